Context: an optimization exercise on an open-source flow, tuned for small area. The choices shown serve that exercise and are no tape-out recipe.
RTL that was checked went through simulation tests only; none was proved equivalent to the original.
Order is by start time. A run may have started before the one above it ended, and the first run may already hold edits.
The series may have gaps, and a smaller design here may also do less where the tests do not look.
Only the layout flow was run in runs 5 and 12; the RTL was not checked for function there.

File: config.mk
export PLATFORM = sky130hd
export DESIGN_NAME = dcache_top
export DESIGN_NICKNAME = dcache_top
export VERILOG_FILES = /design/flow/design.v
export SDC_FILE = /design/flow/constraint.sdc
export NUM_CORES = 4
export LEC_CHECK = 0
export CAP_MARGIN = 20
export CORE_MARGIN = 2
export CORE_UTILIZATION = 40
export PLACE_DENSITY = 0.6
export SLEW_MARGIN = 20
File: constraint.sdc
create_clock -name core_clock -period 8.0 [get_ports {clk}]
set_input_delay 1.6000 -clock core_clock [delete_from_list [all_inputs] [get_ports {clk}]]
set_output_delay 1.6000 -clock core_clock [all_outputs]
set_load 0.01 [all_outputs]
File: design.v
`timescale 1ns/1ns
module dcache_top (
    input  logic        clk,
    input  logic        resetn,
    input  logic [1:0]  req_op,
    input  logic [31:0] req_addr,
    input  logic [31:0] req_wdata,
    input  logic [3:0]  req_strb,
    output logic        stall,
    output logic [31:0] rdata,
    output logic [31:0] ar_addr,
    output logic        ar_valid,
    input  logic        ar_ready,
    input  logic [31:0] r_data,
    input  logic        r_valid,
    input  logic        r_last,
    output logic [31:0] aw_addr,
    output logic        aw_valid,
    input  logic        aw_ready,
    output logic [31:0] w_data,
    output logic        w_valid,
    output logic        w_last,
    input  logic        b_valid
);
    localparam logic [2:0] st_idle = 3'd0;   
    localparam logic [2:0] st_aw   = 3'd1;   
    localparam logic [2:0] st_w    = 3'd2;   
    localparam logic [2:0] st_b    = 3'd3;   
    localparam logic [2:0] st_ar   = 3'd4;   
    localparam logic [2:0] st_r    = 3'd5;   
    localparam logic [2:0] st_fill = 3'd6;   
    logic [2:0]    state;
    logic [5:0]    dcnt;
    logic [1:0]    bcnt;
    logic [2047:0] dring;
    logic [415:0]  tring;
    logic [127:0]  fbuf;
    logic [31:0] head;
    logic [23:0] htag;
    logic        hdirty;
    logic        hvalid;
    logic [3:0]  idx;
    logic        line_here;
    logic        tag_hit;
    logic        done;
    logic        wr_now;
    logic        miss_now;
    logic        beat_slot;
    logic        drain;
    logic        fill_now;
    logic [31:0] head_in;
    logic [25:0] thead_in;
    logic [31:0] fb_in;
    logic        fb_en;
    assign head   = dring[31:0];
    assign htag   = tring[23:0];
    assign hdirty = tring[24];
    assign hvalid = tring[25];
    assign idx    = req_addr[7:4];
    assign line_here = (dcnt[3:0] == idx);
    assign tag_hit   = hvalid && (htag == req_addr[31:8]);
    assign done      = (state == st_idle) && line_here && (dcnt[5:4] == req_addr[3:2]) && tag_hit;
    assign wr_now    = done && req_op[1];
    assign miss_now  = (state == st_idle) && (req_op != 2'd0) && line_here && !tag_hit;
    assign beat_slot = line_here && (dcnt[5:4] == bcnt);
    assign drain     = (state == st_fill) && beat_slot;
    assign fill_now  = drain && (bcnt == 2'd3);
    assign stall = !done;
    assign rdata = head;
    assign ar_addr  = {req_addr[31:4], 4'd0};
    assign ar_valid = (state == st_ar);
    assign aw_addr  = {fbuf[127:104], idx, 4'd0};
    assign aw_valid = (state == st_aw);
    assign w_data   = head;
    assign w_valid  = (state == st_w) && beat_slot;
    assign w_last   = (bcnt == 2'd3);
    always_comb begin
        for (int b = 0; b < 4; b++) begin
            if (drain) begin
                head_in[8 * b +: 8] = fbuf[8 * b +: 8];
            end else if (wr_now && req_strb[b]) begin
                head_in[8 * b +: 8] = req_wdata[8 * b +: 8];
            end else begin
                head_in[8 * b +: 8] = head[8 * b +: 8];
            end
        end
    end
    assign thead_in = {hvalid || fill_now,
                       fill_now ? 1'b0 : (hdirty || wr_now),
                       fill_now ? req_addr[31:8] : htag};
    always_ff @(posedge clk) begin
        dring <= {head_in, dring[2047:32]};
        tring <= {thead_in, tring[415:26]};
        if (!resetn) begin
            for (int i = 0; i < 16; i++) begin
                tring[26 * i + 25] <= 1'b0;
            end
        end
    end
    assign fb_en = (state == st_idle) || r_valid || drain;
    assign fb_in = {(state == st_idle) ? htag : r_data[31:8], r_data[7:0]};
    always_ff @(posedge clk) begin
        if (fb_en) begin
            fbuf <= {fb_in, fbuf[127:32]};
        end
    end
    always_ff @(posedge clk) begin
        if (!resetn) begin
            state <= st_idle;
            dcnt  <= '0;
            bcnt  <= '0;
        end else begin
            dcnt <= dcnt + 1'b1;
            if (w_valid || drain) begin
                bcnt <= bcnt + 1'b1;
            end
            case (state)
                st_idle: if (miss_now) state <= (hvalid && hdirty) ? st_aw : st_ar;
                st_aw:   if (aw_ready) state <= st_w;
                st_w:    if (beat_slot && bcnt == 2'd3) state <= st_b;
                st_b:    if (b_valid) state <= st_ar;
                st_ar:   if (ar_ready) state <= st_r;
                st_r:    if (r_valid && r_last) state <= st_fill;
                st_fill: if (fill_now) state <= st_idle;
                default: state <= st_idle;
            endcase
        end
    end
endmodule
File: run.sh
#!/bin/bash
# synth_recipe.tcl (not shown) runs the flow's synth.tcl, then flattens the netlist and writes it again
# the make line also repeats each setting of config.mk as NAME=value (left out here)
make -C /OpenROAD-flow-scripts/flow DESIGN_CONFIG=/design/flow/config.mk WORK_HOME=/design/flow/orfs CLKGATE_MAP_FILE= SYNTH_SCRIPT=/design/flow/synth_recipe.tcl finish
==> flow_metrics.py, run 1 <==
metrics = {
    "clock_network": {
        "cts_tree": "done",
        "cts-resized-gates": 0,
        "cts_buffer_depth": 3,
        "clock_latency_ns": 0.79,
        "cts.reportedPaths.clkPinSlew_ns": 0.06,
        "htree_levels": 4,
        "cts-root-buf": "clkbuf_16",
        "post-cts-setup-buffer-count": 0,
        "hold_buffers": 0,
        "cts_buffers": 223,
        "clock_sinks": 2603,
    },
    "timing": {
        "worstMarginPinSlew_ns": 0.914,
        "fin_tns_setup_ns": 0,
        "skew_ns": 0.0252,
        "layout_min_cycle_time_ns": 6.33,
        "slew_headroom_pct": 39.1,
        "fin_crit_sh_pct": 79.1,
        "finalHoldViolations": 0,
        "max_freq_mhz": 158,
        "slew_viol_final": 0,
        "rsz0062_at_grt": "no",
        "setup_violations": 0,
    },
    "layout": {
        "fillCellCount": 11736,
        "num-nets-final": 3525,
        "layout-drive-gt1-share_pct": 12.2,
        "syn_to_final_growth_pct": 20.6,
        "instances_no_fill": 5502,
    },
    "logic_synthesis": {
        "ys_top_cells_by_area": "dfxtp_1, edfxtp_1, buf_4, mux2_2, o41ai_1",
        "yosysSeqAreaShare_pct": 93.8,
        "syn-instance-count": 3107,
        "netlist_area_um2": 56900,
        "ys_ff_latch": 2603,
        "yosys.area_share.simple_pct": 1.23,
        "synth-adder-area-share_pct": 0.0439,
        "muxShareOfSynthArea_pct": 1.00,
        "synth_cell_type_count": 38,
        "yosysTopAreaCell": "dfxtp_1",
        "ys_warn_count": 1,
        "synth-edff-count": 128,
        "synth_xor_area_share_pct": 0.569,
        "synth_compound_area_share_pct": 1.32,
        "async_reset_ff_share_pct": 0,
        "synth_comb_area_leader": "buffers and inverters",
        "synth_area_per_cell_um2": 18.3,
        "synth_top_area_share_pct": 87.0,
        "synth_ff_type": "dfxtp_1",
    },
    "detailed_routing": {
        "vias": 21275,
        "drtPass1Iterations": 5,
        "viasPerCell": 3.87,
        "drt_wl_total_um": 75700,
        "drcViolationCount": 0,
        "wl_per_cell_um": 13.8,
        "ant_nets": 0,
        "drt_first_iter_violations": 931,
    },
    "placed_design": {
        "port_buffers": 231,
        "place_hpwl_um": 45300,
        "dp_cells": 5079,
        "gp_congestion": 0.728,
    },
    "worst_setup_path": {
        "path_max_fanout": 3,
        "required_ns": 6.40,
        "worstSetupStartpointType": "input port",
        "cp.arrival_ns": 4.73,
        "worst-setup-path-type": "input port to output port",
        "end_kind": "output port",
    },
    "global_routing": {
        "grt_pass1_vias": 21072,
        "grt_max_degree": 77,
        "grt_pass1_wl_um": 117000,
        "antenna_found_initial": 26,
        "gr-total-overflow": 0,
        "track_usage_pct": 10.5,
    },
    "flow_run": {
        "maxCapViolCount": 0,
    },
    "die": {
        "die_y_um": 381,
        "start_util_pct": 40.3,
        "ios": 242,
        "rows": 138,
        "dieArea_um2": 145000,
        "fp.dieW_um": 381,
        "core_area_um2": 141000,
    },
    "hold_path": {
        "hp-class": "flip-flop to flip-flop",
    },
    "outcome": {
        "outcome": "timing/DRC/antenna clean",
    },
}
## layer usage
metal	vias to the layer above	track usage, %	wire length [um]
met5	-	0	192
met4	32	4.36	1900
met3	201	4.02	5840
met2	481	13.9	29100
met1	10064	15.2	38600
li1	10497	-	-
## worst max-delay path, stage by stage
cell,delay [ns]
clkdlybuf4s50_1,0.51
xnor2_1,0.50
nand4_1,0.44
or4_2,0.75
inv_2,0.08
nand2_1,0.13
clkdlybuf4s50_1,0.69
## synth_stat cells (2+ instances only)
cell	n
xor2_1	5
a31oi_1	35
nand2_1	10
dfxtp_1	2475
a21oi_1	39
nand4_1	6
and2_1	23
buf_2	4
nor3_1	3
and3_1	33
or3_1	3
o21ai_0	2
nor2b_1	5
inv_1	4
buf_6	4
xnor2_1	32
nor2_1	36
or4_1	2
mux2i_1	2
ha_1	2
o41ai_1	33
mux2_2	48
clkbuf_1	25
nand3_1	3
buf_4	133
edfxtp_1	128
## stage by stage
step	hold slack (ns)	utilization, %	setup WS (ns)	area, um2
after floorplan	0.310	-	2.06	57000
after global placement	0.309	42.8	1.47	60600
after detailed placement	0.312	42.8	1.46	60600
after CTS	0.306	48.6	1.46	68700
after global routing	0.308	48.6	1.56	68700
final	0.310	48.6	1.67	68700
## area by class of cell
cell class | count | area [um2] | area share [%]
Antenna cell | 4 | 10.0 | 0.0146
Clock inverter | 86 | 1340 | 1.95
Timing Repair Buffer | 241 | 2390 | 3.49
Clock buffer | 333 | 6750 | 9.82
Tap cell | 1890 | 2360 | 3.44
Multi-Input combinational cell | 340 | 2420 | 3.52
Sequential cell | 2603 | 53400 | 77.7
Inverter | 5 | 18.8 | 0.0273
## path summary, 6_finish.rpt
path | startpoint | end | slack (ns) | cells past startpoint
max | req_addr[28] | stall | 1.67 | 7
min | dring[147]$_DFF_P_ | dring[115]$_DFF_P_ | 0.31 | 0
max reg2reg | dcnt[3]$_SDFF_PN0_ | fbuf[24]$_DFFE_PP_ | 4.26 | 7
min reg2reg | dring[147]$_DFF_P_ | dring[115]$_DFF_P_ | 0.31 | 0
## cells in the final DEF (no fill, tap or decap), types with 4 or more instances in the layout
cell and count:
dfxtp_1 2475, clkbuf_16 234, clkdlybuf4s50_1 230, edfxtp_1 128, clkbuf_8 52, mux2_2 48
clkbuf_1 47, a21oi_1 39, nor2_1 36, a31oi_1 35, o41ai_1 33, and3_1 33
xnor2_1 32, clkinv_2 31, bufinv_16 30, and2_1 22, nand2_1 9, buf_4 9
conb_1 8, nand4_1 6, clkinv_4 6, xor2_1 5, inv_1 5, nor2b_1 5
clkinvlp_4 5, diode_2 4, inv_16 4, clkinv_8 4
## state kept, by name (all words and copies together), names as in the netlist
signal	count
fbuf	128
state	3
dring	2048
dcnt	6
bcnt	2
tring	416
## kinds of logic after synthesis
family,after synthesis
and+or+nand+nor,128
xor gates and xnor gates,37
other,1
DFF,2603
muxes,51
AOI/OAI and AO/OA,114
buffers and inverters,171
adders and majority gates,2
Power of run 1 is not shown: the default activity estimate is doubtful for this run.
==> run 2: changes to the inputs <==
--- a/config.mk
+++ b/config.mk
@@ -10,2 +10,4 @@
 export CORE_UTILIZATION = 40
+export CTS_BUF_LIST = sky130_fd_sc_hd__clkbuf_8
+export CTS_CLUSTER_SIZE = 16
 export PLACE_DENSITY = 0.6
==> flow_metrics.py, run 2 <==
metrics = {
    "worst_setup_path": {
        "r2r_end": "fbuf[126]$_DFFE_PP_",
        "path_max_fanout": 3,
        "worst-setup-path-type": "input port to output port",
        "worstSetupStartpointType": "input port",
        "reg2reg_slack_ns": 4.29,
        "cp.arrival_ns": 4.66,
        "r2r_start": "dcnt[0]$_SDFF_PN0_",
        "reg2reg_depth": 7,
        "required_ns": 6.40,
        "end_kind": "output port",
    },
    "global_routing": {
        "globalRouteMet1Util_pct": 14.9,
        "antenna_found_initial": 23,
        "grt_pass1_wl_um": 120000,
        "grt_pass1_vias": 22412,
        "grt-busiest-layer": "met1",
        "track_usage_pct": 10.8,
        "gr-total-overflow": 0,
        "grtUsageMet2_pct": 14.0,
        "grt_max_degree": 77,
        "gr-usage-met3_pct": 4.58,
    },
    "layout": {
        "reg_top3": "dring: 2048 flops, tring: 416 flops, fbuf: 128 flops",
        "layout-drive-gt1-share_pct": 15.0,
        "syn_to_final_growth_pct": 19.5,
        "largest_register_ff_count": 2048,
        "final_common_cell": "dfxtp_1",
        "top_register": "dring",
        "stdcell_area_um2": 68000,
        "num-nets-final": 3679,
        "layout_common_cells": "dfxtp_1, clkbuf_8, clkdlybuf4s50_1",
    },
    "die": {
        "core_area_um2": 141000,
        "start_util_pct": 40.3,
        "die_y_um": 381,
        "fp.dieW_um": 381,
        "rows": 138,
        "dieArea_um2": 145000,
        "ios": 242,
    },
    "timing": {
        "fin_tns_setup_ns": 0,
        "max_freq_mhz": 160,
        "worstMarginPinSlew_ns": 0.939,
        "setup_violations": 0,
        "fin_crit_sh_pct": 78.2,
        "rsz0062_at_grt": "no",
        "slew_headroom_pct": 37.2,
        "slew_viol_final": 0,
        "layout_min_cycle_time_ns": 6.26,
        "finalHoldViolations": 0,
        "skew_ns": 0.0582,
    },
    "logic_synthesis": {
        "async_reset_ff_share_pct": 0,
        "ys_top_cells_by_area": "dfxtp_1, edfxtp_1, buf_4, mux2_2, o41ai_1",
        "netlist_area_um2": 56900,
        "synth_top_area_share_pct": 87.0,
        "yosysTopAreaCell": "dfxtp_1",
        "synth_cell_type_count": 38,
        "synth_area_per_cell_um2": 18.3,
        "synth_ff_type": "dfxtp_1",
        "ys_warn_count": 1,
        "syn-instance-count": 3107,
        "yosysMostFrequentCell": "dfxtp_1",
        "synth-edff-count": 128,
        "yosysSeqAreaShare_pct": 93.8,
        "synthTopCellsByCount": "dfxtp_1, buf_4, edfxtp_1",
        "ys_ff_latch": 2603,
    },
    "placed_design": {
        "post_dp_cell_area_um2": 60600,
        "place_hpwl_um": 45300,
        "port_buffers": 231,
        "gp_congestion": 0.728,
    },
    "hold_path": {
        "whs_endpoint": "tring[267]$_DFF_P_",
        "hp-class": "flip-flop to flip-flop",
        "min_path_cells": 0,
        "hold_start": "tring[293]$_DFF_P_",
    },
    "clock_network": {
        "htree_levels": 5,
        "cts-resized-gates": 0,
        "cts-root-buf": "clkbuf_8",
        "clock_sinks": 2603,
        "cts_buffer_depth": 4,
        "cts.reportedPaths.clkPinSlew_ns": 0.06,
        "cts_buffers": 377,
        "clock_latency_ns": 0.95,
        "post-cts-setup-buffer-count": 0,
        "hold_buffers": 0,
        "cts_tree": "done",
    },
    "detailed_routing": {
        "drt_first_iter_violations": 779,
        "wl_per_cell_um": 13.5,
        "drcViolationCount": 0,
        "drtPass1Iterations": 5,
        "vias": 22072,
        "viasPerCell": 3.84,
        "ant_nets": 0,
        "drt_wl_total_um": 77400,
    },
    "flow_run": {
        "maxCapViolCount": 0,
    },
    "outcome": {
        "outcome": "timing/DRC/antenna clean",
    },
}
==> run 2: cell count changes in the layout (fill, tap and decap cells not counted), moves of 2 or more <==
cell / change
inv_1: +147
clkbuf_1: -47
clkinv_1: +4
clkbuf_8: +418
diode_2: +5
inv_16: -4
clkinv_8: -3
clkbuf_16: -234
inv_4: -2
clkinv_4: -5
clkinvlp_4: -2
bufinv_16: -23
clkinv_2: -11
==> run 2: cell families after synthesis <==
kind of cell | after synthesis | synth area share, %
flops | 2603 | 93.8
mux | 51 | 1.00
compound gates | 114 | 1.32
buf+inv | 171 | 2.07
simple gates | 128 | 1.23
xor+xnor | 37 | 0.569
other cells | 1 | 0.00659
fa+ha+maj | 2 | 0.0439
==> run 2: final cells by class <==
| type | instances | area, um2 |
|---|---|---|
| fillers | 11909 | 73400 |
| flip-flops and latches | 2603 | 53400 |
| clock buffers | 470 | 6470 |
| multi-input cells | 340 | 2420 |
| repair buffers | 241 | 2390 |
| well taps | 1890 | 2360 |
| clock inverters | 188 | 966 |
| diodes | 9 | 22.5 |
| inverters | 5 | 18.8 |
==> run 2: per-layer routing <==
layer / wire length (um) / part of all wire, %
met5: 174 / 0.22
met3: 6040 / 7.8
met2: 29900 / 39
met4: 2510 / 3.2
met1: 38700 / 50
==> run 2: per-stage QoR <==
step	utilization [%]	instances	worst slack [ns]	hold WS, ns
after floorplan	-	3114	2.06	0.310
after global placement	42.8	5079	1.47	0.309
after detailed placement	42.8	5079	1.46	0.312
after CTS	48.1	5737	1.46	0.265
after global routing	48.1	5740	1.56	0.269
final	48.1	5746	1.74	0.277
==> run 2: worst max-delay path by stage <==
stage	from	end	slack [ns]
2_1_floorplan	req_addr[6]	fbuf[0]$_DFFE_PP_	2.06
3_3_place_gp	req_addr[29]	stall	1.47
3_5_place_dp	req_addr[29]	stall	1.46
4_1_cts	req_addr[29]	stall	1.46
5_1_grt	req_addr[29]	stall	1.56
6_report	req_addr[28]	stall	1.74
==> run 2: worst max-delay path: stages <==
cell,delay [ns]
clkdlybuf4s50_1,0.51
xnor2_1,0.48
nand4_1,0.42
or4_2,0.75
inv_2,0.08
nand2_1,0.12
clkdlybuf4s50_1,0.68
Power of run 2 is not shown: the default activity estimate is doubtful for this run.
==> run 3: changes to the inputs <==
--- a/config.mk
+++ b/config.mk
@@ -11,3 +11,4 @@
 export CTS_BUF_LIST = sky130_fd_sc_hd__clkbuf_8
-export CTS_CLUSTER_SIZE = 16
+export CTS_CLUSTER_DIAMETER = 60
+export CTS_CLUSTER_SIZE = 20
 export PLACE_DENSITY = 0.6
==> flow_metrics.py, run 3 <==
metrics = {
    "outcome": {
        "outcome": "timing/DRC/antenna clean",
    },
    "global_routing": {
        "grt_max_degree": 77,
        "grt_pass1_wl_um": 112000,
        "antenna_found_initial": 32,
        "globalRouteMet1Util_pct": 14.7,
        "grt_pass1_vias": 19903,
        "gr-total-overflow": 0,
        "track_usage_pct": 10.2,
        "gr-usage-met3_pct": 4.07,
        "grtUsageMet2_pct": 13.3,
        "grt-busiest-layer": "met1",
    },
    "worst_setup_path": {
        "path_cells": "clkdlybuf4s50_1, xnor2_1, nand4_1, or4_2, inv_2, nand2_1, clkdlybuf4s50_1",
        "max_stage_delay_ns": 0.75,
        "path_max_fanout": 3,
        "cp.arrival_ns": 4.79,
        "slowest_stage": "or4_2",
        "crit_family": "simple AND/OR/NAND/NOR gates",
        "end_kind": "output port",
        "required_ns": 6.40,
        "crit_buf_inv": 3,
        "worst-setup-path-type": "input port to output port",
        "crit_path_frequent_cell": "clkdlybuf4s50_1",
        "worstSetupStartpointType": "input port",
    },
    "detailed_routing": {
        "vias": 20557,
        "ant_nets": 0,
        "drtPass1Iterations": 5,
        "drt_first_iter_violations": 943,
        "wl_per_cell_um": 13.9,
        "drcViolationCount": 0,
        "drt_wl_total_um": 73500,
        "viasPerCell": 3.88,
    },
    "placed_design": {
        "place_hpwl_um": 45300,
        "port_buffers": 231,
        "gp_congestion": 0.728,
    },
    "timing": {
        "max_freq_mhz": 157,
        "rsz0062_at_grt": "no",
        "slew_headroom_pct": 36.0,
        "finalHoldViolations": 0,
        "skew_ns": 0.0397,
        "fin_tns_setup_ns": 0,
        "layout_min_cycle_time_ns": 6.39,
        "fin_crit_sh_pct": 79.8,
        "worstMarginPinSlew_ns": 0.957,
        "setup_violations": 0,
        "slew_viol_final": 0,
    },
    "logic_synthesis": {
        "synthTopCellsByCount": "dfxtp_1, buf_4, edfxtp_1",
        "ys_warn_count": 1,
        "netlist_area_um2": 56900,
        "synth-edff-count": 128,
        "syn-instance-count": 3107,
        "synth_area_per_cell_um2": 18.3,
        "yosysSeqAreaShare_pct": 93.8,
        "synth_ff_type": "dfxtp_1",
        "async_reset_ff_share_pct": 0,
        "synth_top_area_share_pct": 87.0,
        "ys_ff_latch": 2603,
        "yosysTopAreaCell": "dfxtp_1",
        "ys_top_cells_by_area": "dfxtp_1, edfxtp_1, buf_4, mux2_2, o41ai_1",
        "yosysMostFrequentCell": "dfxtp_1",
        "synth_cell_type_count": 38,
    },
    "hold_path": {
        "hp-class": "flip-flop to flip-flop",
    },
    "layout": {
        "final_util_pct": 44.8,
        "fillCellCount": 12135,
        "syn_to_final_growth_pct": 11.2,
        "layout_common_cells": "dfxtp_1, clkdlybuf4s50_1, clkbuf_8",
        "num-nets-final": 3456,
        "seqCellArea_um2": 53400,
        "reg_top3": "dring: 2048 flops, tring: 416 flops, fbuf: 128 flops",
        "multi_input_area_um2": 2420,
        "layout-drive-gt1-share_pct": 7.55,
        "top_register": "dring",
        "final_common_cell": "dfxtp_1",
        "largest_register_ff_count": 2048,
    },
    "clock_network": {
        "cts-resized-gates": 0,
        "clock_latency_ns": 0.86,
        "cts-root-buf": "clkbuf_8",
        "hold_buffers": 0,
        "post-cts-setup-buffer-count": 0,
        "cts_buffers": 154,
        "cts.reportedPaths.clkPinSlew_ns": 0.11,
        "clock_sinks": 2603,
        "htree_levels": 4,
        "cts_tree": "done",
        "cts_buffer_depth": 3,
    },
    "die": {
        "die_y_um": 381,
        "fp.dieW_um": 381,
        "ios": 242,
        "rows": 138,
        "dieArea_um2": 145000,
        "start_util_pct": 40.3,
        "core_area_um2": 141000,
    },
    "flow_run": {
        "maxCapViolCount": 0,
    },
}
-- run 3: cell counts after synthesis --
No cell type changed its count.
-- run 3: worst paths after layout --
check	from	end	slack, ns	cells after the start
hold / removal	dring[1381]$_DFF_P_	dring[1349]$_DFF_P_	0.31	0
hold reg to reg	dring[1381]$_DFF_P_	dring[1349]$_DFF_P_	0.31	0
setup reg to reg	dcnt[0]$_SDFF_PN0_	fbuf[55]$_DFFE_PP_	4.19	7
setup / recovery	req_addr[28]	stall	1.61	7
-- run 3: kinds of logic (layout without fill, tap and decap cells) --
kind of cell / Yosys count / after routing / synth area share, %
other cells: 1 / 20 / 0.00659
xor+xnor: 37 / 37 / 0.569
mux: 51 / 51 / 1.00
flops: 2603 / 2603 / 93.8
simple gates: 128 / 128 / 1.23
fa+ha+maj: 2 / 2 / 0.0439
compound gates: 114 / 114 / 1.32
buf+inv: 171 / 460 / 2.07
-- run 3: area by class of cell --
type	instances	area share, %
clock inverters	53	0.755
inverters	5	0.0296
well taps	1890	3.74
multi-input cells	340	3.82
flip-flops and latches	2603	84.3
repair buffers	241	3.78
diodes	12	0.0474
clock buffers	161	3.50
-- run 3: routing by layer --
metal  vias up  wire length (um)  part of all wire (%)
li1      10208                 -                     -
met1      9699             37400                    51
met2       435             27600                    37
met3       187              6500                   8.8
met4        28              1980                   2.7
met5         -               170                  0.23
-- run 3: stage by stage --
step                      std cells  hold slack (ns)  area, um2  worst slack [ns]
after floorplan                3114            0.310      57000              2.06
after global placement         5079            0.309      60600              1.47
after detailed placement       5079            0.312      60600              1.46
after CTS                      5293            0.306      63300              1.46
after global routing           5296            0.314      63300              1.56
final                          5305            0.310      63300              1.61
-- run 3: worst reg2reg max path: cells and delay by family (launching register included) --
| kind | cells | cell delay, ns |
|---|---|---|
| buffers and inverters | 2 | 0.87 |
| XOR/XNOR | 1 | 0.14 |
| flip-flops | 1 | 0.42 |
| AND/OR/NAND/NOR | 4 | 1.91 |
Power of run 3 is not shown: the default activity estimate is doubtful for this run.
==> run 4: changes to the inputs <==
==> flow/run.sh (new file) <==
#!/bin/bash
# Standard ORFS layout (standard.sh, unchanged synthesis), with two
# changes: the clock tree is built from clkbuf_8 without CTS dummy loads, and
# port buffers use buf_1. Each tool's output is logged under orfs/logs; the
# make output goes to flow_make.log in this folder.
set -euo pipefail
export CTS_ARGS="-sink_clustering_enable -repair_clock_nets -buf_list sky130_fd_sc_hd__clkbuf_8 -sink_clustering_size 20 -sink_clustering_max_diameter 60 -dont_use_dummy_load"
export BUFFER_PORTS_ARGS="-buffer_cell sky130_fd_sc_hd__buf_1"
bash standard.sh finish > flow_make.log 2>&1
==> standard.sh (new file) <==
#!/bin/bash
# synth_recipe.tcl (not shown) runs the flow's synth.tcl, then flattens the netlist and writes it again
# the make line also repeats each setting of config.mk as NAME=value (left out here)
make -C /OpenROAD-flow-scripts/flow DESIGN_CONFIG=/design/flow/config.mk WORK_HOME=/design/flow/orfs CLKGATE_MAP_FILE= SYNTH_SCRIPT=/design/flow/synth_recipe.tcl "${@:-finish}"
removed: run.sh
==> flow_metrics.py, run 4 <==
metrics = {
    "placed_design": {
        "port_buffers": 231,
        "place_hpwl_um": 45700,
        "gp_congestion": 0.732,
        "post_dp_cell_area_um2": 59100,
    },
    "worst_setup_path": {
        "path_cells": "buf_1, xnor2_1, nand4_1, or4_2, nor2_4, nand2_1, buf_1",
        "worstSetupStartpointType": "input port",
        "reg2reg_depth": 7,
        "r2r_end": "fbuf[104]$_DFFE_PP_",
        "r2r_start": "dcnt[2]$_SDFF_PN0_",
        "required_ns": 6.40,
        "startpoint": "req_addr[29]",
        "cp.arrival_ns": 4.48,
        "slowest_stage": "or4_2",
        "cp-endpoint": "stall",
        "end_kind": "output port",
        "worst-setup-path-type": "input port to output port",
        "max_stage_delay_ns": 1.08,
        "crit_path_frequent_cell": "buf_1",
        "reg2reg_slack_ns": 4.19,
        "path_max_fanout": 34,
    },
    "layout": {
        "num-nets-final": 3458,
        "layout_common_cells": "dfxtp_1, buf_1, clkbuf_8",
        "final_common_cell": "dfxtp_1",
        "stdcell_area_um2": 61300,
        "reg_top3": "dring: 2048 flops, tring: 416 flops, fbuf: 128 flops",
        "largest_register_ff_count": 2048,
        "final_util_pct": 43.4,
        "layout-drive-gt1-share_pct": 6.76,
        "syn_to_final_growth_pct": 7.65,
        "top_register": "dring",
    },
    "global_routing": {
        "grt_max_degree": 52,
        "antenna_found_initial": 36,
        "grtUsageMet2_pct": 13.3,
        "gr-usage-met3_pct": 3.79,
        "grt_pass1_wl_um": 111000,
        "gr-total-overflow": 0,
        "track_usage_pct": 10.1,
        "grt-busiest-layer": "met1",
        "globalRouteMet1Util_pct": 14.9,
        "grt_pass1_vias": 19509,
    },
    "detailed_routing": {
        "ant_nets": 0,
        "drt_wl_total_um": 73500,
        "drcViolationCount": 0,
        "wl_per_cell_um": 14.0,
        "viasPerCell": 3.91,
        "vias": 20513,
        "drt_first_iter_violations": 1049,
        "drtPass1Iterations": 5,
    },
    "logic_synthesis": {
        "yosysSeqAreaShare_pct": 93.8,
        "syn-instance-count": 3107,
        "ys_ff_latch": 2603,
        "yosysTopAreaCell": "dfxtp_1",
        "synth_ff_type": "dfxtp_1",
        "synthTopCellsByCount": "dfxtp_1, buf_4, edfxtp_1",
        "yosysMostFrequentCell": "dfxtp_1",
        "ys_top_cells_by_area": "dfxtp_1, edfxtp_1, buf_4, mux2_2, o41ai_1",
        "async_reset_ff_share_pct": 0,
        "synth-edff-count": 128,
        "synth_cell_type_count": 38,
        "synth_top_area_share_pct": 87.0,
        "netlist_area_um2": 56900,
        "synth_area_per_cell_um2": 18.3,
        "ys_warn_count": 1,
    },
    "timing": {
        "slew_headroom_pct": 34.9,
        "holdWs_ns": 0.251,
        "max_freq_mhz": 164,
        "layout_min_cycle_time_ns": 6.08,
        "worstMarginPinSlew_ns": 0.976,
        "slew_viol_final": 0,
        "fin_tns_setup_ns": 0,
        "fin_crit_sh_pct": 76.1,
        "skew_ns": 0.0766,
        "rsz0062_at_grt": "no",
        "finalHoldViolations": 0,
        "setup_violations": 0,
    },
    "outcome": {
        "outcome": "timing/DRC/antenna clean",
    },
    "flow_run": {
        "maxCapViolCount": 0,
    },
    "hold_path": {
        "hp-class": "flip-flop to flip-flop",
    },
    "clock_network": {
        "cts-resized-gates": 0,
        "cts_tree": "done",
        "hold_buffers": 0,
        "cts_buffers": 156,
        "htree_levels": 4,
        "cts.reportedPaths.clkPinSlew_ns": 0.11,
        "post-cts-setup-buffer-count": 0,
        "cts-root-buf": "clkbuf_8",
        "clock_latency_ns": 0.87,
        "clock_sinks": 2603,
        "cts_buffer_depth": 3,
    },
    "die": {
        "dieArea_um2": 145000,
        "core_area_um2": 141000,
        "fp.dieW_um": 381,
        "rows": 138,
        "start_util_pct": 40.3,
        "ios": 242,
        "die_y_um": 381,
    },
}
run 4: layer usage:
metal / share of wire, % / up-vias
met3: 7.9 / 189
met4: 2.7 / 32
li1: - / 10137
met1: 52 / 9655
met5: 0.27 / -
met2: 37 / 500
run 4: worst min path at each step:
stage	startpoint	endpoint	slack (ns)	cells past startpoint
CTS	dring[443]$_DFF_P_	dring[411]$_DFF_P_	0.24	0
global route	dring[443]$_DFF_P_	dring[411]$_DFF_P_	0.24	0
detailed placement	dring[1109]$_DFF_P_	dring[1077]$_DFF_P_	0.31	0
floorplan	dring[32]$_DFF_P_	dring[0]$_DFF_P_	0.31	0
global placement	dring[2037]$_DFF_P_	dring[2005]$_DFF_P_	0.31	0
finish	dring[443]$_DFF_P_	dring[411]$_DFF_P_	0.25	0
run 4: layout make-up:
type	count	area [um2]
inverter	5	18.8
tap	1890	2360
sequential	2603	53400
antenna	8	20.0
fill	12372	80100
timing repair buffer	241	943
clock buffer	156	2150
multi-input combinational	340	2420
run 4: critical path, delay by kind of cell:
kind | cells | cell delay (ns)
xor gates and xnor gates | 1 | 0.59
buffers and inverters | 2 | 0.33
and+or+nand+nor | 4 | 1.92
run 4: cells by family after synthesis:
| kind of cell | share of synthesized area, % |
|---|---|
| fa+ha+maj | 0.0439 |
| compound gates | 1.32 |
| xor+xnor | 0.569 |
| flops | 93.8 |
| mux | 1.00 |
| buf+inv | 2.07 |
| other cells | 0.00659 |
| simple gates | 1.23 |
run 4: through the flow:
stage               worst slack, ns  cells
detailed placement             1.54   5079
finish                         1.92   5243
global route                   1.64   5238
CTS                            1.54   5235
global placement               1.56   5079
floorplan                      2.06   3114
Power of run 4 is not shown: the default activity estimate is doubtful for this run.
==> run 5: changes to the inputs <==
--- a/design.v
+++ b/design.v
@@ -42,4 +42,8 @@
     logic [3:0]  idx;
-    logic        line_here;
-    logic        tag_hit;
+    logic [5:0]  dcnt_nx;
+    logic        nx_line;
+    logic        nx_tag_ok;
+    logic        nx_check;
+    logic        hit_q;
+    logic        miss_q;
     logic        done;
@@ -59,8 +63,14 @@
     assign idx    = req_addr[7:4];
-    assign line_here = (dcnt[3:0] == idx);
-    assign tag_hit   = hvalid && (htag == req_addr[31:8]);
-    assign done      = (state == st_idle) && line_here && (dcnt[5:4] == req_addr[3:2]) && tag_hit;
+    assign dcnt_nx   = dcnt + 1'b1;
+    assign nx_line   = (dcnt_nx[3:0] == idx);
+    assign nx_tag_ok = tring[51] && (tring[49:26] == req_addr[31:8]);
+    assign nx_check  = resetn && (state == st_idle) && (req_op != 2'd0) && !done && nx_line;
+    always_ff @(posedge clk) begin
+        hit_q  <= nx_check && nx_tag_ok && (dcnt_nx[5:4] == req_addr[3:2]);
+        miss_q <= nx_check && !nx_tag_ok;
+    end
+    assign done      = (state == st_idle) && hit_q;
     assign wr_now    = done && req_op[1];
-    assign miss_now  = (state == st_idle) && (req_op != 2'd0) && line_here && !tag_hit;
-    assign beat_slot = line_here && (dcnt[5:4] == bcnt);
+    assign miss_now  = (state == st_idle) && miss_q;
+    assign beat_slot = (dcnt == {bcnt, idx});
     assign drain     = (state == st_fill) && beat_slot;
@@ -112,3 +122,3 @@
         end else begin
-            dcnt <= dcnt + 1'b1;
+            dcnt <= dcnt_nx;
             if (w_valid || drain) begin
--- a/flow/run.sh
+++ b/flow/run.sh
@@ -6,3 +6,3 @@
 set -euo pipefail
-export CTS_ARGS="-sink_clustering_enable -repair_clock_nets -buf_list sky130_fd_sc_hd__clkbuf_8 -sink_clustering_size 20 -sink_clustering_max_diameter 60 -dont_use_dummy_load"
+export CTS_ARGS="-sink_clustering_enable -repair_clock_nets -buf_list sky130_fd_sc_hd__clkbuf_16 -sink_clustering_size 36 -sink_clustering_max_diameter 70 -dont_use_dummy_load"
 export BUFFER_PORTS_ARGS="-buffer_cell sky130_fd_sc_hd__buf_1"
--- a/config.mk
+++ b/config.mk
@@ -10,5 +10,5 @@
 export CORE_UTILIZATION = 40
-export CTS_BUF_LIST = sky130_fd_sc_hd__clkbuf_8
-export CTS_CLUSTER_DIAMETER = 60
-export CTS_CLUSTER_SIZE = 20
+export CTS_BUF_LIST = sky130_fd_sc_hd__clkbuf_16
+export CTS_CLUSTER_DIAMETER = 70
+export CTS_CLUSTER_SIZE = 36
 export PLACE_DENSITY = 0.6
==> flow_metrics.py, run 5 <==
metrics = {
    "outcome": {
        "outcome": "timing/DRC/antenna clean",
    },
    "clock_network": {
        "htree_levels": 3,
        "post-cts-setup-buffer-count": 0,
        "clock_sinks": 2605,
        "clock_latency_ns": 0.76,
        "cts-resized-gates": 0,
        "cts_buffers": 115,
        "cts.reportedPaths.clkPinSlew_ns": 0.10,
        "cts_buffer_depth": 3,
        "hold_buffers": 0,
        "cts-root-buf": "clkbuf_16",
        "cts_tree": "done",
    },
    "logic_synthesis": {
        "muxShareOfSynthArea_pct": 1.69,
        "synth_compound_area_share_pct": 0.448,
        "yosysSeqAreaShare_pct": 94.3,
        "ys_warn_count": 1,
        "synth_comb_area_leader": "buffers and inverters",
        "synth_cell_type_count": 43,
        "netlist_area_um2": 56600,
        "synthTopCellsByCount": "dfxtp_1, buf_4, edfxtp_1",
        "ys_ff_latch": 2605,
        "synth-adder-area-share_pct": 0.0442,
        "synth_top_area_share_pct": 87.6,
        "yosys.area_share.simple_pct": 0.959,
        "yosysMostFrequentCell": "dfxtp_1",
        "synth_area_per_cell_um2": 18.7,
        "synth_xor_area_share_pct": 0.619,
        "syn-instance-count": 3029,
        "ys_top_cells_by_area": "dfxtp_1, edfxtp_1, buf_4, mux2i_1, mux2_2",
        "yosysTopAreaCell": "dfxtp_1",
        "synth_ff_type": "dfxtp_1",
        "async_reset_ff_share_pct": 0,
        "synth-edff-count": 128,
    },
    "worst_setup_path": {
        "reg2reg_depth": 4,
        "crit_family": "simple AND/OR/NAND/NOR gates",
        "crit_buf_inv": 2,
        "required_ns": 6.40,
        "cp.arrival_ns": 3.40,
        "reg2reg_slack_ns": 4.32,
        "path_cells": "buf_1, xor2_1, nor4_2, and3_1, nor2b_1, buf_1",
        "r2r_start": "state[2]$_SDFFE_PN0P_",
        "path_max_fanout": 4,
        "worst-setup-path-type": "input port to output port",
        "r2r_end": "fbuf[48]$_DFFE_PP_",
        "slowest_stage": "buf_1",
        "worstSetupStartpointType": "input port",
        "end_kind": "output port",
        "max_stage_delay_ns": 0.57,
        "crit_path_frequent_cell": "buf_1",
    },
    "detailed_routing": {
        "vias": 19222,
        "drtPass1Iterations": 4,
        "drt_wl_total_um": 67500,
        "drt_first_iter_violations": 784,
        "viasPerCell": 3.75,
        "ant_nets": 0,
        "drcViolationCount": 0,
        "wl_per_cell_um": 13.2,
    },
    "die": {
        "dieArea_um2": 145000,
        "rows": 138,
        "core_area_um2": 141000,
        "ios": 242,
        "fp.dieW_um": 380,
        "start_util_pct": 40.1,
        "die_y_um": 380,
    },
    "hold_path": {
        "hold_start": "dring[837]$_DFF_P_",
        "min_path_cells": 0,
        "whs_endpoint": "dring[805]$_DFF_P_",
        "hp-class": "flip-flop to flip-flop",
    },
    "timing": {
        "slew_viol_final": 0,
        "slew_headroom_pct": 28.8,
        "fin_crit_sh_pct": 62.5,
        "worstMarginPinSlew_ns": 1.06,
        "max_freq_mhz": 200,
        "skew_ns": 0.113,
        "setup_violations": 0,
        "fin_tns_setup_ns": 0,
        "rsz0062_at_grt": "no",
        "layout_min_cycle_time_ns": 5.00,
        "finalHoldViolations": 0,
    },
    "layout": {
        "fillCellCount": 12264,
        "layout_common_cells": "dfxtp_1, buf_1, edfxtp_1",
        "reg_top3": "dring: 2048 flops, tring: 416 flops, fbuf: 128 flops",
        "num-nets-final": 3351,
        "layout-drive-gt1-share_pct": 5.40,
        "final_common_cell": "dfxtp_1",
        "seqCellArea_um2": 53400,
        "syn_to_final_growth_pct": 9.06,
        "top_register": "dring",
        "multi_input_area_um2": 2180,
        "largest_register_ff_count": 2048,
    },
    "placed_design": {
        "port_buffers": 231,
        "gp_congestion": 0.707,
        "place_hpwl_um": 40100,
    },
    "global_routing": {
        "track_usage_pct": 9.32,
        "antenna_found_initial": 11,
        "grt_max_degree": 67,
        "grt_pass1_wl_um": 103000,
        "gr-total-overflow": 0,
        "grt_pass1_vias": 18333,
    },
    "flow_run": {
        "maxCapViolCount": 0,
    },
}
## run 5: cell types whose count changed after synthesis, sizes merged, moves of 3 or more
cell    change
nor4        +4
and2        -3
xnor2      -14
a31oi      -34
o41ai      -33
buf         -3
a21oi       -5
clkbuf     -16
mux2i      +33
and3       -31
xor2       +17
## run 5: routing by layer
layer	up-vias	routed length, um	GRT usage (%)
met3	143	3610	2.60
met4	2	2260	3.41
met1	9063	36600	14.2
met2	297	25100	12.5
li1	9717	-	-
met5	-	16	0
## run 5: metrics by stage
step                hold WS (ns)  utilization (%)  setup WS, ns  area [um2]  std cells
detailed placement         0.312             41.7          2.97       58900       5013
global placement           0.310             41.7          2.99       58900       5013
finish                     0.234             43.8          3.00       61800       5131
CTS                        0.226             43.8          2.97       61800       5128
global route               0.226             43.8          2.87       61800       5128
floorplan                  0.310                -          2.24       56700       3036
## run 5: logic make-up (layout without fill, tap and decap cells)
logic type,after synthesis,in the layout
AOI/OAI and AO/OA,46,46
xor gates and xnor gates,40,40
adders and majority gates,2,2
buffers and inverters,150,352
DFF,2605,2605
muxes,83,83
other,1,11
and+or+nand+nor,102,102
## run 5: worst reg2reg max path: cells and delay by family, from the launching register on
kind | cells | cell delay [ns]
buf+inv | 1 | 0.92
simple gates | 3 | 1.83
flops | 1 | 0.49
## run 5: worst max path at each step
stage / start / to / depth (start not counted)
after floorplan: req_addr[5] / fbuf[0]$_DFFE_PP_ / 6
after global placement: req_addr[5] / w_valid / 6
after detailed placement: req_addr[5] / w_valid / 6
after CTS: req_addr[5] / w_valid / 6
after global routing: req_addr[5] / w_valid / 6
final: req_addr[5] / w_valid / 6
## run 5: area by class of cell
type | count | share of cell area [%]
sequential | 2605 | 86.5
clock buffer | 115 | 4.66
tap | 1890 | 3.83
multi-input combinational | 281 | 3.53
timing repair buffer | 234 | 1.44
inverter | 3 | 0.0182
antenna | 3 | 0.0122
Power of run 5 is not shown: the default activity estimate is doubtful for this run.
==> run 6: changes to the inputs <==
--- a/design.v
+++ b/design.v
@@ -46,2 +46,3 @@
     logic        nx_check;
+    logic        swept;
     logic        hit_q;
@@ -66,3 +67,3 @@
     assign nx_tag_ok = tring[51] && (tring[49:26] == req_addr[31:8]);
-    assign nx_check  = resetn && (state == st_idle) && (req_op != 2'd0) && !done && nx_line;
+    assign nx_check  = swept && (req_op != 2'd0) && nx_line;
     always_ff @(posedge clk) begin
@@ -97,3 +98,3 @@
     end
-    assign thead_in = {hvalid || fill_now,
+    assign thead_in = {swept && (hvalid || fill_now),
                        fill_now ? 1'b0 : (hdirty || wr_now),
@@ -103,7 +104,2 @@
         tring <= {thead_in, tring[415:26]};
-        if (!resetn) begin
-            for (int i = 0; i < 16; i++) begin
-                tring[26 * i + 25] <= 1'b0;
-            end
-        end
     end
@@ -119,2 +115,3 @@
             state <= st_idle;
+            swept <= 1'b0;
             dcnt  <= '0;
@@ -123,2 +120,5 @@
             dcnt <= dcnt_nx;
+            if (&dcnt[3:0]) begin
+                swept <= 1'b1;
+            end
             if (w_valid || drain) begin
--- a/flow/run.sh
+++ b/flow/run.sh
@@ -6,3 +6,3 @@
 set -euo pipefail
-export CTS_ARGS="-sink_clustering_enable -repair_clock_nets -buf_list sky130_fd_sc_hd__clkbuf_16 -sink_clustering_size 36 -sink_clustering_max_diameter 70 -dont_use_dummy_load"
+export CTS_ARGS="-sink_clustering_enable -repair_clock_nets -buf_list sky130_fd_sc_hd__clkbuf_8 -sink_clustering_size 20 -sink_clustering_max_diameter 60 -dont_use_dummy_load"
 export BUFFER_PORTS_ARGS="-buffer_cell sky130_fd_sc_hd__buf_1"
--- a/config.mk
+++ b/config.mk
@@ -9,7 +9,7 @@
 export CORE_MARGIN = 2
-export CORE_UTILIZATION = 40
-export CTS_BUF_LIST = sky130_fd_sc_hd__clkbuf_16
-export CTS_CLUSTER_DIAMETER = 70
-export CTS_CLUSTER_SIZE = 36
-export PLACE_DENSITY = 0.6
+export CORE_UTILIZATION = 65
+export CTS_BUF_LIST = sky130_fd_sc_hd__clkbuf_8
+export CTS_CLUSTER_DIAMETER = 60
+export CTS_CLUSTER_SIZE = 20
+export PLACE_DENSITY = 0.8
 export SLEW_MARGIN = 20
==> flow_metrics.py, run 6 <==
metrics = {
    "layout": {
        "largest_register_ff_count": 2048,
        "fillCellCount": 5434,
        "layout-drive-gt1-share_pct": 6.41,
        "final_util_pct": 69.3,
        "syn_to_final_growth_pct": 5.96,
        "final_common_cell": "dfxtp_1",
        "num-nets-final": 3372,
        "top_register": "dring",
        "reg_top3": "dring: 2048 flops, tring: 416 flops, fbuf: 128 flops",
        "layout_common_cells": "dfxtp_1, buf_1, clkbuf_8",
    },
    "outcome": {
        "outcome": "timing/DRC/antenna clean",
    },
    "flow_run": {
        "maxCapViolCount": 0,
    },
    "timing": {
        "fin_tns_setup_ns": 0,
        "setup_violations": 0,
        "skew_ns": 0.0929,
        "fin_crit_sh_pct": 63.6,
        "slew_viol_final": 0,
        "max_freq_mhz": 197,
        "slew_headroom_pct": 32.0,
        "finalHoldViolations": 0,
        "worstMarginPinSlew_ns": 1.01,
        "layout_min_cycle_time_ns": 5.08,
        "rsz0062_at_grt": "no",
    },
    "detailed_routing": {
        "viasPerCell": 4.38,
        "drtPass1Iterations": 4,
        "drt_wl_total_um": 68400,
        "wl_per_cell_um": 15.5,
        "drcViolationCount": 0,
        "ant_nets": 0,
        "drt_first_iter_violations": 902,
        "vias": 19343,
    },
    "logic_synthesis": {
        "syn-instance-count": 3014,
        "async_reset_ff_share_pct": 0,
        "synth-edff-count": 128,
        "yosysMostFrequentCell": "dfxtp_1",
        "synthTopCellsByCount": "dfxtp_1, buf_4, edfxtp_1",
        "synth_top_area_share_pct": 87.7,
        "ys_top_cells_by_area": "dfxtp_1, edfxtp_1, buf_4, mux2i_1, mux2_2",
        "ys_ff_latch": 2606,
        "synth_area_per_cell_um2": 18.8,
        "synth_cell_type_count": 40,
        "yosysTopAreaCell": "dfxtp_1",
        "ys_warn_count": 1,
        "synth_ff_type": "dfxtp_1",
        "yosysSeqAreaShare_pct": 94.5,
        "netlist_area_um2": 56600,
    },
    "hold_path": {
        "whs_endpoint": "dring[1720]$_DFF_P_",
        "hp-class": "flip-flop to flip-flop",
        "hold_start": "dring[1752]$_DFF_P_",
        "min_path_cells": 0,
    },
    "worst_setup_path": {
        "path_max_fanout": 4,
        "r2r_start": "state[2]$_SDFFE_PN0P_",
        "reg2reg_slack_ns": 4.25,
        "reg2reg_depth": 5,
        "worstSetupStartpointType": "input port",
        "worst-setup-path-type": "input port to output port",
        "r2r_end": "fbuf[30]$_DFFE_PP_",
        "end_kind": "output port",
        "cp.arrival_ns": 3.48,
        "required_ns": 6.40,
    },
    "clock_network": {
        "cts-resized-gates": 0,
        "cts_tree": "done",
        "clock_latency_ns": 0.82,
        "cts-root-buf": "clkbuf_8",
        "post-cts-setup-buffer-count": 0,
        "hold_buffers": 0,
        "cts_buffer_depth": 3,
        "clock_sinks": 2606,
        "htree_levels": 4,
        "cts.reportedPaths.clkPinSlew_ns": 0.10,
        "cts_buffers": 150,
    },
    "die": {
        "start_util_pct": 65.4,
        "dieArea_um2": 89400,
        "core_area_um2": 86500,
        "ios": 242,
        "fp.dieW_um": 299,
        "rows": 108,
        "die_y_um": 299,
    },
    "global_routing": {
        "gr-total-overflow": 0,
        "grt_pass1_vias": 19348,
        "grt_max_degree": 69,
        "antenna_found_initial": 9,
        "grt_pass1_wl_um": 105000,
        "track_usage_pct": 15.5,
    },
    "placed_design": {
        "place_hpwl_um": 42200,
        "port_buffers": 231,
        "gp_congestion": 0.760,
    },
}
==> run 6: cell count changes in the layout (fill, tap and decap cells not counted), moves of 3 or more <==
| cell | before | now |
|---|---|---|
| xor2_1 | 22 | 18 |
| diode_2 | 3 | 6 |
| and2_1 | 20 | 4 |
| xnor2_1 | 18 | 22 |
| clkbuf_8 | 0 | 150 |
| clkbuf_16 | 115 | 0 |
==> run 6: layout make-up <==
cell class,count,area (um2),share of cell area [%]
flip-flops and latches,2606,53500,89.1
multi-input cells,265,2080,3.47
clock buffers,150,2060,3.44
well taps,1155,1450,2.41
repair buffers,234,890,1.48
inverters,4,15.0,0.0250
diodes,6,15.0,0.0250
==> run 6: stage by stage <==
stage / std cells / setup slack [ns] / hold WS, ns / cell area, um2
final: 4420 / 2.92 / 0.256 / 60000
after global routing: 4415 / 2.83 / 0.250 / 60000
after CTS: 4414 / 2.95 / 0.253 / 59900
after detailed placement: 4264 / 2.95 / 0.312 / 57900
after global placement: 4264 / 2.95 / 0.310 / 57900
after floorplan: 3021 / 2.17 / 0.310 / 56600
==> run 6: routing by layer <==
layer | global-route usage, % | wire length (um) | up-vias
met1 | 23.5 | 35300 | 9135
met5 | 0 | 28 | -
met2 | 22.1 | 27800 | 349
met4 | 5.21 | 1580 | 4
li1 | - | - | 9721
met3 | 3.85 | 3660 | 134
==> run 6: how the worst max path moves through the flow <==
| stage | slack (ns) | to | cells past startpoint | from |
|---|---|---|---|---|
| 2_1_floorplan | 2.17 | fbuf[0]$_DFFE_PP_ | 6 | req_addr[6] |
| 3_3_place_gp | 2.95 | w_valid | 6 | req_addr[4] |
| 3_5_place_dp | 2.95 | w_valid | 6 | req_addr[4] |
| 4_1_cts | 2.95 | w_valid | 6 | req_addr[4] |
| 5_1_grt | 2.83 | w_valid | 6 | req_addr[7] |
| 6_report | 2.92 | w_valid | 6 | req_addr[7] |
==> run 6: logic make-up (layout without fill, tap and decap cells) <==
| logic type | after synthesis | in the layout | synth area share [%] |
|---|---|---|---|
| DFF | 2606 | 2606 | 94.5 |
| buffers and inverters | 150 | 388 | 1.93 |
| muxes | 85 | 85 | 1.73 |
| and+or+nand+nor | 83 | 83 | 0.754 |
| AOI/OAI and AO/OA | 47 | 47 | 0.467 |
| xor gates and xnor gates | 40 | 40 | 0.619 |
| adders and majority gates | 2 | 2 | 0.0442 |
| other | 1 | 14 | 0.00663 |
==> run 6: critical path, stage by stage <==
cell	delay, ns
buf_1	0.11
xnor2_1	0.23
and4b_1	0.30
and3_1	0.32
nor2b_1	0.70
buf_1	0.21
Power of run 6 is not shown: the default activity estimate is doubtful for this run.
==> run 7: changes to the inputs <==
--- a/flow/run.sh
+++ b/flow/run.sh
@@ -6,3 +6,3 @@
 set -euo pipefail
-export CTS_ARGS="-sink_clustering_enable -repair_clock_nets -buf_list sky130_fd_sc_hd__clkbuf_8 -sink_clustering_size 20 -sink_clustering_max_diameter 60 -dont_use_dummy_load"
+export CTS_ARGS="-sink_clustering_enable -repair_clock_nets -buf_list sky130_fd_sc_hd__clkbuf_8 -sink_clustering_size 22 -sink_clustering_max_diameter 60 -dont_use_dummy_load"
 export BUFFER_PORTS_ARGS="-buffer_cell sky130_fd_sc_hd__buf_1"
--- a/config.mk
+++ b/config.mk
@@ -9,7 +9,7 @@
 export CORE_MARGIN = 2
-export CORE_UTILIZATION = 65
+export CORE_UTILIZATION = 40
 export CTS_BUF_LIST = sky130_fd_sc_hd__clkbuf_8
 export CTS_CLUSTER_DIAMETER = 60
-export CTS_CLUSTER_SIZE = 20
-export PLACE_DENSITY = 0.8
+export CTS_CLUSTER_SIZE = 22
+export PLACE_DENSITY = 0.6
 export SLEW_MARGIN = 20
==> flow_metrics.py, run 7 <==
metrics = {
    "worst_setup_path": {
        "path_cells": "buf_1, xnor2_1, and4b_1, and3_1, nor2b_1, buf_1",
        "crit_path_frequent_cell": "buf_1",
        "worstSetupStartpointType": "input port",
        "cp.arrival_ns": 4.02,
        "crit_family": "simple AND/OR/NAND/NOR gates",
        "worst-setup-path-type": "input port to output port",
        "reg2reg_slack_ns": 4.19,
        "crit_buf_inv": 2,
        "end_kind": "output port",
        "max_stage_delay_ns": 0.86,
        "required_ns": 6.40,
        "path_max_fanout": 4,
        "slowest_stage": "nor2b_1",
    },
    "detailed_routing": {
        "vias": 19435,
        "wl_per_cell_um": 13.3,
        "drtPass1Iterations": 4,
        "viasPerCell": 3.77,
        "drt_wl_total_um": 68600,
        "drt_first_iter_violations": 857,
        "drcViolationCount": 0,
        "ant_nets": 0,
    },
    "flow_run": {
        "maxCapViolCount": 0,
    },
    "die": {
        "die_y_um": 380,
        "fp.dieW_um": 380,
        "start_util_pct": 40.1,
        "core_area_um2": 141000,
        "rows": 138,
        "dieArea_um2": 144000,
        "ios": 242,
    },
    "timing": {
        "setup_violations": 0,
        "finalHoldViolations": 0,
        "worstMarginPinSlew_ns": 1.06,
        "fin_tns_setup_ns": 0,
        "slew_viol_final": 0,
        "max_freq_mhz": 178,
        "fin_crit_sh_pct": 70.2,
        "slew_headroom_pct": 29.5,
        "layout_min_cycle_time_ns": 5.62,
        "skew_ns": 0.0832,
        "rsz0062_at_grt": "no",
    },
    "logic_synthesis": {
        "yosysSeqAreaShare_pct": 94.5,
        "async_reset_ff_share_pct": 0,
        "ys_warn_count": 1,
        "yosysTopAreaCell": "dfxtp_1",
        "synthTopCellsByCount": "dfxtp_1, buf_4, edfxtp_1",
        "yosysMostFrequentCell": "dfxtp_1",
        "ys_top_cells_by_area": "dfxtp_1, edfxtp_1, buf_4, mux2i_1, mux2_2",
        "synth_area_per_cell_um2": 18.8,
        "synth_cell_type_count": 40,
        "synth_top_area_share_pct": 87.7,
        "synth_ff_type": "dfxtp_1",
        "netlist_area_um2": 56600,
        "syn-instance-count": 3014,
        "ys_ff_latch": 2606,
        "synth-edff-count": 128,
    },
    "layout": {
        "largest_register_ff_count": 2048,
        "final_common_cell": "dfxtp_1",
        "layout_common_cells": "dfxtp_1, buf_1, clkbuf_8",
        "num-nets-final": 3376,
        "reg_top3": "dring: 2048 flops, tring: 416 flops, fbuf: 128 flops",
        "syn_to_final_growth_pct": 7.67,
        "top_register": "dring",
        "layout-drive-gt1-share_pct": 6.53,
    },
    "global_routing": {
        "track_usage_pct": 9.67,
        "gr-total-overflow": 0,
        "grt_pass1_wl_um": 106000,
        "antenna_found_initial": 18,
        "grt_max_degree": 66,
        "grt_pass1_vias": 18895,
    },
    "clock_network": {
        "cts-resized-gates": 0,
        "clock_latency_ns": 0.89,
        "post-cts-setup-buffer-count": 0,
        "cts_tree": "done",
        "clock_sinks": 2606,
        "cts_buffers": 153,
        "hold_buffers": 0,
        "cts.reportedPaths.clkPinSlew_ns": 0.11,
        "cts-root-buf": "clkbuf_8",
        "cts_buffer_depth": 3,
        "htree_levels": 4,
    },
    "hold_path": {
        "hp-class": "flip-flop to flip-flop",
    },
    "placed_design": {
        "gp_congestion": 0.738,
        "place_hpwl_um": 41100,
        "port_buffers": 231,
    },
    "outcome": {
        "outcome": "timing/DRC/antenna clean",
    },
}
[run 7: per-layer routing]
layer	part of all wire [%]	vias up	track usage, %
met4	3.0	16	3.95
met2	38	358	13.0
met3	6.2	160	3.26
met1	53	9166	14.1
met5	0.14	-	0
li1	-	9735	-
[run 7: final timing paths]
check / startpoint / endpoint / cells after the start
max reg2reg: state[2]$_SDFFE_PN0P_ / dring[2036]$_DFF_P_ / 6
max: req_addr[4] / w_valid / 6
min reg2reg: dring[834]$_DFF_P_ / dring[802]$_DFF_P_ / 0
min: dring[834]$_DFF_P_ / dring[802]$_DFF_P_ / 0
[run 7: worst register-to-register path: cells and delay by family (launching register included)]
kind	cells	cell delay, ns
and+or+nand+nor	3	1.62
muxes	1	0.85
DFF	1	0.52
buffers and inverters	1	0.47
AOI/OAI and AO/OA	1	0.15
[run 7: kinds of logic after synthesis]
group | count (synthesis) | synth area share [%]
AOI/OAI and AO/OA | 47 | 0.467
xor gates and xnor gates | 40 | 0.619
adders and majority gates | 2 | 0.0442
buffers and inverters | 150 | 1.93
DFF | 2606 | 94.5
muxes | 85 | 1.73
other | 1 | 0.00663
and+or+nand+nor | 83 | 0.754
[run 7: final cells by class]
type	count	area, um2
fill	12319	80100
clock buffer	153	2110
tap	1890	2360
sequential	2606	53500
antenna	5	12.5
multi-input combinational	265	2080
timing repair buffer	235	897
inverter	4	15.0
[run 7: stage by stage]
stage / hold WS [ns] / cells / area [um2] / setup slack (ns) / util (%)
after global placement: 0.309 / 5000 / 58800 / 2.56 / 41.7
after detailed placement: 0.312 / 5000 / 58800 / 2.55 / 41.7
after floorplan: 0.310 / 3021 / 56600 / 2.17 / -
after global routing: 0.256 / 5154 / 60900 / 2.44 / 43.2
final: 0.260 / 5158 / 60900 / 2.38 / 43.2
after CTS: 0.259 / 5153 / 60900 / 2.54 / 43.2
Power of run 7 is not shown: the default activity estimate is doubtful for this run.
==> run 8: changes to the inputs <==
==> flow/run.sh (replaced) <==
#!/bin/bash
# Standard ORFS layout (standard.sh, unchanged synthesis), with two
# changes: the clock tree is built with the buffer and clustering below, without CTS dummy loads, and
# port buffers use buf_1. Each tool's output is logged under orfs/logs; the
# make output goes to flow_make.log in this folder.
set -euo pipefail
export CTS_ARGS="-sink_clustering_enable -repair_clock_nets -buf_list sky130_fd_sc_hd__clkbuf_8 -sink_clustering_size 20 -sink_clustering_max_diameter 60 -dont_use_dummy_load"
export BUFFER_PORTS_ARGS="-buffer_cell sky130_fd_sc_hd__buf_1"
bash standard.sh finish > flow_make.log 2>&1
--- a/config.mk
+++ b/config.mk
@@ -9,7 +9,7 @@
 export CORE_MARGIN = 2
-export CORE_UTILIZATION = 40
+export CORE_UTILIZATION = 65
 export CTS_BUF_LIST = sky130_fd_sc_hd__clkbuf_8
 export CTS_CLUSTER_DIAMETER = 60
-export CTS_CLUSTER_SIZE = 22
-export PLACE_DENSITY = 0.6
+export CTS_CLUSTER_SIZE = 20
+export PLACE_DENSITY = 0.8
 export SLEW_MARGIN = 20
==> flow_metrics.py, run 8 <==
metrics = {
    "outcome": {
        "outcome": "timing/DRC/antenna clean",
    },
    "global_routing": {
        "antenna_found_initial": 9,
        "grt_pass1_vias": 19348,
        "grt_max_degree": 69,
        "grt_pass1_wl_um": 105000,
        "gr-total-overflow": 0,
        "track_usage_pct": 15.5,
    },
    "clock_network": {
        "hold_buffers": 0,
        "cts-root-buf": "clkbuf_8",
        "clock_latency_ns": 0.82,
        "cts-resized-gates": 0,
        "cts_tree": "done",
        "htree_levels": 4,
        "post-cts-setup-buffer-count": 0,
        "cts_buffers": 150,
        "cts.reportedPaths.clkPinSlew_ns": 0.10,
        "cts_buffer_depth": 3,
        "clock_sinks": 2606,
    },
    "worst_setup_path": {
        "worst-setup-path-type": "input port to output port",
        "reg2reg_slack_ns": 4.25,
        "required_ns": 6.40,
        "crit_family": "simple AND/OR/NAND/NOR gates",
        "slowest_stage": "nor2b_1",
        "reg2reg_depth": 5,
        "r2r_end": "fbuf[30]$_DFFE_PP_",
        "path_cells": "buf_1, xnor2_1, and4b_1, and3_1, nor2b_1, buf_1",
        "crit_buf_inv": 2,
        "end_kind": "output port",
        "path_depth": 6,
        "crit_path_frequent_cell": "buf_1",
        "path_max_fanout": 4,
        "worstSetupStartpointType": "input port",
        "cp.arrival_ns": 3.48,
        "max_stage_delay_ns": 0.70,
        "r2r_start": "state[2]$_SDFFE_PN0P_",
    },
    "layout": {
        "layout_common_cells": "dfxtp_1, buf_1, clkbuf_8",
        "layout-drive-gt1-share_pct": 6.41,
        "reg_top3": "dring: 2048 flops, tring: 416 flops, fbuf: 128 flops",
        "num-nets-final": 3372,
        "largest_register_ff_count": 2048,
        "instances_no_fill": 4420,
        "top_register": "dring",
        "syn_to_final_growth_pct": 5.96,
        "final_common_cell": "dfxtp_1",
        "stdcell_area_um2": 60000,
    },
    "timing": {
        "layout_min_cycle_time_ns": 5.08,
        "skew_ns": 0.0929,
        "fin_crit_sh_pct": 63.6,
        "max_freq_mhz": 197,
        "fin_ws_ns": 2.92,
        "slew_headroom_pct": 32.0,
        "worstMarginPinSlew_ns": 1.01,
        "fin_tns_setup_ns": 0,
        "finalHoldViolations": 0,
        "setup_violations": 0,
        "slew_viol_final": 0,
        "rsz0062_at_grt": "no",
    },
    "die": {
        "core_area_um2": 86500,
        "dieArea_um2": 89400,
        "die_y_um": 299,
        "ios": 242,
        "rows": 108,
        "start_util_pct": 65.4,
        "fp.dieW_um": 299,
    },
    "logic_synthesis": {
        "synth_top_area_share_pct": 87.7,
        "synth_comb_area_leader": "buffers and inverters",
        "synth-edff-count": 128,
        "synth_xor_area_share_pct": 0.619,
        "yosys.area_share.simple_pct": 0.754,
        "synth-adder-area-share_pct": 0.0442,
        "async_reset_ff_share_pct": 0,
        "synth_ff_type": "dfxtp_1",
        "netlist_area_um2": 56600,
        "synth_compound_area_share_pct": 0.467,
        "muxShareOfSynthArea_pct": 1.73,
        "ys_warn_count": 1,
        "yosysMostFrequentCell": "dfxtp_1",
        "yosysTopAreaCell": "dfxtp_1",
        "synthTopCellsByCount": "dfxtp_1, buf_4, edfxtp_1",
        "ys_ff_latch": 2606,
        "syn-instance-count": 3014,
        "yosysSeqAreaShare_pct": 94.5,
        "synth_cell_type_count": 40,
        "ys_top_cells_by_area": "dfxtp_1, edfxtp_1, buf_4, mux2i_1, mux2_2",
        "synth_area_per_cell_um2": 18.8,
    },
    "detailed_routing": {
        "wl_per_cell_um": 15.5,
        "drcViolationCount": 0,
        "drtPass1Iterations": 4,
        "drt_wl_total_um": 68400,
        "viasPerCell": 4.38,
        "ant_nets": 0,
        "drt_first_iter_violations": 902,
        "vias": 19343,
    },
    "hold_path": {
        "hold_start": "dring[1752]$_DFF_P_",
        "hp-class": "flip-flop to flip-flop",
        "whs_endpoint": "dring[1720]$_DFF_P_",
        "min_path_cells": 0,
    },
    "placed_design": {
        "gp_congestion": 0.760,
        "port_buffers": 231,
        "dp_cells": 4264,
        "post_dp_cell_area_um2": 57900,
        "place_hpwl_um": 42200,
        "place_ws_ns": 2.95,
    },
    "flow_run": {
        "maxCapViolCount": 0,
    },
}
run 8: cell counts after synthesis:
No cell type changed its count.
run 8: worst max-delay path by stage:
| stage | from | to | slack [ns] |
|---|---|---|---|
| floorplan | req_addr[6] | fbuf[0]$_DFFE_PP_ | 2.17 |
| global placement | req_addr[4] | w_valid | 2.95 |
| detailed placement | req_addr[4] | w_valid | 2.95 |
| CTS | req_addr[4] | w_valid | 2.95 |
| global route | req_addr[7] | w_valid | 2.83 |
| finish | req_addr[7] | w_valid | 2.92 |
run 8: cell families after synthesis:
kind of cell               Yosys count
and+or+nand+nor                     83
muxes                               85
other                                1
AOI/OAI and AO/OA                   47
xor gates and xnor gates            40
buffers and inverters              150
adders and majority gates            2
DFF                               2606
run 8: metal layers:
| layer | share of wire, % | up-vias | track usage [%] |
|---|---|---|---|
| met5 | 0.041 | - | 0 |
| met4 | 2.3 | 4 | 5.21 |
| met3 | 5.4 | 134 | 3.85 |
| met2 | 41 | 349 | 22.1 |
| met1 | 52 | 9135 | 23.5 |
| li1 | - | 9721 | - |
run 8: per-stage QoR:
step / util (%) / hold WS (ns)
5_1_grt: 69.3 / 0.250
4_1_cts: 69.3 / 0.253
3_3_place_gp: 66.9 / 0.310
6_report: 69.3 / 0.256
2_1_floorplan: - / 0.310
3_5_place_dp: 66.9 / 0.312
run 8: layout make-up:
| type | instances | area, um2 |
|---|---|---|
| inverter | 4 | 15.0 |
| clock buffer | 150 | 2060 |
| tap | 1155 | 1450 |
| antenna | 6 | 15.0 |
| multi-input combinational | 265 | 2080 |
| sequential | 2606 | 53500 |
| fill | 5434 | 26500 |
| timing repair buffer | 234 | 890 |
Power of run 8 is not shown: the default activity estimate is doubtful for this run.
==> run 9: changes to the inputs <==
==> flow/run.sh (replaced) <==
#!/bin/bash
# Standard ORFS layout (standard.sh, unchanged synthesis), with two
# changes: the clock tree is built from clkbuf_8 without CTS dummy loads, and
# port buffers use buf_1. Each tool's output is logged under orfs/logs; the
# make output goes to flow_make.log in this folder.
set -euo pipefail
export CTS_ARGS="-sink_clustering_enable -repair_clock_nets -buf_list sky130_fd_sc_hd__clkbuf_4 -sink_clustering_size 10 -sink_clustering_max_diameter 40 -dont_use_dummy_load"
export BUFFER_PORTS_ARGS="-buffer_cell sky130_fd_sc_hd__buf_1"
bash standard.sh finish > flow_make.log 2>&1
--- a/config.mk
+++ b/config.mk
@@ -10,5 +10,5 @@
 export CORE_UTILIZATION = 65
-export CTS_BUF_LIST = sky130_fd_sc_hd__clkbuf_8
-export CTS_CLUSTER_DIAMETER = 60
-export CTS_CLUSTER_SIZE = 20
+export CTS_BUF_LIST = sky130_fd_sc_hd__clkbuf_4
+export CTS_CLUSTER_DIAMETER = 40
+export CTS_CLUSTER_SIZE = 10
 export PLACE_DENSITY = 0.8
==> flow_metrics.py, run 9 <==
metrics = {
    "outcome": {
        "outcome": "timing/DRC/antenna clean",
    },
    "die": {
        "rows": 108,
        "start_util_pct": 65.4,
        "core_area_um2": 86500,
        "fp.dieW_um": 299,
        "die_y_um": 299,
        "ios": 242,
        "dieArea_um2": 89400,
    },
    "global_routing": {
        "grt_pass1_wl_um": 109000,
        "grt_pass1_vias": 20908,
        "grt_max_degree": 69,
        "track_usage_pct": 16.0,
        "antenna_found_initial": 10,
        "gr-total-overflow": 0,
    },
    "worst_setup_path": {
        "reg2reg_slack_ns": 4.29,
        "worstSetupStartpointType": "input port",
        "required_ns": 6.40,
        "end_kind": "output port",
        "cp.arrival_ns": 3.53,
        "worst-setup-path-type": "input port to output port",
        "path_max_fanout": 4,
    },
    "detailed_routing": {
        "viasPerCell": 4.42,
        "ant_nets": 0,
        "wl_per_cell_um": 15.1,
        "drtPass1Iterations": 7,
        "drcViolationCount": 0,
        "vias": 20299,
        "drt_first_iter_violations": 890,
        "drt_wl_total_um": 69400,
    },
    "placed_design": {
        "post_dp_cell_area_um2": 57900,
        "port_buffers": 231,
        "gp_congestion": 0.760,
        "place_hpwl_um": 42200,
        "place_ws_ns": 2.95,
    },
    "timing": {
        "max_freq_mhz": 195,
        "fin_tns_setup_ns": 0,
        "slew_viol_final": 0,
        "layout_min_cycle_time_ns": 5.13,
        "finalHoldViolations": 0,
        "worstMarginPinSlew_ns": 1.09,
        "skew_ns": 0.127,
        "slew_headroom_pct": 26.8,
        "rsz0062_at_grt": "no",
        "setup_violations": 0,
        "fin_ws_ns": 2.87,
        "fin_crit_sh_pct": 64.1,
    },
    "clock_network": {
        "htree_levels": 5,
        "cts-resized-gates": 0,
        "cts_buffer_depth": 4,
        "post-cts-setup-buffer-count": 0,
        "cts_buffers": 314,
        "clock_latency_ns": 1.10,
        "cts_tree": "done",
        "hold_buffers": 0,
        "clock_sinks": 2606,
        "cts.reportedPaths.clkPinSlew_ns": 0.09,
        "cts-root-buf": "clkbuf_4",
    },
    "logic_synthesis": {
        "synthTopCellsByCount": "dfxtp_1, buf_4, edfxtp_1",
        "synth-edff-count": 128,
        "async_reset_ff_share_pct": 0,
        "synth_top_area_share_pct": 87.7,
        "yosysTopAreaCell": "dfxtp_1",
        "synth_area_per_cell_um2": 18.8,
        "yosysMostFrequentCell": "dfxtp_1",
        "netlist_area_um2": 56600,
        "syn-instance-count": 3014,
        "synth_cell_type_count": 40,
        "synth_ff_type": "dfxtp_1",
        "ys_top_cells_by_area": "dfxtp_1, edfxtp_1, buf_4, mux2i_1, mux2_2",
        "ys_warn_count": 1,
        "ys_ff_latch": 2606,
        "yosysSeqAreaShare_pct": 94.5,
    },
    "layout": {
        "num-nets-final": 3536,
        "layout-drive-gt1-share_pct": 10.9,
        "largest_register_ff_count": 2048,
        "fillCellCount": 5476,
        "final_common_cell": "dfxtp_1",
        "layout_common_cells": "dfxtp_1, clkbuf_4, buf_1",
        "multi_input_area_um2": 2080,
        "reg_top3": "dring: 2048 flops, tring: 416 flops, fbuf: 128 flops",
        "stdcell_area_um2": 60300,
        "syn_to_final_growth_pct": 6.50,
        "seqCellArea_um2": 53500,
        "top_register": "dring",
        "final_util_pct": 69.7,
    },
    "hold_path": {
        "hp-class": "flip-flop to flip-flop",
    },
    "flow_run": {
        "maxCapViolCount": 0,
    },
}
[run 9: final timing paths]
kind                         end                  start  cells after the start
max                      w_valid            req_addr[7]                      6
min          dring[1149]$_DFF_P_    dring[1181]$_DFF_P_                      0
max reg2reg   fbuf[67]$_DFFE_PP_  state[2]$_SDFFE_PN0P_                      5
min reg2reg  dring[1149]$_DFF_P_    dring[1181]$_DFF_P_                      0
[run 9: final cells by class]
cell class,count,share of cell area (%)
well taps,1155,2.40
clock buffers,314,3.91
repair buffers,234,1.48
inverters,4,0.0249
flip-flops and latches,2606,88.7
multi-input cells,265,3.45
diodes,10,0.0415
[run 9: cells by family after synthesis]
kind of cell               after synthesis  synth area share [%]
adders and majority gates                2                0.0442
AOI/OAI and AO/OA                       47                 0.467
other                                    1               0.00663
DFF                                   2606                  94.5
buffers and inverters                  150                  1.93
xor gates and xnor gates                40                 0.619
and+or+nand+nor                         83                 0.754
muxes                                   85                  1.73
[run 9: routing by layer]
layer  vias up  routed length (um)  GRT usage, %
li1      10178                   -             -
met1      9491               35500          23.6
met2       452               29100          22.4
met3       174                3100          4.23
met4         4                1740          7.52
met5         -                  24             0
[run 9: metrics by stage]
| step | cells | hold WS, ns |
|---|---|---|
| finish | 4588 | 0.249 |
| detailed placement | 4264 | 0.312 |
| global route | 4583 | 0.249 |
| CTS | 4578 | 0.238 |
| floorplan | 3021 | 0.310 |
| global placement | 4264 | 0.310 |
[run 9: critical path, stage by stage]
cell	delay, ns
buf_1	0.11
xnor2_1	0.23
and4b_1	0.30
and3_1	0.32
nor2b_1	0.74
buf_1	0.21
Power of run 9 is not shown: the default activity estimate is doubtful for this run.
==> run 10: changes to the inputs <==
--- a/flow/run.sh
+++ b/flow/run.sh
@@ -6,3 +6,3 @@
 set -euo pipefail
-export CTS_ARGS="-sink_clustering_enable -repair_clock_nets -buf_list sky130_fd_sc_hd__clkbuf_4 -sink_clustering_size 10 -sink_clustering_max_diameter 40 -dont_use_dummy_load"
+export CTS_ARGS="-sink_clustering_enable -repair_clock_nets -buf_list sky130_fd_sc_hd__clkbuf_8 -sink_clustering_size 22 -sink_clustering_max_diameter 55 -dont_use_dummy_load"
 export BUFFER_PORTS_ARGS="-buffer_cell sky130_fd_sc_hd__buf_1"
--- a/config.mk
+++ b/config.mk
@@ -9,7 +9,7 @@
 export CORE_MARGIN = 2
-export CORE_UTILIZATION = 65
-export CTS_BUF_LIST = sky130_fd_sc_hd__clkbuf_4
-export CTS_CLUSTER_DIAMETER = 40
-export CTS_CLUSTER_SIZE = 10
-export PLACE_DENSITY = 0.8
+export CORE_UTILIZATION = 70
+export CTS_BUF_LIST = sky130_fd_sc_hd__clkbuf_8
+export CTS_CLUSTER_DIAMETER = 55
+export CTS_CLUSTER_SIZE = 22
+export PLACE_DENSITY = 0.85
 export SLEW_MARGIN = 20
==> flow_metrics.py, run 10 <==
metrics = {
    "detailed_routing": {
        "met3_wirelength_um": 2700,
        "drt_wl_total_um": 73300,
        "wl_met2_um": 33700,
        "drt_first_iter_violations": 871,
        "top_layer": "met5",
        "wl_per_cell_um": 17.0,
        "vias": 19395,
        "wl_met1_um": 35300,
        "viasPerCell": 4.50,
        "drcViolationCount": 0,
        "ant_nets": 0,
        "drtPass1Iterations": 5,
    },
    "clock_network": {
        "cts-root-buf": "clkbuf_8",
        "cts.reportedPaths.clkPinSlew_ns": 0.12,
        "clock_sinks": 2606,
        "hold_buffers": 0,
        "cts_tree": "done",
        "post-cts-setup-buffer-count": 0,
        "cts_buffers": 141,
        "clock_latency_ns": 0.81,
        "cts_buffer_depth": 3,
        "htree_levels": 4,
        "cts-resized-gates": 0,
    },
    "global_routing": {
        "grt_pass1_wl_um": 113000,
        "antenna_found_initial": 4,
        "grt_pass1_vias": 20309,
        "grt_max_degree": 66,
        "track_usage_pct": 18.0,
        "gr-total-overflow": 0,
    },
    "layout": {
        "final_common_cell": "dfxtp_1",
        "syn_to_final_growth_pct": 5.52,
        "stdcell_area_um2": 59700,
        "top_register": "dring",
        "final_util_pct": 74.4,
        "largest_register_ff_count": 2048,
        "layout_common_cells": "dfxtp_1, buf_1, clkbuf_8",
        "instances_no_fill": 4312,
        "fillCellCount": 4140,
        "reg_top3": "dring: 2048 flops, tring: 416 flops, fbuf: 128 flops",
        "num-nets-final": 3364,
        "layout-drive-gt1-share_pct": 6.18,
    },
    "placed_design": {
        "gp_congestion": 0.886,
        "dp_cells": 4170,
        "port_buffers": 231,
        "place_hpwl_um": 45200,
        "post_dp_cell_area_um2": 57800,
    },
    "worst_setup_path": {
        "r2r_end": "dring[2023]$_DFF_P_",
        "reg2reg_slack_ns": 5.00,
        "end_kind": "output port",
        "path_max_fanout": 4,
        "worst-setup-path-type": "input port to output port",
        "cp.arrival_ns": 3.25,
        "reg2reg_depth": 6,
        "r2r_start": "state[2]$_SDFFE_PN0P_",
        "worstSetupStartpointType": "input port",
        "required_ns": 6.40,
    },
    "die": {
        "die_y_um": 288,
        "rows": 104,
        "core_area_um2": 80300,
        "ios": 242,
        "start_util_pct": 70.5,
        "dieArea_um2": 83100,
        "fp.dieW_um": 288,
    },
    "timing": {
        "skew_ns": 0.0787,
        "fin_crit_sh_pct": 60.6,
        "slew_viol_final": 0,
        "setup_violations": 0,
        "max_freq_mhz": 206,
        "finalHoldViolations": 0,
        "fin_tns_setup_ns": 0,
        "slew_headroom_pct": 40.8,
        "worstMarginPinSlew_ns": 0.887,
        "rsz0062_at_grt": "no",
        "layout_min_cycle_time_ns": 4.85,
    },
    "logic_synthesis": {
        "netlist_area_um2": 56600,
        "ys_top_cells_by_area": "dfxtp_1, edfxtp_1, buf_4, mux2i_1, mux2_2",
        "async_reset_ff_share_pct": 0,
        "yosysMostFrequentCell": "dfxtp_1",
        "ys_warn_count": 1,
        "synth_area_per_cell_um2": 18.8,
        "yosysSeqAreaShare_pct": 94.5,
        "synth_ff_type": "dfxtp_1",
        "syn-instance-count": 3014,
        "ys_ff_latch": 2606,
        "synth-edff-count": 128,
        "synthTopCellsByCount": "dfxtp_1, buf_4, edfxtp_1",
        "synth_cell_type_count": 40,
        "yosysTopAreaCell": "dfxtp_1",
        "synth_top_area_share_pct": 87.7,
    },
    "outcome": {
        "outcome": "timing/DRC/antenna clean",
    },
    "hold_path": {
        "min_path_cells": 0,
        "hp-class": "flip-flop to flip-flop",
        "hold_start": "tring[50]$_DFF_P_",
        "whs_endpoint": "tring[24]$_DFF_P_",
    },
    "flow_run": {
        "maxCapViolCount": 0,
    },
}
## run 10: changes by cell type in the layout (fill, tap and decap cells not counted), sizes merged
cell	delta
diode	-9
clkbuf	-173
buf	+1
## run 10: logic make-up (layout without fill, tap and decap cells)
kind of cell	count (synthesis)	count (layout)	synth area share, %
xor gates and xnor gates	40	40	0.619
other	1	9	0.00663
AOI/OAI and AO/OA	47	47	0.467
muxes	85	85	1.73
buffers and inverters	150	380	1.93
DFF	2606	2606	94.5
adders and majority gates	2	2	0.0442
and+or+nand+nor	83	83	0.754
## run 10: worst max-delay path by stage
stage                      startpoint                 to  slack (ns)
after floorplan           req_addr[6]  fbuf[0]$_DFFE_PP_        2.17
after global placement    req_addr[4]            w_valid        3.17
after detailed placement  req_addr[4]            w_valid        3.19
after CTS                 req_addr[4]            w_valid        3.17
after global routing      req_addr[4]            w_valid        3.09
final                     req_addr[4]            w_valid        3.15
## run 10: per-layer routing
layer  up-vias  track usage, %
met5         -               0
met4         2            6.04
met3       130            3.44
met2       399            28.1
met1      9165            25.8
li1       9699               -
## run 10: metrics by stage
| stage | hold slack (ns) | setup WS [ns] |
|---|---|---|
| 6_report | 0.265 | 3.15 |
| 3_5_place_dp | 0.312 | 3.19 |
| 5_1_grt | 0.260 | 3.09 |
| 2_1_floorplan | 0.310 | 2.17 |
| 3_3_place_gp | 0.310 | 3.17 |
| 4_1_cts | 0.268 | 3.17 |
## run 10: layout make-up
class | instances | area [um2] | area share (%)
Antenna cell | 1 | 2.50 | 0.00419
Tap cell | 1060 | 1330 | 2.22
Multi-Input combinational cell | 265 | 2080 | 3.49
Inverter | 4 | 15.0 | 0.0251
Sequential cell | 2606 | 53500 | 89.5
Timing Repair Buffer | 235 | 897 | 1.50
Clock buffer | 141 | 1940 | 3.25
## run 10: critical path, cell delays in order
cell and delay (ns):
buf_1 0.48, xnor2_1 0.22, and4b_1 0.28, and3_1 0.31
nor2b_1 0.18, buf_1 0.16
Power of run 10 is not shown: the default activity estimate is doubtful for this run.
==> run 11: changes to the inputs <==
--- a/flow/run.sh
+++ b/flow/run.sh
@@ -6,3 +6,3 @@
 set -euo pipefail
-export CTS_ARGS="-sink_clustering_enable -repair_clock_nets -buf_list sky130_fd_sc_hd__clkbuf_8 -sink_clustering_size 22 -sink_clustering_max_diameter 55 -dont_use_dummy_load"
+export CTS_ARGS="-sink_clustering_enable -repair_clock_nets -buf_list sky130_fd_sc_hd__clkbuf_8 -sink_clustering_size 20 -sink_clustering_max_diameter 60 -dont_use_dummy_load"
 export BUFFER_PORTS_ARGS="-buffer_cell sky130_fd_sc_hd__buf_1"
--- a/config.mk
+++ b/config.mk
@@ -9,7 +9,7 @@
 export CORE_MARGIN = 2
-export CORE_UTILIZATION = 70
+export CORE_UTILIZATION = 75
 export CTS_BUF_LIST = sky130_fd_sc_hd__clkbuf_8
-export CTS_CLUSTER_DIAMETER = 55
-export CTS_CLUSTER_SIZE = 22
-export PLACE_DENSITY = 0.85
+export CTS_CLUSTER_DIAMETER = 60
+export CTS_CLUSTER_SIZE = 20
+export PLACE_DENSITY = 0.9
 export SLEW_MARGIN = 20
==> flow_metrics.py, run 11 <==
metrics = {
    "layout": {
        "reg_top3": "dring: 2048 flops, tring: 416 flops, fbuf: 128 flops",
        "fillCellCount": 3369,
        "final_util_pct": 80.0,
        "stdcell_area_um2": 59700,
        "layout-drive-gt1-share_pct": 6.36,
        "syn_to_final_growth_pct": 5.48,
        "num-nets-final": 3370,
        "largest_register_ff_count": 2048,
        "multi_input_area_um2": 2080,
        "seqCellArea_um2": 53500,
        "layout_common_cells": "dfxtp_1, buf_1, clkbuf_8",
        "final_common_cell": "dfxtp_1",
        "top_register": "dring",
    },
    "timing": {
        "rsz0062_at_grt": "no",
        "max_freq_mhz": 204,
        "fin_crit_sh_pct": 61.3,
        "slew_viol_final": 0,
        "setup_violations": 0,
        "worstMarginPinSlew_ns": 0.993,
        "finalHoldViolations": 0,
        "skew_ns": 0.0665,
        "holdWs_ns": 0.282,
        "slew_headroom_pct": 33.8,
        "layout_min_cycle_time_ns": 4.91,
        "fin_tns_setup_ns": 0,
    },
    "clock_network": {
        "cts_buffer_depth": 3,
        "cts.reportedPaths.clkPinSlew_ns": 0.11,
        "htree_levels": 4,
        "clock_latency_ns": 0.80,
        "hold_buffers": 0,
        "cts_tree": "done",
        "clock_sinks": 2606,
        "cts-root-buf": "clkbuf_8",
        "cts_buffers": 148,
        "cts-resized-gates": 0,
        "post-cts-setup-buffer-count": 0,
    },
    "worst_setup_path": {
        "worst-setup-path-type": "input port to output port",
        "crit_family": "simple AND/OR/NAND/NOR gates",
        "r2r_end": "fbuf[42]$_DFFE_PP_",
        "crit_buf_inv": 2,
        "cp.arrival_ns": 3.31,
        "path_max_fanout": 4,
        "r2r_start": "dcnt[2]$_SDFF_PN0_",
        "path_cells": "buf_1, xnor2_1, and4b_1, and3_1, nor2b_1, buf_1",
        "required_ns": 6.40,
        "reg2reg_depth": 6,
        "worstSetupStartpointType": "input port",
        "reg2reg_slack_ns": 4.45,
        "slowest_stage": "buf_1",
        "max_stage_delay_ns": 0.52,
        "end_kind": "output port",
        "crit_path_frequent_cell": "buf_1",
    },
    "detailed_routing": {
        "drt_first_iter_violations": 913,
        "viasPerCell": 4.62,
        "drcViolationCount": 0,
        "drt_wl_total_um": 74100,
        "drtPass1Iterations": 5,
        "wl_per_cell_um": 17.5,
        "ant_nets": 0,
        "vias": 19542,
    },
    "die": {
        "ios": 242,
        "start_util_pct": 75.9,
        "dieArea_um2": 77700,
        "core_area_um2": 74600,
        "die_y_um": 279,
        "rows": 100,
        "fp.dieW_um": 279,
    },
    "global_routing": {
        "gr-total-overflow": 0,
        "grt_max_degree": 68,
        "grt_pass1_vias": 20653,
        "grt_pass1_wl_um": 116000,
        "track_usage_pct": 19.7,
        "antenna_found_initial": 3,
    },
    "logic_synthesis": {
        "ys_top_cells_by_area": "dfxtp_1, edfxtp_1, buf_4, mux2i_1, mux2_2",
        "async_reset_ff_share_pct": 0,
        "synth_top_area_share_pct": 87.7,
        "syn-instance-count": 3014,
        "synth-edff-count": 128,
        "yosysSeqAreaShare_pct": 94.5,
        "yosysMostFrequentCell": "dfxtp_1",
        "ys_warn_count": 1,
        "ys_ff_latch": 2606,
        "synthTopCellsByCount": "dfxtp_1, buf_4, edfxtp_1",
        "synth_area_per_cell_um2": 18.8,
        "synth_ff_type": "dfxtp_1",
        "netlist_area_um2": 56600,
        "synth_cell_type_count": 40,
        "yosysTopAreaCell": "dfxtp_1",
    },
    "placed_design": {
        "post_dp_cell_area_um2": 57700,
        "port_buffers": 231,
        "place_hpwl_um": 46600,
        "gp_congestion": 0.877,
    },
    "hold_path": {
        "hp-class": "flip-flop to flip-flop",
        "hold_start": "dring[609]$_DFF_P_",
        "min_path_cells": 0,
        "whs_endpoint": "dring[577]$_DFF_P_",
    },
    "flow_run": {
        "maxCapViolCount": 0,
    },
    "outcome": {
        "outcome": "timing/DRC/antenna clean",
    },
}
==> run 11: cells by family after synthesis <==
| logic type | Yosys count | synth area share, % |
|---|---|---|
| compound gates | 47 | 0.467 |
| buf+inv | 150 | 1.93 |
| other cells | 1 | 0.00663 |
| xor+xnor | 40 | 0.619 |
| flops | 2606 | 94.5 |
| fa+ha+maj | 2 | 0.0442 |
| mux | 85 | 1.73 |
| simple gates | 83 | 0.754 |
==> run 11: worst register-to-register path, delay by kind of cell (launching register included) <==
| kind | cells | cell delay [ns] |
|---|---|---|
| buffers and inverters | 2 | 1.28 |
| DFF | 1 | 0.44 |
| xor gates and xnor gates | 1 | 0.27 |
| and+or+nand+nor | 3 | 1.10 |
==> run 11: final cells by class <==
type,count,share of cell area (%)
Sequential cell,2606,89.5
Inverter,4,0.0252
Multi-Input combinational cell,265,3.49
Antenna cell,1,0.00419
Timing Repair Buffer,234,1.49
Clock buffer,148,3.41
Tap cell,969,2.03
==> run 11: worst max-delay path by stage <==
stage	startpoint	to	slack (ns)	cells after the start
final	req_addr[4]	w_valid	3.09	6
after global routing	req_addr[4]	w_valid	3.02	6
after CTS	req_addr[4]	w_valid	3.11	6
after detailed placement	req_addr[4]	fbuf[41]$_DFFE_PP_	2.81	7
after global placement	req_addr[4]	fbuf[107]$_DFFE_PP_	2.91	7
after floorplan	req_addr[6]	fbuf[0]$_DFFE_PP_	2.17	6
==> run 11: metrics by stage <==
step	setup slack (ns)	instances
2_1_floorplan	2.17	3021
3_3_place_gp	2.91	4078
3_5_place_dp	2.81	4078
4_1_cts	3.11	4226
5_1_grt	3.02	4227
6_report	3.09	4227
==> run 11: metal layers <==
layer,vias to the layer above,routed length [um],track usage (%)
met5,-,16,0
met4,2,1790,6.40
met3,124,2800,4.01
met2,386,34600,31.3
met1,9318,34900,27.6
li1,9712,-,-
Power of run 11 is not shown: the default activity estimate is doubtful for this run.
==> run 12: changes to the inputs <==
--- a/design.v
+++ b/design.v
@@ -49,2 +49,3 @@
     logic        miss_q;
+    logic        line_q;
     logic        done;
@@ -71,2 +72,3 @@
         miss_q <= nx_check && !nx_tag_ok;
+        line_q <= nx_line;
     end
@@ -75,3 +77,3 @@
     assign miss_now  = (state == st_idle) && miss_q;
-    assign beat_slot = (dcnt == {bcnt, idx});
+    assign beat_slot = line_q && (dcnt[5:4] == bcnt);   
     assign drain     = (state == st_fill) && beat_slot;
--- a/config.mk
+++ b/config.mk
@@ -9,3 +9,3 @@
 export CORE_MARGIN = 2
-export CORE_UTILIZATION = 75
+export CORE_UTILIZATION = 65
 export CTS_BUF_LIST = sky130_fd_sc_hd__clkbuf_8
@@ -13,3 +13,3 @@
 export CTS_CLUSTER_SIZE = 20
-export PLACE_DENSITY = 0.9
+export PLACE_DENSITY = 0.8
 export SLEW_MARGIN = 20
==> flow_metrics.py, run 12 <==
metrics = {
    "placed_design": {
        "port_buffers": 231,
        "place_ws_ns": 4.13,
        "gp_congestion": 0.768,
        "place_hpwl_um": 40900,
    },
    "logic_synthesis": {
        "synth-edff-count": 128,
        "yosysMostFrequentCell": "dfxtp_1",
        "synth_compound_area_share_pct": 0.474,
        "ys_top_cells_by_area": "dfxtp_1, edfxtp_1, buf_4, mux2i_1, mux2_2",
        "async_reset_ff_share_pct": 0,
        "synth_ff_type": "dfxtp_1",
        "synth_area_per_cell_um2": 18.8,
        "synth_comb_area_leader": "buffers and inverters",
        "ys_warn_count": 1,
        "yosysSeqAreaShare_pct": 94.6,
        "synth_top_area_share_pct": 87.8,
        "yosysTopAreaCell": "dfxtp_1",
        "synth_xor_area_share_pct": 0.597,
        "netlist_area_um2": 56500,
        "ys_ff_latch": 2607,
        "yosys.area_share.simple_pct": 0.792,
        "synthTopCellsByCount": "dfxtp_1, buf_4, edfxtp_1",
        "muxShareOfSynthArea_pct": 1.62,
        "syn-instance-count": 3008,
        "synth_cell_type_count": 42,
        "synth-adder-area-share_pct": 0.0443,
    },
    "timing": {
        "rsz0062_at_grt": "no",
        "slew_viol_final": 0,
        "layout_min_cycle_time_ns": 3.83,
        "max_freq_mhz": 261,
        "slew_headroom_pct": 31.6,
        "finalHoldViolations": 0,
        "skew_ns": 0.0832,
        "setup_violations": 0,
        "fin_ws_ns": 4.17,
        "worstMarginPinSlew_ns": 1.03,
        "fin_crit_sh_pct": 47.8,
        "fin_tns_setup_ns": 0,
    },
    "detailed_routing": {
        "drtPass1Iterations": 5,
        "drt_wl_total_um": 67300,
        "vias": 19357,
        "wl_per_cell_um": 15.2,
        "drcViolationCount": 0,
        "drt_first_iter_violations": 749,
        "viasPerCell": 4.38,
        "ant_nets": 0,
    },
    "worst_setup_path": {
        "path_max_fanout": 73,
        "r2r_start": "state[1]$_SDFFE_PN0P_",
        "path_cells": "nand4_1, nor2_4, buf_4, or3_4, buf_4",
        "cp.arrival_ns": 4.18,
        "worstSetupStartpointType": "flip-flop",
        "crit_path_frequent_cell": "buf_4",
        "max_stage_delay_ns": 0.89,
        "crit_buf_inv": 2,
        "reg2reg_slack_ns": 4.17,
        "reg2reg_depth": 5,
        "end_kind": "flip-flop",
        "worst-setup-path-type": "flip-flop to flip-flop",
        "r2r_end": "fbuf[52]$_DFFE_PP_",
        "required_ns": 8.36,
        "crit_family": "buffers and inverters",
        "slowest_stage": "buf_4",
    },
    "hold_path": {
        "whs_endpoint": "dring[1576]$_DFF_P_",
        "hp-class": "flip-flop to flip-flop",
        "hold_start": "dring[1608]$_DFF_P_",
        "min_path_cells": 0,
    },
    "clock_network": {
        "htree_levels": 4,
        "clock_latency_ns": 0.82,
        "cts_buffer_depth": 3,
        "cts-root-buf": "clkbuf_8",
        "hold_buffers": 0,
        "cts_tree": "done",
        "post-cts-setup-buffer-count": 0,
        "cts-resized-gates": 0,
        "cts.reportedPaths.clkPinSlew_ns": 0.10,
        "cts_buffers": 150,
        "clock_sinks": 2607,
    },
    "outcome": {
        "outcome": "timing/DRC/antenna clean",
    },
    "die": {
        "die_y_um": 299,
        "dieArea_um2": 89400,
        "fp.dieW_um": 299,
        "start_util_pct": 65.4,
        "rows": 108,
        "core_area_um2": 86500,
        "ios": 242,
    },
    "global_routing": {
        "gr-total-overflow": 0,
        "antenna_found_initial": 10,
        "grt_pass1_vias": 20073,
        "grt_pass1_wl_um": 106000,
        "grt_max_degree": 74,
        "track_usage_pct": 15.5,
    },
    "flow_run": {
        "maxCapViolCount": 0,
    },
    "layout": {
        "multi_input_area_um2": 2040,
        "largest_register_ff_count": 2048,
        "fillCellCount": 5404,
        "layout_common_cells": "dfxtp_1, buf_1, clkbuf_8",
        "layout-drive-gt1-share_pct": 6.32,
        "num-nets-final": 3372,
        "top_register": "dring",
        "final_common_cell": "dfxtp_1",
        "syn_to_final_growth_pct": 6.05,
        "seqCellArea_um2": 53500,
        "reg_top3": "dring: 2048 flops, tring: 416 flops, fbuf: 128 flops",
    },
}
-- run 12: cell types whose count changed in the layout (fill, tap and decap cells not counted), sizes merged, moves of 7 or more --
cell	change
a21oi	-33
nand2	+29
nor2	-23
nor2b	-7
o21ai	+32
-- run 12: worst max-delay path by stage --
stage                     cells after the start                  end  slack [ns]                  start
after CTS                                     3                stall        4.07  state[0]$_SDFFE_PN0P_
after detailed placement                      5  fbuf[102]$_DFFE_PP_        4.13  state[1]$_SDFFE_PN0P_
after floorplan                               1    fbuf[0]$_DFFE_PP_        3.14                r_valid
after global routing                          5   fbuf[52]$_DFFE_PP_        3.86  state[1]$_SDFFE_PN0P_
after global placement                        3  fbuf[102]$_DFFE_PP_        4.18                r_valid
final                                         5   fbuf[52]$_DFFE_PP_        4.17  state[1]$_SDFFE_PN0P_
-- run 12: stage by stage --
stage | hold slack [ns] | cell area [um2] | std cells | util, %
final | 0.258 | 60000 | 4418 | 69.3
after global routing | 0.271 | 60000 | 4416 | 69.3
after CTS | 0.260 | 60000 | 4414 | 69.3
after detailed placement | 0.312 | 57900 | 4264 | 66.9
after global placement | 0.310 | 57900 | 4264 | 66.9
after floorplan | 0.310 | 56600 | 3015 | -
-- run 12: final cells by class --
| class | instances | share of cell area (%) |
|---|---|---|
| flip-flops and latches | 2607 | 89.2 |
| clock buffers | 150 | 3.44 |
| multi-input cells | 260 | 3.40 |
| well taps | 1155 | 2.41 |
| repair buffers | 237 | 1.52 |
| inverters | 5 | 0.0313 |
| diodes | 4 | 0.0167 |
-- run 12: cells by family after synthesis --
kind of cell    after synthesis
simple gates                 84
compound gates               47
mux                          82
buf+inv                     148
flops                      2607
fa+ha+maj                     2
xor+xnor                     37
other cells                   1
-- run 12: routing by layer --
| layer | up-vias | wire length (um) | part of all wire [%] | global-route usage, % |
|---|---|---|---|---|
| li1 | 9715 | - | - | - |
| met3 | 130 | 3490 | 5.2 | 4.02 |
| met2 | 342 | 29300 | 44 | 23.2 |
| met5 | - | 40 | 0.059 | 0 |
| met4 | 6 | 1430 | 2.1 | 5.23 |
| met1 | 9164 | 33100 | 49 | 22.2 |
Power of run 12 is not shown: the default activity estimate is doubtful for this run.
==> run 13: changes to the inputs <==
--- a/design.v
+++ b/design.v
@@ -89,12 +89,10 @@
     assign w_last   = (bcnt == 2'd3);
+    logic [31:0] wmask;
+    logic [31:0] dmask;
     always_comb begin
         for (int b = 0; b < 4; b++) begin
-            if (drain) begin
-                head_in[8 * b +: 8] = fbuf[8 * b +: 8];
-            end else if (wr_now && req_strb[b]) begin
-                head_in[8 * b +: 8] = req_wdata[8 * b +: 8];
-            end else begin
-                head_in[8 * b +: 8] = head[8 * b +: 8];
-            end
+            wmask[8 * b +: 8] = {8{wr_now && req_strb[b]}};
         end
+        dmask   = {32{drain}};
+        head_in = (head & ~(wmask | dmask)) | (req_wdata & wmask) | (fbuf[31:0] & dmask);
     end
==> flow_metrics.py, run 13 <==
metrics = {
    "die": {
        "die_y_um": 299,
        "rows": 108,
        "start_util_pct": 65.4,
        "dieArea_um2": 89200,
        "core_area_um2": 86300,
        "ios": 242,
        "fp.dieW_um": 299,
    },
    "timing": {
        "setup_violations": 0,
        "finalHoldViolations": 0,
        "slew_headroom_pct": 35.9,
        "worstMarginPinSlew_ns": 0.962,
        "fin_ws_ns": 4.10,
        "fin_tns_setup_ns": 0,
        "slew_viol_final": 0,
        "rsz0062_at_grt": "no",
        "max_freq_mhz": 256,
        "layout_min_cycle_time_ns": 3.90,
        "fin_crit_sh_pct": 48.8,
        "skew_ns": 0.110,
    },
    "logic_synthesis": {
        "synth_area_per_cell_um2": 18.9,
        "ys_ff_latch": 2607,
        "yosysSeqAreaShare_pct": 94.7,
        "syn-instance-count": 2980,
        "yosysMostFrequentCell": "dfxtp_1",
        "ys_warn_count": 1,
        "synthTopCellsByCount": "dfxtp_1, buf_4, edfxtp_1",
        "synth_ff_type": "dfxtp_1",
        "ys_top_cells_by_area": "dfxtp_1, edfxtp_1, buf_4, mux2_2, a22o_1",
        "synth_top_area_share_pct": 87.9,
        "async_reset_ff_share_pct": 0,
        "netlist_area_um2": 56400,
        "yosysTopAreaCell": "dfxtp_1",
        "synth_cell_type_count": 46,
        "synth-edff-count": 128,
    },
    "clock_network": {
        "clock_latency_ns": 0.84,
        "clock_sinks": 2607,
        "htree_levels": 4,
        "hold_buffers": 0,
        "cts-resized-gates": 0,
        "cts_tree": "done",
        "post-cts-setup-buffer-count": 0,
        "cts-root-buf": "clkbuf_8",
        "cts.reportedPaths.clkPinSlew_ns": 0.11,
        "cts_buffer_depth": 3,
        "cts_buffers": 150,
    },
    "worst_setup_path": {
        "worst-setup-path-type": "flip-flop to output port",
        "path_cells": "xnor2_1, nand4_2, nor3_1, buf_1",
        "path_depth": 4,
        "crit_family": "flip-flops",
        "reg2reg_depth": 6,
        "r2r_start": "dcnt[4]$_SDFF_PN0_",
        "path_max_fanout": 4,
        "max_stage_delay_ns": 0.60,
        "end_kind": "output port",
        "required_ns": 6.40,
        "startpoint": "dcnt[4]$_SDFF_PN0_",
        "cp.arrival_ns": 2.30,
        "slowest_stage": "dfxtp_1",
        "worstSetupStartpointType": "flip-flop",
        "crit_buf_inv": 1,
    },
    "detailed_routing": {
        "drcViolationCount": 0,
        "drtPass1Iterations": 4,
        "ant_nets": 0,
        "viasPerCell": 4.44,
        "drt_first_iter_violations": 905,
        "drt_wl_total_um": 72100,
        "wl_per_cell_um": 16.4,
        "vias": 19479,
    },
    "hold_path": {
        "hold_start": "dring[206]$_DFF_P_",
        "hp-class": "flip-flop to flip-flop",
        "min_path_cells": 0,
    },
    "placed_design": {
        "gp_congestion": 0.811,
        "place_hpwl_um": 44100,
        "port_buffers": 231,
        "place_ws_ns": 4.06,
    },
    "global_routing": {
        "grt_pass1_wl_um": 113000,
        "gr-total-overflow": 0,
        "antenna_found_initial": 12,
        "grt_pass1_vias": 20320,
        "grt_max_degree": 66,
        "track_usage_pct": 16.6,
    },
    "layout": {
        "num-nets-final": 3341,
        "final_common_cell": "dfxtp_1",
        "largest_register_ff_count": 2048,
        "top_register": "dring",
        "reg_top3": "dring: 2048 flops, tring: 416 flops, fbuf: 128 flops",
        "layout_common_cells": "dfxtp_1, buf_1, clkbuf_8",
        "syn_to_final_growth_pct": 6.00,
        "layout-drive-gt1-share_pct": 6.01,
    },
    "flow_run": {
        "maxCapViolCount": 0,
    },
    "outcome": {
        "outcome": "timing/DRC/antenna clean",
    },
}
## run 13: through the flow
stage / instances / utilization (%) / hold WS, ns / cell area [um2]
after floorplan: 2987 / - / 0.310 / 56500
after global placement: 4233 / 66.9 / 0.310 / 57800
after global routing: 4384 / 69.3 / 0.273 / 59800
after CTS: 4383 / 69.3 / 0.272 / 59800
after detailed placement: 4233 / 66.9 / 0.312 / 57800
final: 4385 / 69.3 / 0.270 / 59800
## run 13: logic make-up (layout without fill, tap and decap cells)
kind of cell	count (synthesis)	in the layout	share of synthesized area, %
adders and majority gates	2	2	0.0443
AOI/OAI and AO/OA	84	84	1.17
buffers and inverters	147	388	1.90
other	1	10	0.00664
muxes	48	48	0.958
xor gates and xnor gates	37	37	0.599
and+or+nand+nor	54	54	0.594
DFF	2607	2607	94.7
## run 13: final cells by class
class	instances	area [um2]
sequential	2607	53500
fill	5146	26500
clock buffer	150	2060
multi-input combinational	233	1940
tap	1155	1450
timing repair buffer	235	897
inverter	3	11.3
antenna	2	5.00
## run 13: final timing paths
kind,endpoint,slack [ns]
hold reg to reg,dring[174]$_DFF_P_,0.27
setup reg to reg,fbuf[86]$_DFFE_PP_,4.16
setup / recovery,w_valid,4.10
hold / removal,dring[174]$_DFF_P_,0.27
## run 13: per-layer routing
metal  GRT usage (%)  wire, um
met2            25.5     31900
met4            5.54      1750
met5               0        48
met1            23.3     34600
met3            4.29      3880
Power of run 13 is not shown: the default activity estimate is doubtful for this run.
==> run 14: changes to the inputs <==
--- a/flow/run.sh
+++ b/flow/run.sh
@@ -6,3 +6,3 @@
 set -euo pipefail
-export CTS_ARGS="-sink_clustering_enable -repair_clock_nets -buf_list sky130_fd_sc_hd__clkbuf_8 -sink_clustering_size 20 -sink_clustering_max_diameter 60 -dont_use_dummy_load"
+export CTS_ARGS="-sink_clustering_enable -repair_clock_nets -buf_list {sky130_fd_sc_hd__clkbuf_2 sky130_fd_sc_hd__clkbuf_4 sky130_fd_sc_hd__clkbuf_8} -sink_clustering_buffer sky130_fd_sc_hd__clkbuf_8 -sink_clustering_size 20 -sink_clustering_max_diameter 60 -dont_use_dummy_load"
 export BUFFER_PORTS_ARGS="-buffer_cell sky130_fd_sc_hd__buf_1"
==> flow_metrics.py, run 14 <==
metrics = {
    "outcome": {
        "outcome": "timing/DRC/antenna clean",
    },
    "clock_network": {
        "hold_buffers": 0,
        "cts_tree": "done",
        "cts-resized-gates": 0,
        "clock_latency_ns": 0.84,
        "htree_levels": 4,
        "clock_sinks": 2607,
        "cts-root-buf": "clkbuf_8",
        "post-cts-setup-buffer-count": 0,
        "cts_buffer_depth": 3,
        "cts_buffers": 150,
        "cts.reportedPaths.clkPinSlew_ns": 0.11,
    },
    "layout": {
        "layout_common_cells": "dfxtp_1, buf_1, clkbuf_8",
        "largest_register_ff_count": 2048,
        "num-nets-final": 3341,
        "syn_to_final_growth_pct": 6.00,
        "layout-drive-gt1-share_pct": 6.01,
        "stdcell_area_um2": 59800,
        "final_common_cell": "dfxtp_1",
        "top_register": "dring",
        "reg_top3": "dring: 2048 flops, tring: 416 flops, fbuf: 128 flops",
    },
    "detailed_routing": {
        "wl_per_cell_um": 16.4,
        "drcViolationCount": 0,
        "viasPerCell": 4.44,
        "drt_first_iter_violations": 905,
        "vias": 19479,
        "drt_wl_total_um": 72100,
        "ant_nets": 0,
        "drtPass1Iterations": 4,
    },
    "worst_setup_path": {
        "required_ns": 6.40,
        "slowest_stage": "dfxtp_1",
        "cp.arrival_ns": 2.30,
        "max_stage_delay_ns": 0.60,
        "worst-setup-path-type": "flip-flop to output port",
        "reg2reg_slack_ns": 4.16,
        "crit_buf_inv": 1,
        "crit_family": "flip-flops",
        "worstSetupStartpointType": "flip-flop",
        "end_kind": "output port",
        "path_cells": "xnor2_1, nand4_2, nor3_1, buf_1",
        "path_max_fanout": 4,
    },
    "timing": {
        "max_freq_mhz": 256,
        "slew_headroom_pct": 35.9,
        "setup_violations": 0,
        "layout_min_cycle_time_ns": 3.90,
        "rsz0062_at_grt": "no",
        "finalHoldViolations": 0,
        "skew_ns": 0.110,
        "fin_tns_setup_ns": 0,
        "fin_crit_sh_pct": 48.8,
        "worstMarginPinSlew_ns": 0.962,
        "slew_viol_final": 0,
        "fin_ws_ns": 4.10,
    },
    "logic_synthesis": {
        "yosysMostFrequentCell": "dfxtp_1",
        "yosysSeqAreaShare_pct": 94.7,
        "synth_top_area_share_pct": 87.9,
        "ys_ff_latch": 2607,
        "synth_area_per_cell_um2": 18.9,
        "ys_warn_count": 1,
        "async_reset_ff_share_pct": 0,
        "synth-edff-count": 128,
        "netlist_area_um2": 56400,
        "syn-instance-count": 2980,
        "synthTopCellsByCount": "dfxtp_1, buf_4, edfxtp_1",
        "ys_top_cells_by_area": "dfxtp_1, edfxtp_1, buf_4, mux2_2, a22o_1",
        "synth_cell_type_count": 46,
        "synth_ff_type": "dfxtp_1",
        "yosysTopAreaCell": "dfxtp_1",
    },
    "global_routing": {
        "grt_pass1_wl_um": 113000,
        "grt_pass1_vias": 20320,
        "grt_max_degree": 66,
        "gr-total-overflow": 0,
        "track_usage_pct": 16.6,
        "antenna_found_initial": 12,
    },
    "die": {
        "rows": 108,
        "dieArea_um2": 89200,
        "die_y_um": 299,
        "core_area_um2": 86300,
        "start_util_pct": 65.4,
        "fp.dieW_um": 299,
        "ios": 242,
    },
    "hold_path": {
        "hp-class": "flip-flop to flip-flop",
    },
    "placed_design": {
        "gp_congestion": 0.811,
        "post_dp_cell_area_um2": 57800,
        "place_ws_ns": 4.06,
        "port_buffers": 231,
        "place_hpwl_um": 44100,
    },
    "flow_run": {
        "maxCapViolCount": 0,
    },
}
[run 14: layout make-up]
cell class	count	area, um2
Multi-Input combinational cell	233	1940
Clock buffer	150	2060
Tap cell	1155	1450
Inverter	3	11.3
Fill cell	5146	26500
Sequential cell	2607	53500
Timing Repair Buffer	235	897
Antenna cell	2	5.00
[run 14: logic make-up (layout without fill, tap and decap cells)]
family                     after synthesis  count (layout)  share of synthesized area, %
AOI/OAI and AO/OA                       84              84                          1.17
xor gates and xnor gates                37              37                         0.599
and+or+nand+nor                         54              54                         0.594
buffers and inverters                  147             388                          1.90
muxes                                   48              48                         0.958
adders and majority gates                2               2                        0.0443
DFF                                   2607            2607                          94.7
other                                    1              10                       0.00664
[run 14: final timing paths]
kind	to	cells after the start	from
max	w_valid	4	dcnt[4]$_SDFF_PN0_
min	dring[174]$_DFF_P_	0	dring[206]$_DFF_P_
max reg2reg	fbuf[86]$_DFFE_PP_	6	dcnt[4]$_SDFF_PN0_
min reg2reg	dring[174]$_DFF_P_	0	dring[206]$_DFF_P_
[run 14: per-stage QoR]
step | utilization (%) | instances | hold slack (ns)
after global routing | 69.3 | 4384 | 0.273
after floorplan | - | 2987 | 0.310
after global placement | 66.9 | 4233 | 0.310
after detailed placement | 66.9 | 4233 | 0.312
final | 69.3 | 4385 | 0.270
after CTS | 69.3 | 4383 | 0.272
[run 14: layer usage]
| layer | global-route usage, % | vias up | part of all wire, % |
|---|---|---|---|
| li1 | - | 9666 | - |
| met1 | 23.3 | 9247 | 48 |
| met2 | 25.5 | 414 | 44 |
| met3 | 4.29 | 144 | 5.4 |
| met4 | 5.54 | 8 | 2.4 |
| met5 | 0 | - | 0.067 |
Power of run 14 is not shown: the default activity estimate is doubtful for this run.
==> run 15: changes to the inputs <==
==> flow/run.sh (replaced) <==
#!/bin/bash
# Standard ORFS layout (standard.sh, unchanged synthesis), with two
# changes: the clock tree is built from clkbuf_8 without CTS dummy loads, and
# port buffers use buf_1. Each tool's output is logged under orfs/logs; the
# make output goes to flow_make.log in this folder.
set -euo pipefail
export CTS_ARGS="-sink_clustering_enable -repair_clock_nets -buf_list sky130_fd_sc_hd__clkbuf_8 -sink_clustering_size 21 -sink_clustering_max_diameter 60 -dont_use_dummy_load"
export BUFFER_PORTS_ARGS="-buffer_cell sky130_fd_sc_hd__buf_1"
bash standard.sh finish > flow_make.log 2>&1
--- a/config.mk
+++ b/config.mk
@@ -12,3 +12,3 @@
 export CTS_CLUSTER_DIAMETER = 60
-export CTS_CLUSTER_SIZE = 20
+export CTS_CLUSTER_SIZE = 21
 export PLACE_DENSITY = 0.8
==> flow_metrics.py, run 15 <==
metrics = {
    "flow_run": {
        "maxCapViolCount": 0,
    },
    "clock_network": {
        "cts_buffers": 144,
        "htree_levels": 4,
        "clock_latency_ns": 0.81,
        "hold_buffers": 0,
        "post-cts-setup-buffer-count": 0,
        "cts_buffer_depth": 3,
        "cts.reportedPaths.clkPinSlew_ns": 0.12,
        "cts-root-buf": "clkbuf_8",
        "cts_tree": "done",
        "clock_sinks": 2607,
        "cts-resized-gates": 0,
    },
    "placed_design": {
        "place_hpwl_um": 44100,
        "port_buffers": 231,
        "gp_congestion": 0.811,
    },
    "logic_synthesis": {
        "ys_ff_latch": 2607,
        "netlist_area_um2": 56400,
        "yosysTopAreaCell": "dfxtp_1",
        "ys_warn_count": 1,
        "async_reset_ff_share_pct": 0,
        "synth_cell_type_count": 46,
        "synth_area_per_cell_um2": 18.9,
        "syn-instance-count": 2980,
        "yosysSeqAreaShare_pct": 94.7,
        "synth_ff_type": "dfxtp_1",
        "synth-edff-count": 128,
        "synthTopCellsByCount": "dfxtp_1, buf_4, edfxtp_1",
        "yosysMostFrequentCell": "dfxtp_1",
        "synth_top_area_share_pct": 87.9,
        "ys_top_cells_by_area": "dfxtp_1, edfxtp_1, buf_4, mux2_2, a22o_1",
    },
    "detailed_routing": {
        "viasPerCell": 4.44,
        "drt_wl_total_um": 72100,
        "drcViolationCount": 0,
        "ant_nets": 0,
        "drt_first_iter_violations": 1036,
        "drtPass1Iterations": 4,
        "vias": 19464,
        "wl_per_cell_um": 16.5,
    },
    "timing": {
        "finalHoldViolations": 0,
        "skew_ns": 0.0944,
        "layout_min_cycle_time_ns": 3.95,
        "fin_crit_sh_pct": 49.4,
        "slew_viol_final": 0,
        "setup_violations": 0,
        "rsz0062_at_grt": "no",
        "fin_tns_setup_ns": 0,
        "slew_headroom_pct": 33.9,
        "max_freq_mhz": 253,
        "worstMarginPinSlew_ns": 0.987,
    },
    "die": {
        "core_area_um2": 86300,
        "dieArea_um2": 89200,
        "ios": 242,
        "rows": 108,
        "fp.dieW_um": 299,
        "start_util_pct": 65.4,
        "die_y_um": 299,
    },
    "worst_setup_path": {
        "worst-setup-path-type": "flip-flop to output port",
        "path_max_fanout": 4,
        "reg2reg_slack_ns": 4.15,
        "r2r_end": "fbuf[86]$_DFFE_PP_",
        "slowest_stage": "dfxtp_1",
        "end_kind": "output port",
        "reg2reg_depth": 6,
        "max_stage_delay_ns": 0.61,
        "r2r_start": "dcnt[4]$_SDFF_PN0_",
        "cp-endpoint": "w_valid",
        "path_cells": "xnor2_1, nand4_2, nor3_1, buf_1",
        "startpoint": "dcnt[4]$_SDFF_PN0_",
        "crit_buf_inv": 1,
        "cp.arrival_ns": 2.35,
        "crit_family": "flip-flops",
        "path_depth": 4,
        "worstSetupStartpointType": "flip-flop",
        "required_ns": 6.40,
    },
    "layout": {
        "final_common_cell": "dfxtp_1",
        "layout_common_cells": "dfxtp_1, buf_1, clkbuf_8",
        "layout-drive-gt1-share_pct": 5.83,
        "syn_to_final_growth_pct": 5.86,
        "num-nets-final": 3335,
        "largest_register_ff_count": 2048,
        "top_register": "dring",
        "reg_top3": "dring: 2048 flops, tring: 416 flops, fbuf: 128 flops",
    },
    "hold_path": {
        "min_path_cells": 0,
        "hp-class": "flip-flop to flip-flop",
    },
    "global_routing": {
        "antenna_found_initial": 11,
        "grt_pass1_vias": 20340,
        "grt_pass1_wl_um": 112000,
        "gr-total-overflow": 0,
        "track_usage_pct": 16.5,
        "grt_max_degree": 66,
    },
    "outcome": {
        "outcome": "timing/DRC/antenna clean",
    },
}
-- run 15: cell counts after synthesis --
Identical to the previous run, type by type.
-- run 15: area by class of cell --
type                       count  area [um2]
sequential                  2607       53500
fill                        5150       26600
clock buffer                 144        1980
multi-input combinational    233        1940
tap                         1155        1450
timing repair buffer         235         897
inverter                       3        11.3
antenna                        3        7.51
-- run 15: kinds of logic (layout without fill, tap and decap cells) --
| family | Yosys count | after routing | synth area share (%) |
|---|---|---|---|
| compound gates | 84 | 84 | 1.17 |
| xor+xnor | 37 | 37 | 0.599 |
| fa+ha+maj | 2 | 2 | 0.0443 |
| buf+inv | 147 | 382 | 1.90 |
| flops | 2607 | 2607 | 94.7 |
| mux | 48 | 48 | 0.958 |
| other cells | 1 | 11 | 0.00664 |
| simple gates | 54 | 54 | 0.594 |
-- run 15: metrics by stage --
stage          cells  utilization (%)  setup slack [ns]  hold WS [ns]  instance area [um2]
2_1_floorplan   2987                -              3.14         0.310                56500
3_3_place_gp    4233             66.9              4.12         0.310                57800
3_5_place_dp    4233             66.9              4.06         0.312                57800
4_1_cts         4377             69.2              3.94         0.278                59700
5_1_grt         4378             69.2              3.80         0.274                59700
6_report        4380             69.2              4.05         0.272                59800
-- run 15: per-layer routing --
layer | vias up | part of all wire [%] | GRT usage (%)
met5 | - | 0.067 | 0
met4 | 8 | 2.8 | 6.45
met3 | 147 | 4.5 | 3.82
met2 | 405 | 44 | 25.2
met1 | 9263 | 48 | 23.2
li1 | 9641 | - | -
-- run 15: worst min path at each step --
stage | to | from | slack, ns
after detailed placement | dring[1044]$_DFF_P_ | dring[1076]$_DFF_P_ | 0.31
final | tring[106]$_DFF_P_ | tring[132]$_DFF_P_ | 0.27
after global routing | tring[106]$_DFF_P_ | tring[132]$_DFF_P_ | 0.27
after global placement | tring[312]$_DFF_P_ | tring[338]$_DFF_P_ | 0.31
after floorplan | dring[0]$_DFF_P_ | dring[32]$_DFF_P_ | 0.31
after CTS | tring[106]$_DFF_P_ | tring[132]$_DFF_P_ | 0.28
Power of run 15 is not shown: the default activity estimate is doubtful for this run.
==> run 16: changes to the inputs <==
--- a/flow/run.sh
+++ b/flow/run.sh
@@ -6,3 +6,3 @@
 set -euo pipefail
-export CTS_ARGS="-sink_clustering_enable -repair_clock_nets -buf_list sky130_fd_sc_hd__clkbuf_8 -sink_clustering_size 21 -sink_clustering_max_diameter 60 -dont_use_dummy_load"
+export CTS_ARGS="-sink_clustering_enable -repair_clock_nets -buf_list sky130_fd_sc_hd__clkbuf_8 -sink_clustering_size 20 -sink_clustering_max_diameter 60 -dont_use_dummy_load"
 export BUFFER_PORTS_ARGS="-buffer_cell sky130_fd_sc_hd__buf_1"
--- a/config.mk
+++ b/config.mk
@@ -9,7 +9,7 @@
 export CORE_MARGIN = 2
-export CORE_UTILIZATION = 65
+export CORE_UTILIZATION = 55
 export CTS_BUF_LIST = sky130_fd_sc_hd__clkbuf_8
 export CTS_CLUSTER_DIAMETER = 60
-export CTS_CLUSTER_SIZE = 21
-export PLACE_DENSITY = 0.8
+export CTS_CLUSTER_SIZE = 20
+export PLACE_DENSITY = 0.7
 export SLEW_MARGIN = 20
==> flow_metrics.py, run 16 <==
metrics = {
    "worst_setup_path": {
        "path_depth": 4,
        "crit_family": "flip-flops",
        "path_max_fanout": 4,
        "worst-setup-path-type": "flip-flop to output port",
        "reg2reg_depth": 6,
        "r2r_start": "dcnt[4]$_SDFF_PN0_",
        "end_kind": "output port",
        "path_cells": "xnor2_1, nand4_2, nor3_1, buf_1",
        "max_stage_delay_ns": 0.61,
        "cp.arrival_ns": 2.33,
        "crit_buf_inv": 1,
        "required_ns": 6.40,
        "r2r_end": "fbuf[13]$_DFFE_PP_",
        "reg2reg_slack_ns": 4.16,
        "worstSetupStartpointType": "flip-flop",
        "slowest_stage": "dfxtp_1",
    },
    "clock_network": {
        "hold_buffers": 0,
        "cts_buffer_depth": 3,
        "cts-resized-gates": 0,
        "cts_tree": "done",
        "cts-root-buf": "clkbuf_8",
        "htree_levels": 4,
        "cts.reportedPaths.clkPinSlew_ns": 0.11,
        "clock_latency_ns": 0.82,
        "post-cts-setup-buffer-count": 0,
        "cts_buffers": 157,
        "clock_sinks": 2607,
    },
    "timing": {
        "fin_ws_ns": 4.07,
        "slew_viol_final": 0,
        "finalHoldViolations": 0,
        "fin_crit_sh_pct": 49.1,
        "fin_tns_setup_ns": 0,
        "worstMarginPinSlew_ns": 0.954,
        "skew_ns": 0.0907,
        "rsz0062_at_grt": "no",
        "max_freq_mhz": 254,
        "layout_min_cycle_time_ns": 3.93,
        "setup_violations": 0,
        "slew_headroom_pct": 36.2,
    },
    "hold_path": {
        "hold_start": "tring[218]$_DFF_P_",
        "hp-class": "flip-flop to flip-flop",
        "min_path_cells": 0,
        "whs_endpoint": "tring[192]$_DFF_P_",
    },
    "placed_design": {
        "dp_cells": 4445,
        "place_ws_ns": 3.97,
        "place_hpwl_um": 41400,
        "port_buffers": 231,
        "gp_congestion": 0.750,
    },
    "layout": {
        "layout-drive-gt1-share_pct": 6.22,
        "instances_no_fill": 4610,
        "final_common_cell": "dfxtp_1",
        "largest_register_ff_count": 2048,
        "layout_common_cells": "dfxtp_1, buf_1, clkbuf_8",
        "num-nets-final": 3347,
        "syn_to_final_growth_pct": 6.67,
        "reg_top3": "dring: 2048 flops, tring: 416 flops, fbuf: 128 flops",
        "top_register": "dring",
    },
    "logic_synthesis": {
        "ys_warn_count": 1,
        "yosysSeqAreaShare_pct": 94.7,
        "syn-instance-count": 2980,
        "synth_top_area_share_pct": 87.9,
        "synth_area_per_cell_um2": 18.9,
        "yosysMostFrequentCell": "dfxtp_1",
        "yosysTopAreaCell": "dfxtp_1",
        "synth-edff-count": 128,
        "synth_cell_type_count": 46,
        "async_reset_ff_share_pct": 0,
        "ys_top_cells_by_area": "dfxtp_1, edfxtp_1, buf_4, mux2_2, a22o_1",
        "netlist_area_um2": 56400,
        "ys_ff_latch": 2607,
        "synthTopCellsByCount": "dfxtp_1, buf_4, edfxtp_1",
        "synth_ff_type": "dfxtp_1",
    },
    "global_routing": {
        "grt_pass1_vias": 19382,
        "gr-total-overflow": 0,
        "grt_max_degree": 67,
        "antenna_found_initial": 16,
        "track_usage_pct": 13.2,
        "grt_pass1_wl_um": 106000,
    },
    "detailed_routing": {
        "drtPass1Iterations": 4,
        "vias": 19295,
        "wl_met1_um": 36000,
        "drt_first_iter_violations": 1014,
        "drcViolationCount": 0,
        "wl_per_cell_um": 14.8,
        "wl_met2_um": 26500,
        "viasPerCell": 4.19,
        "top_layer": "met5",
        "drt_wl_total_um": 68300,
        "met3_wirelength_um": 3880,
        "ant_nets": 0,
    },
    "die": {
        "start_util_pct": 55.5,
        "die_y_um": 324,
        "fp.dieW_um": 324,
        "rows": 117,
        "core_area_um2": 102000,
        "dieArea_um2": 105000,
        "ios": 242,
    },
    "outcome": {
        "outcome": "timing/DRC/antenna clean",
    },
    "flow_run": {
        "maxCapViolCount": 0,
    },
}
run 16: cell counts after synthesis:
Identical to the previous run, type by type.
run 16: layout make-up:
class / count / area [um2]
flip-flops and latches: 2607 / 53500
fillers: 7427 / 41500
repair buffers: 234 / 890
well taps: 1368 / 1710
clock buffers: 157 / 2160
multi-input cells: 233 / 1940
inverters: 3 / 11.3
diodes: 8 / 20.0
run 16: worst max-delay path by stage:
stage,startpoint,endpoint,slack [ns]
after floorplan,r_valid,fbuf[0]$_DFFE_PP_,3.14
after global placement,r_valid,fbuf[116]$_DFFE_PP_,3.98
after detailed placement,r_valid,fbuf[116]$_DFFE_PP_,3.97
after CTS,dcnt[4]$_SDFF_PN0_,w_valid,3.94
after global routing,dcnt[4]$_SDFF_PN0_,fbuf[13]$_DFFE_PP_,3.83
final,dcnt[4]$_SDFF_PN0_,w_valid,4.07
run 16: cell families (layout without fill, tap and decap cells):
| kind of cell | count (synthesis) | count (layout) | synth area share (%) |
|---|---|---|---|
| buffers and inverters | 147 | 394 | 1.90 |
| xor gates and xnor gates | 37 | 37 | 0.599 |
| muxes | 48 | 48 | 0.958 |
| adders and majority gates | 2 | 2 | 0.0443 |
| DFF | 2607 | 2607 | 94.7 |
| AOI/OAI and AO/OA | 84 | 84 | 1.17 |
| and+or+nand+nor | 54 | 54 | 0.594 |
| other | 1 | 16 | 0.00664 |
run 16: stage by stage:
step	util [%]	hold WS, ns	instance area [um2]
floorplan	-	0.310	56500
global placement	57.0	0.310	58000
finish	59.2	0.244	60200
global route	59.2	0.245	60200
detailed placement	57.0	0.312	58000
CTS	59.2	0.247	60200
run 16: layer usage:
metal	GRT usage, %	up-vias
li1	-	9686
met1	20.2	9102
met2	17.8	343
met3	3.27	158
met4	5.42	6
met5	0	-
Power of run 16 is not shown: the default activity estimate is doubtful for this run.
==> run 17: changes to the inputs <==
--- a/design.v
+++ b/design.v
@@ -68,3 +68,3 @@
     assign nx_tag_ok = tring[51] && (tring[49:26] == req_addr[31:8]);
-    assign nx_check  = swept && (req_op != 2'd0) && nx_line;
+    assign nx_check  = resetn && swept && (req_op != 2'd0) && nx_line;
     always_ff @(posedge clk) begin
--- a/config.mk
+++ b/config.mk
@@ -9,3 +9,3 @@
 export CORE_MARGIN = 2
-export CORE_UTILIZATION = 55
+export CORE_UTILIZATION = 65
 export CTS_BUF_LIST = sky130_fd_sc_hd__clkbuf_8
@@ -13,3 +13,3 @@
 export CTS_CLUSTER_SIZE = 20
-export PLACE_DENSITY = 0.7
+export PLACE_DENSITY = 0.8
 export SLEW_MARGIN = 20
==> flow_metrics.py, run 17 <==
metrics = {
    "outcome": {
        "outcome": "timing/DRC/antenna clean",
    },
    "timing": {
        "skew_ns": 0.0659,
        "slew_headroom_pct": 38.1,
        "fin_crit_sh_pct": 48.2,
        "finalHoldViolations": 0,
        "worstMarginPinSlew_ns": 0.929,
        "setup_violations": 0,
        "fin_tns_setup_ns": 0,
        "layout_min_cycle_time_ns": 3.86,
        "fin_ws_ns": 4.14,
        "max_freq_mhz": 259,
        "slew_viol_final": 0,
        "rsz0062_at_grt": "no",
    },
    "worst_setup_path": {
        "worstSetupStartpointType": "flip-flop",
        "worst-setup-path-type": "flip-flop to output port",
        "end_kind": "output port",
        "slowest_stage": "buf_4",
        "cp.arrival_ns": 2.26,
        "path_cells": "nor3_4, buf_4, nand2_1, buf_1",
        "r2r_start": "state[1]$_SDFFE_PN0P_",
        "startpoint": "state[2]$_SDFFE_PN0P_",
        "required_ns": 6.40,
        "reg2reg_slack_ns": 4.24,
        "max_stage_delay_ns": 0.46,
        "reg2reg_depth": 6,
        "r2r_end": "fbuf[3]$_DFFE_PP_",
        "path_max_fanout": 26,
    },
    "clock_network": {
        "cts.reportedPaths.clkPinSlew_ns": 0.11,
        "cts_buffer_depth": 3,
        "cts-root-buf": "clkbuf_8",
        "clock_latency_ns": 0.81,
        "clock_sinks": 2607,
        "cts_tree": "done",
        "post-cts-setup-buffer-count": 0,
        "cts_buffers": 150,
        "cts-resized-gates": 0,
        "htree_levels": 4,
        "hold_buffers": 0,
    },
    "layout": {
        "largest_register_ff_count": 2048,
        "instances_no_fill": 4385,
        "syn_to_final_growth_pct": 5.98,
        "final_common_cell": "dfxtp_1",
        "top_register": "dring",
        "num-nets-final": 3341,
        "stdcell_area_um2": 59800,
        "layout_common_cells": "dfxtp_1, buf_1, clkbuf_8",
        "layout-drive-gt1-share_pct": 6.69,
        "reg_top3": "dring: 2048 flops, tring: 416 flops, fbuf: 128 flops",
    },
    "die": {
        "core_area_um2": 86500,
        "ios": 242,
        "fp.dieW_um": 299,
        "start_util_pct": 65.3,
        "dieArea_um2": 89200,
        "die_y_um": 299,
        "rows": 108,
    },
    "placed_design": {
        "gp_congestion": 0.839,
        "dp_cells": 4233,
        "port_buffers": 231,
        "place_hpwl_um": 43200,
        "place_ws_ns": 3.97,
        "post_dp_cell_area_um2": 57800,
    },
    "global_routing": {
        "grt_pass1_vias": 20483,
        "track_usage_pct": 16.2,
        "grt_pass1_wl_um": 112000,
        "antenna_found_initial": 3,
        "gr-total-overflow": 0,
        "grt_max_degree": 73,
    },
    "logic_synthesis": {
        "synth-edff-count": 128,
        "yosysMostFrequentCell": "dfxtp_1",
        "synth_area_per_cell_um2": 18.9,
        "synth_top_area_share_pct": 87.9,
        "syn-instance-count": 2980,
        "yosysTopAreaCell": "dfxtp_1",
        "yosysSeqAreaShare_pct": 94.7,
        "synthTopCellsByCount": "dfxtp_1, buf_4, edfxtp_1",
        "synth_ff_type": "dfxtp_1",
        "ys_top_cells_by_area": "dfxtp_1, edfxtp_1, buf_4, mux2_2, a22o_1",
        "netlist_area_um2": 56500,
        "ys_warn_count": 1,
        "synth_cell_type_count": 44,
        "async_reset_ff_share_pct": 0,
        "ys_ff_latch": 2607,
    },
    "hold_path": {
        "min_path_cells": 0,
        "hp-class": "flip-flop to flip-flop",
        "hold_start": "dring[852]$_DFF_P_",
        "whs_endpoint": "dring[820]$_DFF_P_",
    },
    "detailed_routing": {
        "ant_nets": 0,
        "vias": 19481,
        "wl_per_cell_um": 16.1,
        "drtPass1Iterations": 4,
        "drt_wl_total_um": 70800,
        "drt_first_iter_violations": 959,
        "viasPerCell": 4.44,
        "drcViolationCount": 0,
    },
    "flow_run": {
        "maxCapViolCount": 0,
    },
}
==> run 17: worst max-delay path by stage <==
stage	cells past startpoint	end
floorplan	1	fbuf[0]$_DFFE_PP_
global placement	6	miss_q$_DFF_P_
detailed placement	6	hit_q$_DFF_P_
CTS	4	stall
global route	4	stall
finish	4	stall
==> run 17: cells by family (layout without fill, tap and decap cells) <==
family / count (synthesis) / in the layout / synth area share (%)
mux: 49 / 49 / 0.975
flops: 2607 / 2607 / 94.7
compound gates: 83 / 83 / 1.16
xor+xnor: 38 / 38 / 0.589
fa+ha+maj: 2 / 2 / 0.0443
buf+inv: 148 / 389 / 1.93
other cells: 1 / 10 / 0.00664
simple gates: 52 / 52 / 0.609
==> run 17: worst max-delay path: cells and delay by family (launching register included) <==
kind / cells / cell delay, ns
flip-flops: 1 / 0.45
AND/OR/NAND/NOR: 2 / 0.39
buffers and inverters: 2 / 0.61
==> run 17: layer usage <==
metal | track usage (%) | share of wire [%] | wire (um) | vias up
li1 | - | - | - | 9668
met1 | 22.8 | 48 | 34100 | 9263
met2 | 25.2 | 45 | 32000 | 407
met3 | 3.37 | 3.8 | 2700 | 143
met4 | 6.24 | 2.9 | 2050 | 0
met5 | 0 | 0 | 0 | -
==> run 17: cell type report <==
class,count,area [um2]
sequential,2607,53500
fill,5177,26600
clock buffer,150,2060
multi-input combinational,232,1950
tap,1155,1450
timing repair buffer,235,897
inverter,4,15.0
antenna,2,5.00
==> run 17: metrics by stage <==
step / hold slack (ns) / util (%)
after floorplan: 0.310 / -
after global placement: 0.310 / 66.8
after detailed placement: 0.312 / 66.8
after CTS: 0.274 / 69.2
after global routing: 0.282 / 69.2
final: 0.271 / 69.2
Power of run 17 is not shown: the default activity estimate is doubtful for this run.

[static timing again, ports no longer ideal]
In the flow no input, the clock included, has a driving cell. The finished layouts below were timed again as built, in two steps.
Step 1 (the two cells are an assumption about what drives the block):
set clk [get_ports {clk}]
set_driving_cell -lib_cell sky130_fd_sc_hd__clkbuf_16 $clk
set_driving_cell -lib_cell sky130_fd_sc_hd__buf_2 [delete_from_list [all_inputs] $clk]
Step 2 adds t to the input delays and takes it off the output delays; t is the mean of the earliest and latest rising clock arrival at the registers after step 1. Input paths then give back, and output paths get back, about the clock's delay inside the block.
Slacks: ideal ports / drivers / drivers and shift; pairs: ideal ports / drivers.
run	t (ns)	setup WS [ns]	worst data-port slew with drivers (ns)
run 1	0.847	1.670 / 1.647 / 1.647	0.13
run 2	0.985	1.743 / 1.720 / 1.720	0.15
run 3	0.920	1.613 / 1.590 / 1.590	0.14
run 4	0.886	1.915 / 1.895 / 1.895	0.11
run 5	0.766	3.002 / 2.980 / 2.980	0.17
run 6	0.847	2.915 / 2.894 / 2.894	0.21
run 7	0.899	2.384 / 2.358 / 2.358	0.10
run 8	0.847	2.915 / 2.894 / 2.894	0.21
run 9	1.101	2.871 / 2.850 / 2.850	0.22
run 10	0.832	3.154 / 3.127 / 3.127	0.14
run 11	0.836	3.093 / 3.070 / 2.790	0.08
run 12	0.840	4.174 / 4.148 / 4.174	0.13
run 13	0.843	4.096 / 4.039 / 3.977	0.11
run 14	0.843	4.096 / 4.039 / 3.977	0.11
run 15	0.822	4.049 / 3.992 / 4.027	0.11
run 16	0.839	4.068 / 4.010 / 3.988	0.18
run 17	0.832	4.144 / 4.079 / 4.221	0.06
After both steps every run listed still meets setup and hold. The setup slack of run 11, which loses most, moves by -0.023 ns with the drivers and by -0.303 ns with both steps.
